What follows belongs to an exercise in optimizing a design on an open flow for small area and a short achievable clock period; a production flow would make more cautious choices.
Where RTL was checked, it was by simulation tests only, not by an equivalence proof against the original.
Runs are listed by start time; runs that overlapped did not see each other's results, and the first one shown may already differ from the original design.
Not every run is shown, and edits may drop behaviour that the tests do not exercise.
No functional check of the RTL was part of runs 1 to 4 and 6 to 8.
Power figures rest on the tool's default switching activity, not on a simulated workload.

`design/flow/config.mk`:
```
export PLATFORM = sky130hd
export DESIGN_NAME = ex_stage_top
export DESIGN_NICKNAME = ex_stage_top
export VERILOG_FILES = /design/flow/design.v
export SDC_FILE = /design/flow/constraint.sdc
export NUM_CORES = 4
export LEC_CHECK = 0
export CAP_MARGIN = 20
export CORE_MARGIN = 2
export CORE_UTILIZATION = 40
export SETUP_SLACK_MARGIN = 3.5
export SLEW_MARGIN = 20
```
`design/flow/constraint.sdc`:
```
create_clock -name core_clock -period 8.0 [get_ports {clk_i}]
set_input_delay 1.6000 -clock core_clock [delete_from_list [all_inputs] [get_ports {clk_i}]]
set_output_delay 1.6000 -clock core_clock [all_outputs]
set_load 0.01 [all_outputs]
```
`design/flow/design.v`:
```
`default_nettype none
package rv_isa_pkg;
    localparam int unsigned XLEN       = 64;
    localparam int unsigned INST_W     = 32;
    localparam int unsigned REG_ADDR_W = 5;
    typedef logic [XLEN-1:0]       xlen_t;
    typedef logic [INST_W-1:0]     inst_t;
    typedef logic [REG_ADDR_W-1:0] reg_addr_t;
    typedef enum logic [6:0] {
        LOAD      = 7'b0000011,
        OP_IMM    = 7'b0010011,
        OP_IMM_32 = 7'b0011011,
        STORE     = 7'b0100011,
        OP        = 7'b0110011,
        OP_32     = 7'b0111011,
        BRANCH    = 7'b1100011
    } opcode_e;
    typedef enum logic [2:0] {
        ADD_SUB = 3'b000,
        SLL     = 3'b001,
        SLT     = 3'b010,
        SLTU    = 3'b011,
        XOR     = 3'b100,
        SR      = 3'b101,    
        OR      = 3'b110,
        AND     = 3'b111
    } alu_funct3_e;
    typedef enum logic [2:0] {
        BEQ  = 3'b000,
        BNE  = 3'b001,
        BLT  = 3'b100,
        BGE  = 3'b101,
        BLTU = 3'b110,
        BGEU = 3'b111
    } branch_funct3_e;
    typedef enum logic [2:0] {
        BYTE   = 3'b000,
        HALF   = 3'b001,
        WORD   = 3'b010,
        DOUBLE = 3'b011,
        BYTE_U = 3'b100,
        HALF_U = 3'b101,
        WORD_U = 3'b110
    } mem_size_e;
    localparam logic [6:0] FUNCT7_BASE = 7'b0000000;
    localparam logic [6:0] FUNCT7_ALT  = 7'b0100000;   
endpackage
`default_nettype wire
`default_nettype none
package ex_stage_pkg;
    localparam int unsigned MEM_CREDITS = 2;
    localparam int unsigned CREDIT_W    = $clog2(MEM_CREDITS + 1);
    typedef logic [CREDIT_W-1:0] credit_cnt_t;
    typedef struct packed {
        logic [31:0] inst;
        logic [63:0] pc;
        logic [63:0] op1;
        logic [63:0] op2;      
        logic [4:0]            rd;
        logic      rd_we;
    } ex_req_t;
    typedef struct packed {
        logic      valid;
        logic [4:0]            rd;
        logic [63:0] data;
    } wb_t;
    typedef struct packed {
        logic  valid;
        logic [63:0] target;
    } redirect_t;
    typedef struct packed {
        logic      valid;
        logic      we;
        logic [2:0]            size;
        logic [63:0] addr;
        logic [63:0] wdata;
        logic [4:0]            rd;       
    } mem_req_t;
endpackage
`default_nettype wire
`timescale 1ns/1ps
`default_nettype none
module ex_stage_top (
    input  logic        clk_i,
    input  logic        rst_n_i,
    input  logic        valid_i,
    input  logic [31:0] inst_i,
    input  logic [63:0] pc_i,
    input  logic [63:0] op1_i,
    input  logic [63:0] op2_i,
    input  logic [4:0]  rd_i,
    input  logic        rd_we_i,
    output logic        ready_o,
    output logic        wb_valid_o,
    output logic [4:0]  wb_rd_o,
    output logic [63:0] wb_data_o,
    output logic        redirect_valid_o,
    output logic [63:0] redirect_target_o,
    output logic        mem_valid_o,
    output logic        mem_we_o,
    output logic [2:0]  mem_size_o,
    output logic [63:0] mem_addr_o,
    output logic [63:0] mem_wdata_o,
    output logic [4:0]  mem_rd_o,
    input  logic        mem_credit_i
);
    logic [6:0]  opcode;
    logic [2:0]  f3;
    logic [6:0]  f7;
    assign opcode = inst_i[6:0];
    assign f3     = inst_i[14:12];
    assign f7     = inst_i[31:25];
    logic is_op, is_op32, is_imm, is_imm32, is_alu, is_w, is_immf;
    logic is_branch, is_load, is_store, is_mem;
    assign is_op     = (opcode == 7'b0110011);
    assign is_op32   = (opcode == 7'b0111011);
    assign is_imm    = (opcode == 7'b0010011);
    assign is_imm32  = (opcode == 7'b0011011);
    assign is_alu    = is_op || is_op32 || is_imm || is_imm32;
    assign is_w      = is_op32 || is_imm32;
    assign is_immf   = is_imm || is_imm32;
    assign is_branch = (opcode == 7'b1100011);
    assign is_load   = (opcode == 7'b0000011) && (f3 != 3'b111);
    assign is_store  = (opcode == 7'b0100011) && !f3[2];
    assign is_mem    = is_load || is_store;
    logic f7_base, f7_alt;
    assign f7_base = (f7[6:1] == 6'b000000) && (is_imm || !f7[0]);
    assign f7_alt  = (f7[6:1] == 6'b010000) && (is_imm || !f7[0]);
    logic legal;
    always_comb begin
        case (f3)
            3'b000:  legal = is_immf || f7_base || f7_alt;
            3'b001:  legal = f7_base;
            3'b101:  legal = f7_base || f7_alt;
            default: legal = !is_w && (is_immf || f7_base);
        endcase
    end
    logic c1_q, c2_q;
    logic issue;
    assign ready_o = !is_mem || c1_q;
    assign issue   = valid_i && is_mem && c1_q;
    always_ff @(posedge clk_i) begin
        if (!rst_n_i) begin
            c1_q <= 1'b1;
            c2_q <= 1'b1;
        end else if (issue && !mem_credit_i) begin
            c1_q <= c2_q;
            c2_q <= 1'b0;
        end else if (!issue && mem_credit_i) begin
            c1_q <= 1'b1;
            c2_q <= c1_q;
        end
    end
    logic        sub;
    logic [63:0] imm_s, b_sel, b_inv;
    logic [64:0] sum;
    assign sub   = is_branch || (!is_mem && (f3[2:1] == 2'b01 || (f3 == 3'b000 && !is_immf && f7[5])));
    assign imm_s = {{52{inst_i[31]}}, inst_i[31:25], inst_i[11:7]};
    assign b_sel = is_store ? imm_s : op2_i;
    assign b_inv = b_sel ^ {64{sub}};
    assign sum   = {1'b0, op1_i} + {1'b0, b_inv} + {64'd0, sub};
    logic lt_u, lt_s, eq, lt;
    logic [63:0] x_xor;
    assign x_xor = op1_i ^ op2_i;
    assign lt_u  = !sum[64];
    assign lt_s  = (op1_i[63] ^ op2_i[63]) ? op1_i[63] : lt_u;
    assign eq    = (x_xor == 64'd0);
    logic [5:0]  shamt;
    logic        left, arith, fill;
    logic [63:0] sh_in, sh_rev, sh_out, sh_out_rev;
    assign shamt = is_immf ? inst_i[25:20] : op2_i[5:0];
    assign left  = !f3[2];
    assign arith = f7[5];
    assign fill  = arith && (is_w ? op1_i[31] : op1_i[63]);
    always_comb begin
        for (int i = 0; i < 64; i++) sh_rev[i] = op1_i[63-i];
    end
    always_comb begin
        if (left)      sh_in = sh_rev;
        else if (is_w) sh_in = {{32{fill}}, op1_i[31:0]};
        else           sh_in = op1_i;
    end
    logic [127:0] sh_wide;
    assign sh_wide = {{64{fill && !left}}, sh_in} >> {!is_w && shamt[5], shamt[4:0]};
    assign sh_out  = sh_wide[63:0];
    always_comb begin
        for (int i = 0; i < 64; i++) sh_out_rev[i] = sh_out[63-i];
    end
    logic [63:0] alu_res, res;
    always_comb begin
        case (f3)
            3'b000:  alu_res = sum[63:0];
            3'b001:  alu_res = sh_out_rev;
            3'b010,
            3'b011:  alu_res = {63'd0, f3[0] ? lt_u : lt_s};
            3'b100:  alu_res = x_xor;
            3'b101:  alu_res = sh_out;
            3'b110:  alu_res = op1_i | op2_i;
            default: alu_res = op1_i & op2_i;
        endcase
        if (is_mem)     res = sum[63:0];
        else if (is_w)  res = {{32{alu_res[31]}}, alu_res[31:0]};
        else            res = alu_res;
    end
    logic taken;
    logic [63:0] imm_b, target;
    always_comb begin
        case (f3[2:1])
            2'b00:   taken = eq ^ f3[0];
            2'b10:   taken = lt_s ^ f3[0];
            2'b11:   taken = lt_u ^ f3[0];
            default: taken = 1'b0;
        endcase
    end
    assign imm_b  = {{52{inst_i[31]}}, inst_i[7], inst_i[30:25], inst_i[11:8], 1'b0};
    assign target = pc_i + imm_b;
    logic [63:0] r_q, w_q;
    logic [4:0]  rd_q;
    logic [2:0]  size_q;
    logic        we_q;
    logic        wb_v_q, br_v_q, mem_v_q;
    always_ff @(posedge clk_i) begin
        if (!rst_n_i) begin
            wb_v_q  <= 1'b0;
            br_v_q  <= 1'b0;
            mem_v_q <= 1'b0;
        end else begin
            wb_v_q  <= valid_i && is_alu && legal && rd_we_i;
            br_v_q  <= valid_i && is_branch && taken;
            mem_v_q <= issue;
        end
        r_q    <= res;
        w_q    <= is_branch ? target : op2_i;
        rd_q   <= rd_i;
        size_q <= f3;
        we_q   <= opcode[5];
    end
    assign wb_valid_o        = wb_v_q;
    assign wb_rd_o           = rd_q;
    assign wb_data_o         = r_q;
    assign redirect_valid_o  = br_v_q;
    assign redirect_target_o = w_q;
    assign mem_valid_o       = mem_v_q;
    assign mem_we_o          = we_q;
    assign mem_size_o        = size_q;
    assign mem_addr_o        = r_q;
    assign mem_rd_o          = rd_q;
    always_comb begin
        case (size_q[1:0])
            2'b00:   mem_wdata_o = {56'd0, w_q[7:0]};
            2'b01:   mem_wdata_o = {48'd0, w_q[15:0]};
            2'b10:   mem_wdata_o = {32'd0, w_q[31:0]};
            default: mem_wdata_o = w_q;
        endcase
    end
endmodule
`default_nettype wire
```
`design/flow/run.sh`:
```
#!/bin/bash
# synth_recipe.tcl (not shown) runs the flow's synth.tcl, then flattens the netlist and writes it again
# the make line also repeats each setting of config.mk as NAME=value (left out here)
make -C /OpenROAD-flow-scripts/flow DESIGN_CONFIG=/design/flow/config.mk WORK_HOME=/design/flow/orfs CLKGATE_MAP_FILE= SYNTH_SCRIPT=/design/flow/synth_recipe.tcl finish
```
==> results of run 1 <==
-- state kept, by name, indices dropped and copies added, names as in the netlist --
signal   count
we_q         1
c1_q         1
w_q         64
mem_v_q      1
rd_q         5
r_q         64
wb_v_q       1
br_v_q       1
c2_q         1
size_q       3
-- cell type report --
type | instances | share of cell area
clock buffers | 18 | 0.0120
flip-flops and latches | 142 | 0.0778
repair buffers | 888 | 0.243
diodes | 11 | 0.000753
inverters | 176 | 0.0182
multi-input cells | 2698 | 0.617
clock inverters | 14 | 0.00486
well taps | 782 | 0.0268
-- placed cells by master, fill, tap and decap left out, types with 29 or more instances in the layout --
cell type	netlist	final
inv_1	174	170
xnor2_1	127	104
a31oi_1	44	34
xor2_1	47	39
mux2i_2	1	32
and3_1	51	48
a21oi_1	368	290
a21oi_2	0	61
ha_1	254	202
clkdlybuf4s50_1	0	452
o211ai_1	55	55
o21ai_1	14	41
ha_4	0	32
and2_1	30	29
o21ai_0	269	216
nor2_1	201	178
buf_6	8	30
nor2b_1	30	29
nand2_1	279	264
mux2i_1	120	68
nand4_1	44	44
mux4_2	34	34
dfxtp_1	142	141
buf_4	89	305
buf_12	0	29
nand3_1	55	46
a21o_1	97	96
a211oi_1	71	50
-- worst max-delay path by stage --
stage	start	end	slack (ns)	cells past startpoint
6_report	inst_i[6]	r_q[63]	2.38	19
2_1_floorplan	inst_i[13]	r_q[63]	2.70	20
5_1_grt	inst_i[2]	br_v_q	2.32	23
3_3_place_gp	inst_i[4]	r_q[63]	0.80	18
4_1_cts	inst_i[2]	br_v_q	2.59	22
3_5_place_dp	inst_i[4]	r_q[63]	0.73	18
-- what timing repair did --
action	CTS	global route
pin swaps	140	126
setup buffers	142	88
cloned	22	4
setup endpoints to repair	100	80
hold buffers	0	0
resized for setup	556	232
-- report_power, final --
group	switching [mW]	internal (mW)
Sequential	0.0528	0.782
Clock	0.427	0.480
Combinational	2.04	1.48
Total	2.52	2.74
-- per-stage QoR --
stage	cell area, sq um	worst slack, ns	std cells	util
2_1_floorplan	24500	2.70	3318	-
5_1_grt	36500	2.32	4721	0.609
3_3_place_gp	29900	0.796	4428	0.498
6_report	36500	2.38	4729	0.609
3_5_place_dp	29900	0.733	4430	0.499
4_1_cts	34600	2.59	4626	0.576
-- routing by layer --
metal	GRT usage	up-vias
li1	-	13500
met1	0.583	15700
met2	0.719	2885
met3	0.167	815
met4	0.373	10
met5	0	-
-- logic make-up (layout without fill, tap and decap cells) --
family          count (synthesis)  after routing  synth area share
compound gates               1263           1266             0.336
simple gates                  811            813             0.160
buf+inv                       487           1096            0.0939
fa+ha+maj                     256            256             0.133
mux                           185            189            0.0960
xor+xnor                      174            174            0.0630
flops                         142            142             0.118
other cells                     0             11                 0
-- worst max-delay path: cells and delay by family --
kind | cells | cell delay [ns]
adder cells (fa/ha/maj) | 1 | 0.44
buffers and inverters | 5 | 0.75
AO/OA/AOI/OAI | 6 | 1.63
XOR/XNOR | 1 | 0.15
multiplexers | 1 | 0.23
AND/OR/NAND/NOR | 5 | 1.17
==> summary.md, run 1 <==
| Metric | Value |
|---|---|
| GRT overflow | 0 |
| Hold-critical path depth | 2 |
| Routed Antenna Nets | 0 |
| List of most frequent post-synthesis cells | a21oi_1, nand2_1, o21ai_0, ha_1, nor2_1 |
| Vias per cell | between 6 and 7 |
| Vias in the first global route | slightly above 30,000 |
| Core Rows | 90 |
| NumNets Final | between 4,000 and 5,000 |
| IO buf count | about 500 |
| Reg-to-reg endpoint | c2_q |
| Worst-path cell chain | buf_8 -> and4bb_2 -> buf_6 -> nand4_4 -> buf_4 -> buf_16 -> mux2i_1 -> xnor2_1 -> ha_2 -> nand2_1 -> o21ai_2 -> a31oi_1 -> buf_4 -> a2111o_2 -> a2111oi_4 -> o21ai_2 -> a21oi_2 -> nor3_1 -> or4b_4 |
| EDFF count, synth | 0 |
| Top layer in use | met5 |
| Clk latency of the worst-skew pair | between 0.5 and 0.6 ns |
| Post-synth top area share | 0.131 |
| Die height | between 200 and 250 um |
| Placeable Area | around 60,000 sq um |
| First-pass GRT wire length | roughly 220,000 um |
| DP HPWL | between 100,000 and 150,000 um |
| Crit path capture type | register |
| Largest net degree at the start of global routing | between 60 and 70 |
| I/O pin count | between 500 and 600 |
| Die area | 62,400 sq um |
| Yosys warns | 1 |
| CTS Buf Count | 17 |
| Met3 routed WL | ~22,000 um |
| Max Fclk | 178 MHz |
| Hold Crit Endpoint | c1_q |
| Setup TNS | 0 ns |
| Setup Viol. Count Final | 0 |
| Router iterations before antenna repair | 13 |
| DRT iter0 DRCs | between 5,000 and 6,000 |
| Crit path DAT | 6.00 ns |
| Clk root buf | clkbuf_16 |
| Post-route clock period utilization | 0.703 |
| Share of post-route cells with drive strength above 1 | 0.255 |
| Yosys reg bits | around 140 |
| Synthesized cell area | approximately 24,000 sq um |
| FILL cells | approximately 5,000 |
| Critical path fanouts, max | 10 |
| Worst slew pin tran | 1.38 ns |
| Maximum level of the CTS H-tree | 4 |
| Most common cell in the netlist | a21oi_1 |
| RR Startpoint | c1_q |
| Pwr Total | about 5.3 mW |
| Status | no timing/DRC/antenna violations |
| Wire length on met2 | roughly 66,000 um |
| Critical path data required time | about 8.4 ns |
| Total of max-cap violations | 0 |
| Startpoint types | input pin |
| Register area share after synthesis | 0.118 |
| Synth unique cells | 101 |
| Initial Utilization | 0.403 |
| Post-route DRC | 0 |
| Library cell with the largest summed area after synthesis | ha_1 |
| Ys async rst share | 0 |
| Min-Delay Path Class | reg -> reg |
| Clock Sinks | around 140 |
| Total GRT Usage | 0.488 |
| FF+latch area | 2840 sq um |
| M1 wire length | 58,400 um |
| Area of the multi-input gates | between 20,000 and 25,000 sq um |
| Max stage delay on crit path | a little over 0.6 ns |
| Final Critical Period | 5.62 ns |
| CTS clock-pin slew for the worst setup and hold paths | approximately 0.080 ns |
| Lkg Pwr | between 15 and 20 nW |
| Final setup skew | approximately 0.0078 ns |
| Via count | roughly 33,000 |
| Final wirelength | 162,000 um |
| P&R area growth vs syn | 51.1% |
| RSZ-0062 raised after global routing | true |
| Clk buf depth | 2 |
| Hold Vio Cnt, Final | 0 |
| Fin. max-slew vios | 0 |
| Hold Crit Start | c1_q |
| Kind of critical path | in -> reg |
| FF-to-FF path depth | 3 |
| CTS tree | done |
| Initial antenna violation count | 17 |
| Top cells by area, synth | ha_1, dfxtp_1, a21oi_1, o21ai_0, mux2i_1 |
| Die Wd | between 200 and 250 um |
| Primary FF master, synth | dfxtp_1 |
| WL/cell | 34.2 um |
| Synth Instances | between 3,000 and 4,000 |
| Slowest-stage cell, CP | a2111o_2 |
| Maximum VDD drop | 0.193 mV |
| Final hold slack | 0.572 ns |
| Rel. slew slack | 0.0734 |
| Setup slack, reg-to-reg | between 6 and 7 ns |
| Synthesized Nets | roughly 3,800 |
| Final RePlAce weighted congestion | 1.11 |
| Avg Cell Area, Syn | 7.29 sq um |
| Pwr Density | around 140 nW/um^2 |
==> run 2: changes to the inputs <==
--- a/design/flow/design.v
+++ b/design/flow/design.v
@@ -152,58 +152,74 @@
         end
     end
     logic        sub;
-    logic [63:0] imm_s, b_sel, b_inv;
-    logic [64:0] sum;
+    logic [63:0] imm_s, b_sel, b_inv, ag, ap;
+    logic [63:0] cy;           
+    logic        cout;
+    logic [63:0] sum;
     assign sub   = is_branch || (!is_mem && (f3[2:1] == 2'b01 || (f3 == 3'b000 && !is_immf && f7[5])));
     assign imm_s = {{52{inst_i[31]}}, inst_i[31:25], inst_i[11:7]};
     assign b_sel = is_store ? imm_s : op2_i;
     assign b_inv = b_sel ^ {64{sub}};
-    assign sum   = {1'b0, op1_i} + {1'b0, b_inv} + {64'd0, sub};
-    logic lt_u, lt_s, eq, lt;
-    logic [63:0] x_xor;
-    assign x_xor = op1_i ^ op2_i;
-    assign lt_u  = !sum[64];
+    assign ag    = op1_i & b_inv;
+    assign ap    = op1_i ^ b_inv;
+    logic [64:0] pg_g, pg_p;
+    always_comb begin
+        pg_g = {ag, sub};
+        pg_p = {ap, 1'b0};
+        for (int l = 0; l < 7; l++) begin
+            for (int i = 0; i < 65; i++) begin
+                if (((i + 1) % (2 << l)) == 0) begin
+                    pg_g[i] = pg_g[i] | (pg_p[i] & pg_g[i - (1 << l)]);
+                    pg_p[i] = pg_p[i] & pg_p[i - (1 << l)];
+                end
+            end
+        end
+        for (int l = 5; l >= 0; l--) begin
+            for (int i = 0; i < 65; i++) begin
+                if (((i + 1) % (2 << l)) == (1 << l) && i >= (2 << l)) begin
+                    pg_g[i] = pg_g[i] | (pg_p[i] & pg_g[i - (1 << l)]);
+                    pg_p[i] = pg_p[i] & pg_p[i - (1 << l)];
+                end
+            end
+        end
+    end
+    assign cy   = pg_g[63:0];
+    assign cout = pg_g[64];
+    assign sum  = ap ^ cy;
+    logic lt_u, lt_s, eq;
+    assign lt_u  = !cout;
     assign lt_s  = (op1_i[63] ^ op2_i[63]) ? op1_i[63] : lt_u;
-    assign eq    = (x_xor == 64'd0);
+    assign eq    = &ap;
     logic [5:0]  shamt;
     logic        left, arith, fill;
-    logic [63:0] sh_in, sh_rev, sh_out, sh_out_rev;
+    logic [63:0] sh_in, sh_out;
     assign shamt = is_immf ? inst_i[25:20] : op2_i[5:0];
     assign left  = !f3[2];
     assign arith = f7[5];
     assign fill  = arith && (is_w ? op1_i[31] : op1_i[63]);
     always_comb begin
-        for (int i = 0; i < 64; i++) sh_rev[i] = op1_i[63-i];
-    end
-    always_comb begin
-        if (left)      sh_in = sh_rev;
-        else if (is_w) sh_in = {{32{fill}}, op1_i[31:0]};
-        else           sh_in = op1_i;
+        for (int i = 0; i < 64; i++) begin
+            if (left)                sh_in[i] = op1_i[63-i];
+            else if (is_w && i >= 32) sh_in[i] = fill;
+            else                     sh_in[i] = op1_i[i];
+        end
     end
     logic [127:0] sh_wide;
     assign sh_wide = {{64{fill && !left}}, sh_in} >> {!is_w && shamt[5], shamt[4:0]};
     assign sh_out  = sh_wide[63:0];
-    always_comb begin
-        for (int i = 0; i < 64; i++) sh_out_rev[i] = sh_out[63-i];
-    end
-    logic [63:0] alu_res, res;
-    always_comb begin
-        case (f3)
-            3'b000:  alu_res = sum[63:0];
-            3'b001:  alu_res = sh_out_rev;
-            3'b010,
-            3'b011:  alu_res = {63'd0, f3[0] ? lt_u : lt_s};
-            3'b100:  alu_res = x_xor;
-            3'b101:  alu_res = sh_out;
-            3'b110:  alu_res = op1_i | op2_i;
-            default: alu_res = op1_i & op2_i;
-        endcase
-        if (is_mem)     res = sum[63:0];
-        else if (is_w)  res = {{32{alu_res[31]}}, alu_res[31:0]};
-        else            res = alu_res;
+    logic sel_s, sel_y, sel_p, sel_g, sel_lt;
+    logic [63:0] res;
+    assign sel_s  = is_mem || f3 == 3'b000;
+    assign sel_y  = !is_mem && f3[1:0] == 2'b01;
+    assign sel_p  = !is_mem && (f3 == 3'b100 || f3 == 3'b110);
+    assign sel_g  = !is_mem && f3[2:1] == 2'b11;
+    assign sel_lt = !is_mem && f3[2:1] == 2'b01;
+    always_comb begin
+        res = ({64{sel_s}} & sum) | ({64{sel_y}} & sh_out) |
+              ({64{sel_p}} & ap)  | ({64{sel_g}} & ag);
+        res[0] = res[0] | (sel_lt && (f3[0] ? lt_u : lt_s));
     end
     logic taken;
-    logic [63:0] imm_b, target;
     always_comb begin
         case (f3[2:1])
             2'b00:   taken = eq ^ f3[0];
@@ -212,13 +228,38 @@
             default: taken = 1'b0;
         endcase
     end
-    assign imm_b  = {{52{inst_i[31]}}, inst_i[7], inst_i[30:25], inst_i[11:8], 1'b0};
-    assign target = pc_i + imm_b;
+    logic [12:0] imm_b;
+    logic [13:0] t_lo;
+    logic        t_sgn, t_en;
+    logic [50:0] t_x, t_flip;
+    logic [63:0] target;
+    assign imm_b = {inst_i[31], inst_i[7], inst_i[30:25], inst_i[11:8], 1'b0};
+    assign t_lo  = {1'b0, pc_i[12:0]} + {1'b0, imm_b};
+    assign t_sgn = inst_i[31];
+    assign t_en  = t_lo[13] ^ t_sgn;
+    assign t_x   = pc_i[63:13] ^ {51{t_sgn}};
+    logic [51:0] fa;
+    always_comb begin
+        fa = {t_x, t_en};
+        for (int l = 0; l < 6; l++) begin
+            for (int i = 0; i < 52; i++) begin
+                if (((i + 1) % (2 << l)) == 0) fa[i] = fa[i] & fa[i - (1 << l)];
+            end
+        end
+        for (int l = 4; l >= 0; l--) begin
+            for (int i = 0; i < 52; i++) begin
+                if (((i + 1) % (2 << l)) == (1 << l) && i >= (2 << l)) fa[i] = fa[i] & fa[i - (1 << l)];
+            end
+        end
+    end
+    assign t_flip = fa[50:0];
+    assign target = {pc_i[63:13] ^ t_flip, t_lo[12:0]};
     logic [63:0] r_q, w_q;
     logic [4:0]  rd_q;
     logic [2:0]  size_q;
     logic        we_q;
     logic        wb_v_q, br_v_q, mem_v_q;
+    logic        rev_q, ext_q;
     always_ff @(posedge clk_i) begin
         if (!rst_n_i) begin
             wb_v_q  <= 1'b0;
@@ -234,10 +275,15 @@
         rd_q   <= rd_i;
         size_q <= f3;
         we_q   <= opcode[5];
+        rev_q  <= f3 == 3'b001;
+        ext_q  <= opcode[3];
     end
     assign wb_valid_o        = wb_v_q;
     assign wb_rd_o           = rd_q;
-    assign wb_data_o         = r_q;
+    always_comb begin
+        for (int i = 0; i < 64; i++) wb_data_o[i] = rev_q ? r_q[63-i] : r_q[i];
+        if (ext_q) wb_data_o[63:32] = {32{wb_data_o[31]}};
+    end
     assign redirect_valid_o  = br_v_q;
     assign redirect_target_o = w_q;
     assign mem_valid_o       = mem_v_q;
==> design/flow/flow/run.sh (new file) <==
#!/bin/bash
# standard layout, with plain buf_1 cells as the port buffers
set -euo pipefail
bash standard.sh "BUFFER_PORTS_ARGS=-buffer_cell sky130_fd_sc_hd__buf_1" finish > make_finish.log 2>&1
==> design/flow/standard.sh (new file) <==
#!/bin/bash
# synth_recipe.tcl (not shown) runs the flow's synth.tcl, then flattens the netlist and writes it again
# the make line also repeats each setting of config.mk as NAME=value (left out here)
make -C /OpenROAD-flow-scripts/flow DESIGN_CONFIG=/design/flow/config.mk WORK_HOME=/design/flow/orfs CLKGATE_MAP_FILE= SYNTH_SCRIPT=/design/flow/synth_recipe.tcl "${@:-finish}"
--- a/design/flow/config.mk
+++ b/design/flow/config.mk
@@ -5,8 +5,8 @@
 export SDC_FILE = /design/flow/constraint.sdc
 export NUM_CORES = 4
 export LEC_CHECK = 0
+export ABC_AREA = 1
 export CAP_MARGIN = 20
 export CORE_MARGIN = 2
 export CORE_UTILIZATION = 40
-export SETUP_SLACK_MARGIN = 3.5
 export SLEW_MARGIN = 20
removed: design/flow/run.sh
==> run 2 against run 1 <==
Compared with the run above: clock power down 4.3%; utilization fell by 15 points; setup slack got worse by 1.1 ns; sequential share of layout area rose by 6.1 points; design area is 43% lower; sequential power is 4.9% higher; combinational power down 55%; critical endpoint is now r_q[0]; largest cell class unchanged.
==> summary.md, run 2 <==
| Metric | Value |
|---|---|
| Critical path data required time | between 8 and 9 ns |
| Setup slack, reg-to-reg | between 6 and 7 ns |
| Register area share after synthesis | 0.159 |
| Setup TNS | 0 ns |
| Ys async rst share | 0 |
| Router iterations before antenna repair | 6 |
| Post-route DRC | 0 |
| Worst slew pin tran | roughly 1.1 ns |
| Largest net degree at the start of global routing | between 100 and 150 |
| Clock power frac | 0.261 |
| Synthesized Nets | around 3,400 |
| Vias per cell | about 5.5 |
| Pwr Density | between 150 and 200 nW/um^2 |
| Synth Instances | 3,039 |
| Hold-critical path depth | 2 |
| Clk root buf | clkbuf_16 |
| DP Cell Count | 3,977 |
| Lkg Pwr | ~9.8 nW |
| Yosys warns | 1 |
| Clk buf depth | 2 |
| Reg-to-reg endpoint | c1_q |
| Clk latency of the worst-skew pair | 0.48 ns |
| Kind of critical path | in -> reg |
| Top cells by area, synth | nand2_1, dfxtp_1, o21ai_0, nand3_1, inv_1 |
| Maximum level of the CTS H-tree | 4 |
| Total GRT Usage | 0.364 |
| Post-synth top area share | 0.175 |
| Placeable Area | between 40,000 and 50,000 sq um |
| Biggest regs | r_q x64, w_q x64, rd_q x5 |
| Post-CTS Setup Bufs | 0 |
| Hold Vio Cnt, Final | 0 |
| I/O pin count | about 500 |
| Critical Path Source | inst_i[3] |
| Combinational share of power | 0.475 |
| Placed cell area | slightly above 20,000 sq um |
| GRT overflow | 0 |
| Vias in the first global route | around 20,000 |
| Synthesized cell area | around 18,000 sq um |
| Post-route clock period utilization | 0.841 |
| Setup Viol. Count Final | 0 |
| Startpoint types | input pin |
| RR Startpoint | c1_q |
| NumNets Final | 3,741 |
| CTS tree | done |
| Max stage delay on crit path | approximately 0.62 ns |
| EDFF count, synth | 0 |
| CP dominant cell by count | nand2_2 |
| Routed Antenna Nets | 0 |
| Fin. max-slew vios | 0 |
| FF-to-FF path depth | 5 |
| Most common cell in the netlist | nand2_1 |
| Rel. slew slack | 0.259 |
| Avg Cell Area, Syn | roughly 6.0 sq um |
| Via count | 22,000 |
| CTS clock-pin slew for the worst setup and hold paths | about 0.07 ns |
| Synth unique cells | 62 |
| Final RePlAce weighted congestion | 0.974 |
| Commonest cells after routing, fill and taps aside | nand2_1, buf_1, inv_1 |
| Hold-fix buffers at CTS | 0 |
| WL/cell | 22.0 um |
| # diodes | 0 |
| Most common cell after layout, fill and taps aside | nand2_1 |
| Crit path capture type | register |
| Critical path fanouts, max | 44 |
| Crit path DAT | a little over 7 ns |
| RSZ-0062 raised after global routing | false |
| Library cell with the largest summed area after synthesis | nand2_1 |
| IO buf count | roughly 500 |
| Seq pwr share | 0.264 |
| P&R area growth vs syn | 14.3% |
| Post-CTS Resized | 0 |
| Initial Utilization | 0.403 |
| Min-Delay Path Class | reg -> reg |
| First-pass GRT wire length | around 130,000 um |
| Share of post-route cells with drive strength above 1 | 0.0493 |
| Primary FF master, synth | dfxtp_1 |
| DP HPWL | ~73,000 um |
| DRT iter0 DRCs | ~2,200 |
| Non-filler cells, final | between 4,000 and 5,000 |
| Die Wd | 217 um |
| List of most frequent post-synthesis cells | nand2_1, inv_1, o21ai_0, nand3_1, nor2_1 |
| CTS Buf Count | 17 |
| Final setup skew | approximately 0.00055 ns |
| Hold Crit Start | c2_q |
| Final Critical Period | between 6 and 7 ns |
| Total of max-cap violations | 0 |
| Status | no timing/DRC/antenna violations |
| Max Fclk | ~150 MHz |
| P_sw | about 1.5 mW |
| Slowest-stage cell, CP | nor4_1 |
| Initial antenna violation count | 3 |
| Hold Crit Endpoint | c2_q |
| Final Cell Area | between 20,000 and 25,000 sq um |
| Core Rows | 78 |
| Final wirelength | between 80,000 and 90,000 um |
| Maximum VDD drop | roughly 0.28 mV |
| Clock Sinks | 144 |
| Die area | 47,200 sq um |
| Yosys reg bits | between 100 and 150 |
| Total internal power | between 1.5 and 2 mW |
| Die height | about 220 um |
| Sw frac | 0.460 |
-- run 2: logic make-up after synthesis --
group,Yosys count,share of synthesized area
AOI/OAI and AO/OA,682,0.216
xor gates and xnor gates,157,0.0756
adders and majority gates,112,0.0905
buffers and inverters,549,0.127
DFF,144,0.159
muxes,8,0.00447
and+or+nand+nor,1387,0.328
-- run 2: worst max path at each step --
stage / cells after the start / slack [ns] / end
detailed placement: 30 / 0.75 / r_q[0]
finish: 30 / 1.27 / r_q[0]
global route: 31 / 0.82 / r_q[0]
CTS: 30 / 1.27 / r_q[0]
global placement: 30 / 0.83 / r_q[0]
floorplan: 30 / 2.01 / r_q[0]
-- run 2: critical path, delay by kind of cell --
kind | cells | cell delay [ns]
fa+ha+maj | 3 | 1.22
compound gates | 4 | 0.55
buf+inv | 4 | 0.68
xor+xnor | 1 | 0.16
simple gates | 18 | 2.89
-- run 2: routing by layer --
metal,global-route usage,vias to the layer above,part of all wire
li1,-,10600,-
met1,0.466,10200,0.42
met2,0.602,1032,0.46
met3,0.0595,134,0.076
met4,0.159,4,0.045
met5,0,-,0.00029
-- run 2: metrics by stage --
stage                     hold WS [ns]  power, mW   util  setup slack, ns
after global placement           0.450       2.42  0.447            0.830
after floorplan                  0.439       1.86      -             2.01
after global routing             0.519       3.52  0.461            0.820
after detailed placement         0.491       2.44  0.447            0.753
after CTS                        0.514       3.31  0.461             1.27
final                            0.509       3.32  0.461             1.27
-- run 2: final cells by class --
type / count / area (sq um)
clock inverter: 15 / 185
tap: 600 / 751
timing repair buffer: 535 / 2150
inverter: 352 / 1320
clock buffer: 17 / 425
fill: 4980 / 24300
sequential: 144 / 2890
multi-input combinational: 2346 / 13100
-- run 2: power groups by stage --
| stage | clock network, mW | logic (mW) | registers [mW] |
|---|---|---|---|
| 6_report | 0.868 | 1.58 | 0.876 |
| 5_1_grt | 0.908 | 1.73 | 0.881 |
| 4_1_cts | 0.885 | 1.55 | 0.875 |
| 3_5_place_dp | 0 | 1.55 | 0.891 |
| 3_3_place_gp | 0 | 1.53 | 0.888 |
| 2_1_floorplan | 0 | 0.966 | 0.896 |
==> run 3: changes to the inputs <==
--- a/design/flow/design.v
+++ b/design/flow/design.v
@@ -152,12 +152,14 @@
         end
     end
     logic        sub;
-    logic [63:0] imm_s, b_sel, b_inv, ag, ap;
+    logic [63:0] imm_s, x_ab, n_ab, ag, ap;
     logic [63:0] cy;           
-    logic        cout;
     logic [63:0] sum;
     assign sub   = is_branch || (!is_mem && (f3[2:1] == 2'b01 || (f3 == 3'b000 && !is_immf && f7[5])));
     assign imm_s = {{52{inst_i[31]}}, inst_i[31:25], inst_i[11:7]};
+    assign x_ab  = op1_i ^ op2_i;
+    assign n_ab  = op1_i & op2_i;
+    logic [63:0] b_sel, b_inv;
     assign b_sel = is_store ? imm_s : op2_i;
     assign b_inv = b_sel ^ {64{sub}};
     assign ag    = op1_i & b_inv;
@@ -175,7 +177,7 @@
             end
         end
         for (int l = 5; l >= 0; l--) begin
-            for (int i = 0; i < 65; i++) begin
+            for (int i = 0; i < 64; i++) begin
                 if (((i + 1) % (2 << l)) == (1 << l) && i >= (2 << l)) begin
                     pg_g[i] = pg_g[i] | (pg_p[i] & pg_g[i - (1 << l)]);
                     pg_p[i] = pg_p[i] & pg_p[i - (1 << l)];
@@ -183,13 +185,12 @@
             end
         end
     end
-    assign cy   = pg_g[63:0];
-    assign cout = pg_g[64];
-    assign sum  = ap ^ cy;
+    assign cy  = pg_g[63:0];
+    assign sum = ap ^ cy;
     logic lt_u, lt_s, eq;
-    assign lt_u  = !cout;
-    assign lt_s  = (op1_i[63] ^ op2_i[63]) ? op1_i[63] : lt_u;
-    assign eq    = &ap;
+    assign lt_s = x_ab[63] ? op1_i[63] : sum[63];
+    assign lt_u = x_ab[63] ? op2_i[63] : sum[63];
+    assign eq   = !(|x_ab);
     logic [5:0]  shamt;
     logic        left, arith, fill;
     logic [63:0] sh_in, sh_out;
@@ -216,7 +217,7 @@
     assign sel_lt = !is_mem && f3[2:1] == 2'b01;
     always_comb begin
         res = ({64{sel_s}} & sum) | ({64{sel_y}} & sh_out) |
-              ({64{sel_p}} & ap)  | ({64{sel_g}} & ag);
+              ({64{sel_p}} & x_ab) | ({64{sel_g}} & n_ab);
         res[0] = res[0] | (sel_lt && (f3[0] ? lt_u : lt_s));
     end
     logic taken;
--- a/design/flow/config.mk
+++ b/design/flow/config.mk
@@ -9,4 +9,5 @@
 export CAP_MARGIN = 20
 export CORE_MARGIN = 2
 export CORE_UTILIZATION = 40
+export SETUP_SLACK_MARGIN = 2.5
 export SLEW_MARGIN = 20
==> run 3 against run 2 <==
Compared with the run above: largest cell class unchanged; routed wire length grew 6.7%; worst hold slack lost 0.032 ns; critical path depth shrank 9.
==> summary.md, run 3 <==
| Metric | Value |
|---|---|
| Final setup skew | 0.000914 ns |
| Crit path DAT | roughly 5.7 ns |
| Clk root buf | clkbuf_16 |
| CTS Buf Count | 17 |
| Setup TNS | 0 ns |
| IO buf count | 502 |
| Lkg Pwr | between 10 and 15 nW |
| Min-Delay Path Class | reg -> reg |
| Slowest-stage cell, CP | o21ai_0 |
| Commonest cells after routing, fill and taps aside | nand2_1, buf_1, o21ai_0 |
| Primary FF master, synth | dfxtp_1 |
| Hold Vio Cnt, Final | 0 |
| Total of max-cap violations | 0 |
| Worst path bufs/invs | 6 |
| FF-to-FF path depth | 4 |
| Final RePlAce weighted congestion | 1.01 |
| Setup Viol. Count Final | 0 |
| Max Fclk | roughly 180 MHz |
| Initial antenna violation count | 15 |
| Clk latency of the worst-skew pair | 0.49 ns |
| Largest net degree at the start of global routing | 94 |
| Core Rows | around 80 |
| Final Critical Period | about 5.4 ns |
| Post-route clock period utilization | 0.678 |
| First-pass GRT wire length | about 130,000 um |
| Final core area utilization | 0.476 |
| Ys async rst share | 0 |
| EDFF count, synth | 0 |
| Avg Cell Area, Syn | about 6.1 sq um |
| Fin. max-slew vios | 0 |
| CTS tree | done |
| Most common cell in the netlist | nand2_1 |
| Critical path depth in cells | 21 |
| GRT overflow | 0 |
| Max stage delay on crit path | 0.84 ns |
| NumNets Final | between 3,000 and 4,000 |
| Biggest regs | r_q x64, w_q x64, rd_q x5 |
| P&R area growth vs syn | 17.4% |
| Share of post-route cells with drive strength above 1 | 0.0612 |
| Router iterations before antenna repair | 6 |
| Yosys reg bits | between 100 and 150 |
| Worst-path cell chain | clkbuf_2 -> inv_2 -> nand2_1 -> nor2_2 -> nand2_1 -> buf_6 -> nand2_1 -> o21ai_4 -> buf_4 -> inv_2 -> buf_4 -> o21ai_0 -> nand2_1 -> nand2_1 -> o21ai_0 -> nand2_1 -> o21ai_0 -> nand2_1 -> nand3_1 -> nand3_1 -> nand4_1 |
| Crit path capture type | register |
| Routed Antenna Nets | 0 |
| Die Wd | 219 um |
| Total GRT Usage | 0.381 |
| CP dominant cell by count | nand2_1 |
| Startpoint types | input pin |
| Final wirelength | around 94,000 um |
| Vias per cell | 5.57 |
| Synthesized Nets | between 3,000 and 4,000 |
| DP HPWL | around 77,000 um |
| DRT iter0 DRCs | around 2,300 |
| Most common cell after layout, fill and taps aside | nand2_1 |
| Clk buf depth | 2 |
| Initial Utilization | 0.406 |
| Clock Sinks | approximately 140 |
| Register area share after synthesis | 0.157 |
| Library cell with the largest summed area after synthesis | nand2_1 |
| RSZ-0062 raised after global routing | true |
| Vias in the first global route | between 20,000 and 25,000 |
| Status | no timing/DRC/antenna violations |
| Synth Instances | roughly 3,000 |
| CTS clock-pin slew for the worst setup and hold paths | about 0.070 ns |
| FF+latch area | between 2000 and 3000 sq um |
| Post-route DRC | 0 |
| Worst path top cell family by delay | simple AND/OR/NAND/NOR gates |
| Hold-critical path depth | 2 |
| Worst slew pin tran | 0.996 ns |
| Pwr Density | 153 nW/um^2 |
| FILL cells | just under 5,000 |
| Synth unique cells | 61 |
| Synthesized cell area | about 18,000 sq um |
| Maximum level of the CTS H-tree | 4 |
| Maximum VDD drop | 0.130 mV |
| Critical path data required time | 8.22 ns |
| Area of the multi-input gates | 13,800 sq um |
| Critical path fanouts, max | between 60 and 70 |
| Post-synth top area share | 0.186 |
| WL/cell | ~23 um |
| I/O pin count | 508 |
| Die area | between 40,000 and 50,000 sq um |
| Via count | between 20,000 and 25,000 |
| List of most frequent post-synthesis cells | nand2_1, o21ai_0, inv_1, nor2_1 |
| Top cells by area, synth | nand2_1, dfxtp_1, ha_1, o21ai_0, inv_1 |
| Placeable Area | roughly 45,000 sq um |
| Yosys warns | 1 |
| Rel. slew slack | 0.335 |
| Die height | approximately 220 um |
| Kind of critical path | in -> reg |
## run 3: path summary, 6_finish.rpt
check	to	start	slack (ns)
max	r_q[9]	inst_i[5]	2.58
min	c1_q	c1_q	0.48
max reg2reg	c2_q	c1_q	6.64
min reg2reg	c1_q	c1_q	0.48
## run 3: cells by family after synthesis
group           synth area share
mux                       0.0131
compound gates             0.216
buf+inv                    0.113
flops                      0.157
xor+xnor                  0.0790
fa+ha+maj                  0.129
simple gates               0.293
## run 3: worst reg2reg max path, cell delays in order (launching register included)
cell and delay (ns):
dfxtp_1 0.33, inv_1 0.09, nor3_1 0.28, ha_1 0.32, o31ai_1 0.26
## run 3: cell type report
| cell class | count | share of cell area |
|---|---|---|
| clock buffer | 18 | 0.0203 |
| clock inverter | 14 | 0.00648 |
| multi-input combinational | 2381 | 0.639 |
| antenna | 5 | 0.000579 |
| inverter | 320 | 0.0562 |
| timing repair buffer | 557 | 0.110 |
| sequential | 144 | 0.134 |
| tap | 600 | 0.0347 |
## run 3: through the flow
stage / cells / hold WS [ns] / instance area [sq um] / power (mW) / setup WS (ns)
after floorplan: 3038 / 0.439 / 18400 / 1.80 / 2.51
after global placement: 3984 / 0.452 / 20500 / 2.38 / 1.66
after detailed placement: 3984 / 0.472 / 20500 / 2.40 / 1.54
after CTS: 4020 / 0.488 / 21200 / 3.24 / 2.49
after global routing: 4038 / 0.523 / 21600 / 3.49 / 2.41
final: 4039 / 0.477 / 21600 / 3.30 / 2.58
## run 3: report_power, final
part / switching [mW] / internal [mW] / total, mW
clock network: 0.400 / 0.421 / 0.820
logic: 1.09 / 0.520 / 1.62
registers: 0.0704 / 0.793 / 0.863
## run 3: metal layers
| layer | vias to the layer above | global-route usage | part of all wire |
|---|---|---|---|
| met5 | - | 0 | 0.00074 |
| met1 | 10400 | 0.502 | 0.42 |
| met4 | 12 | 0.160 | 0.042 |
| met2 | 1173 | 0.594 | 0.44 |
| li1 | 10700 | - | - |
| met3 | 171 | 0.0875 | 0.10 |
## run 3: what timing repair did
action | 4_1_cts | 5_1_grt
resized for setup | 16 | 53
setup endpoints to repair | 36 | 45
setup buffers | 2 | 13
pin swaps | 2 | 13
cloned | 2 | 1
hold buffers | 0 | 0
==> run 4: changes to the inputs <==
--- a/design/flow/design.v
+++ b/design/flow/design.v
@@ -123,6 +123,12 @@
     assign is_load   = (opcode == 7'b0000011) && (f3 != 3'b111);
     assign is_store  = (opcode == 7'b0100011) && !f3[2];
     assign is_mem    = is_load || is_store;
+    logic dp_branch, dp_store, dp_mem, dp_immf, dp_w;
+    assign dp_branch = inst_i[6];               
+    assign dp_store  = !inst_i[6] && inst_i[5] && !inst_i[4];
+    assign dp_mem    = !inst_i[4];              
+    assign dp_immf   = !inst_i[5];              
+    assign dp_w      = inst_i[3];               
     logic f7_base, f7_alt;
     assign f7_base = (f7[6:1] == 6'b000000) && (is_imm || !f7[0]);
     assign f7_alt  = (f7[6:1] == 6'b010000) && (is_imm || !f7[0]);
@@ -155,12 +161,12 @@
     logic [63:0] imm_s, x_ab, n_ab, ag, ap;
     logic [63:0] cy;           
     logic [63:0] sum;
-    assign sub   = is_branch || (!is_mem && (f3[2:1] == 2'b01 || (f3 == 3'b000 && !is_immf && f7[5])));
+    assign sub   = dp_branch || (!dp_mem && (f3[2:1] == 2'b01 || (f3 == 3'b000 && !dp_immf && f7[5])));
     assign imm_s = {{52{inst_i[31]}}, inst_i[31:25], inst_i[11:7]};
     assign x_ab  = op1_i ^ op2_i;
     assign n_ab  = op1_i & op2_i;
     logic [63:0] b_sel, b_inv;
-    assign b_sel = is_store ? imm_s : op2_i;
+    assign b_sel = dp_store ? imm_s : op2_i;
     assign b_inv = b_sel ^ {64{sub}};
     assign ag    = op1_i & b_inv;
     assign ap    = op1_i ^ b_inv;
@@ -194,27 +200,27 @@
     logic [5:0]  shamt;
     logic        left, arith, fill;
     logic [63:0] sh_in, sh_out;
-    assign shamt = is_immf ? inst_i[25:20] : op2_i[5:0];
+    assign shamt = dp_immf ? inst_i[25:20] : op2_i[5:0];
     assign left  = !f3[2];
     assign arith = f7[5];
-    assign fill  = arith && (is_w ? op1_i[31] : op1_i[63]);
+    assign fill  = arith && (dp_w ? op1_i[31] : op1_i[63]);
     always_comb begin
         for (int i = 0; i < 64; i++) begin
             if (left)                sh_in[i] = op1_i[63-i];
-            else if (is_w && i >= 32) sh_in[i] = fill;
+            else if (dp_w && i >= 32) sh_in[i] = fill;
             else                     sh_in[i] = op1_i[i];
         end
     end
     logic [127:0] sh_wide;
-    assign sh_wide = {{64{fill && !left}}, sh_in} >> {!is_w && shamt[5], shamt[4:0]};
+    assign sh_wide = {{64{fill && !left}}, sh_in} >> {!dp_w && shamt[5], shamt[4:0]};
     assign sh_out  = sh_wide[63:0];
     logic sel_s, sel_y, sel_p, sel_g, sel_lt;
     logic [63:0] res;
-    assign sel_s  = is_mem || f3 == 3'b000;
-    assign sel_y  = !is_mem && f3[1:0] == 2'b01;
-    assign sel_p  = !is_mem && (f3 == 3'b100 || f3 == 3'b110);
-    assign sel_g  = !is_mem && f3[2:1] == 2'b11;
-    assign sel_lt = !is_mem && f3[2:1] == 2'b01;
+    assign sel_s  = dp_mem || f3 == 3'b000;
+    assign sel_y  = !dp_mem && f3[1:0] == 2'b01;
+    assign sel_p  = !dp_mem && (f3 == 3'b100 || f3 == 3'b110);
+    assign sel_g  = !dp_mem && f3[2:1] == 2'b11;
+    assign sel_lt = !dp_mem && f3[2:1] == 2'b01;
     always_comb begin
         res = ({64{sel_s}} & sum) | ({64{sel_y}} & sh_out) |
               ({64{sel_p}} & x_ab) | ({64{sel_g}} & n_ab);
@@ -272,7 +278,7 @@
             mem_v_q <= issue;
         end
         r_q    <= res;
-        w_q    <= is_branch ? target : op2_i;
+        w_q    <= dp_branch ? target : op2_i;
         rd_q   <= rd_i;
         size_q <= f3;
         we_q   <= opcode[5];
==> design/flow/flow/run.sh (replaced) <==
#!/bin/bash
# standard layout, with plain buf_1 cells as the port buffers and without
# the half/full adder cells (synthesis then leaves adders to abc as gates)
set -euo pipefail
DU=" sky130_fd_sc_hd__probe_p_8 sky130_fd_sc_hd__probec_p_8 sky130_fd_sc_hd__lpflow_bleeder_1 sky130_fd_sc_hd__lpflow_clkbufkapwr_1 sky130_fd_sc_hd__lpflow_clkbufkapwr_16 sky130_fd_sc_hd__lpflow_clkbufkapwr_2 sky130_fd_sc_hd__lpflow_clkbufkapwr_4 sky130_fd_sc_hd__lpflow_clkbufkapwr_8 sky130_fd_sc_hd__lpflow_clkinvkapwr_1 sky130_fd_sc_hd__lpflow_clkinvkapwr_16 sky130_fd_sc_hd__lpflow_clkinvkapwr_2 sky130_fd_sc_hd__lpflow_clkinvkapwr_4 sky130_fd_sc_hd__lpflow_clkinvkapwr_8 sky130_fd_sc_hd__lpflow_decapkapwr_12 sky130_fd_sc_hd__lpflow_decapkapwr_3 sky130_fd_sc_hd__lpflow_decapkapwr_4 sky130_fd_sc_hd__lpflow_decapkapwr_6 sky130_fd_sc_hd__lpflow_decapkapwr_8 sky130_fd_sc_hd__lpflow_inputiso0n_1 sky130_fd_sc_hd__lpflow_inputiso0p_1 sky130_fd_sc_hd__lpflow_inputiso1n_1 sky130_fd_sc_hd__lpflow_inputiso1p_1 sky130_fd_sc_hd__lpflow_inputisolatch_1 sky130_fd_sc_hd__lpflow_isobufsrc_1 sky130_fd_sc_hd__lpflow_isobufsrc_16 sky130_fd_sc_hd__lpflow_isobufsrc_2 sky130_fd_sc_hd__lpflow_isobufsrc_4 sky130_fd_sc_hd__lpflow_isobufsrc_8 sky130_fd_sc_hd__lpflow_isobufsrckapwr_16 sky130_fd_sc_hd__lpflow_lsbuf_lh_hl_isowell_tap_1 sky130_fd_sc_hd__lpflow_lsbuf_lh_hl_isowell_tap_2 sky130_fd_sc_hd__lpflow_lsbuf_lh_hl_isowell_tap_4 sky130_fd_sc_hd__lpflow_lsbuf_lh_isowell_4 sky130_fd_sc_hd__lpflow_lsbuf_lh_isowell_tap_1 sky130_fd_sc_hd__lpflow_lsbuf_lh_isowell_tap_2 sky130_fd_sc_hd__lpflow_lsbuf_lh_isowell_tap_4  sky130_fd_sc_hd__fa_1 sky130_fd_sc_hd__fa_2 sky130_fd_sc_hd__fa_4 sky130_fd_sc_hd__ha_1 sky130_fd_sc_hd__ha_2 sky130_fd_sc_hd__ha_4"
bash standard.sh "BUFFER_PORTS_ARGS=-buffer_cell sky130_fd_sc_hd__buf_1" "DONT_USE_CELLS=$DU" finish > make_finish.log 2>&1
--- a/design/flow/config.mk
+++ b/design/flow/config.mk
@@ -9,5 +9,5 @@
 export CAP_MARGIN = 20
 export CORE_MARGIN = 2
 export CORE_UTILIZATION = 40
-export SETUP_SLACK_MARGIN = 2.5
+export SETUP_SLACK_MARGIN = 3.0
 export SLEW_MARGIN = 20
==> run 4 against run 3 <==
Compared with the run above: still clean; synthesized cell count rose by 16%; sequential power rose by 6.6%; count of clock-buffer cells in the layout is the same; maximum frequency up 9.3%; critical endpoint is now r_q[5]; largest cell class unchanged; highest routed layer unchanged.
==> summary.md, run 4 <==
| Metric | Value |
|---|---|
| Register area share after synthesis | 0.153 |
| Hold-fix buffers at CTS | 0 |
| Synthesized cell area | around 19,000 sq um |
| Vias per cell | 5.45 |
| Top cells by area, synth | nand2_1, dfxtp_1, o21ai_0, inv_1, xor2_1 |
| I/O pin count | approximately 500 |
| Setup TNS | 0 ns |
| Crit path capture type | register |
| Library cell with the largest summed area after synthesis | nand2_1 |
| Die area | a little under 50,000 sq um |
| Avg Cell Area, Syn | 5.32 sq um |
| Crit path DAT | roughly 5.2 ns |
| Die Wd | ~220 um |
| Worst slew pin tran | 1.01 ns |
| Startpoint types | input pin |
| DP HPWL | between 70,000 and 80,000 um |
| Total of max-cap violations | 0 |
| Final Critical Period | approximately 5.0 ns |
| Via count | 24,600 |
| Initial antenna violation count | 16 |
| Biggest regs | r_q x64, w_q x64, rd_q x5 |
| Kind of critical path | in -> reg |
| First-pass GRT wire length | 133,000 um |
| Clock Sinks | approximately 140 |
| Largest net degree at the start of global routing | around 130 |
| Clk buf depth | 2 |
| M2 GR Usage | 0.566 |
| Post-route DRC | 0 |
| Maximum level of the CTS H-tree | 4 |
| Total GRT Usage | 0.359 |
| RSZ-0062 raised after global routing | true |
| NumNets Final | between 4,000 and 5,000 |
| Die height | approximately 220 um |
| Critical path data required time | slightly above 8 ns |
| Setup Viol. Count Final | 0 |
| Most common cell in the netlist | nand2_1 |
| DP Cell Count | 4,459 |
| Fin. max-slew vios | 0 |
| Clk latency of the worst-skew pair | roughly 0.46 ns |
| P&R area growth vs syn | 15.6% |
| Vias in the first global route | between 20,000 and 25,000 |
| Primary FF master, synth | dfxtp_1 |
| CTS clock-pin slew for the worst setup and hold paths | approximately 0.06 ns |
| Yosys warns | 1 |
| Status | no timing/DRC/antenna violations |
| Commonest cells after routing, fill and taps aside | nand2_1, buf_1, o21ai_0 |
| Busiest grt layer | met2 |
| DRT iter0 DRCs | about 2,600 |
| Final setup skew | about 0.00004 ns |
| Non-filler cells, final | 4,517 |
| Final Cell Area | around 22,000 sq um |
| WL/cell | ~20 um |
| Post-route clock period utilization | 0.620 |
| Min-Delay Path Class | reg -> reg |
| Final setup margin | roughly 3 ns |
| Hold Vio Cnt, Final | 0 |
| Core Rows | 79 |
| FILL cells | ~5,300 |
| Placeable Area | about 46,000 sq um |
| CTS Buf Count | 17 |
| Met1 Track Usage GR | 0.469 |
| Lkg Pwr | 10.5 nW |
| Post-synth top area share | 0.239 |
| Clk root buf | clkbuf_16 |
| Rel. slew slack | 0.321 |
| CTS tree | done |
| Placed cell area | between 20,000 and 25,000 sq um |
| Synthesized Nets | about 3,800 |
| Pwr Density | about 160 nW/um^2 |
| Critical path fanouts, max | between 40 and 50 |
| Max Fclk | between 200 and 250 MHz |
| Maximum VDD drop | approximately 0.17 mV |
| Synth unique cells | 58 |
| Pre-CTS setup slack | between 2 and 2.5 ns |
| Initial Utilization | 0.405 |
| Pwr Total | 3.45 mW |
| Routed Antenna Nets | 0 |
| Final wirelength | roughly 93,000 um |
| List of most frequent post-synthesis cells | nand2_1, o21ai_0, inv_1, nor2_1, nand3_1 |
| Share of post-route cells with drive strength above 1 | 0.0425 |
| GR Layer Usage met3 | 0.0886 |
| IO buf count | 502 |
| Yosys reg bits | approximately 140 |
| Router iterations before antenna repair | 6 |
| GRT overflow | 0 |
| Ys async rst share | 0 |
| Final RePlAce weighted congestion | between 1 and 1.5 |
| Most common cell after layout, fill and taps aside | nand2_1 |
| EDFF count, synth | 0 |
| Synth Instances | 3,533 |
-- run 4: cell types whose count changed after synthesis, sizes merged, moves of 23 or more --
cell	previous run	this run
fa	32	0
clkbuf	115	149
nor2	157	252
inv	318	432
nand2	925	1216
ha	139	0
nand3	130	220
a22oi	6	29
-- run 4: through the flow --
step	util	hold WS [ns]
after floorplan	-	0.449
after global placement	0.448	0.478
after detailed placement	0.448	0.484
after CTS	0.461	0.495
after global routing	0.468	0.526
final	0.468	0.513
-- run 4: worst paths after layout --
| check | to | slack (ns) | from | cells after the start |
|---|---|---|---|---|
| worst max register to register | c2_q | 7.11 | c1_q | 6 |
| worst max-delay path | r_q[5] | 3.04 | inst_i[5] | 15 |
| worst min-delay path | c1_q | 0.51 | c1_q | 2 |
| worst min register to register | c1_q | 0.51 | c1_q | 2 |
-- run 4: routing by layer --
metal,routed length (um),part of all wire
met2,40700,0.44
met5,13,0.00014
met4,3630,0.039
met3,10900,0.12
met1,37600,0.40
-- run 4: power by group --
| group | internal (mW) | leakage, nW | total [mW] | switching [mW] |
|---|---|---|---|---|
| combinational | 0.517 | 9.08 | 1.77 | 1.25 |
| sequential | 0.821 | 1.21 | 0.920 | 0.0991 |
| clock | 0.398 | 0.247 | 0.765 | 0.367 |
-- run 4: repair_timing --
item,CTS,global route
pin swaps,2,7
setup buffers,2,12
setup endpoints to repair,43,74
gates resized for setup,8,38
cloned,1,5
-- run 4: final cells by class --
class | count | area, sq um | area share
Antenna cell | 6 | 15.0 | 0.000691
Clock buffer | 18 | 429 | 0.0197
Sequential cell | 144 | 2890 | 0.133
Inverter | 433 | 1640 | 0.0755
Multi-Input combinational cell | 2752 | 13600 | 0.625
Timing Repair Buffer | 542 | 2310 | 0.106
Tap cell | 607 | 759 | 0.0349
Clock inverter | 14 | 110 | 0.00507
Timing Repair inverter | 1 | 5.00 | 0.000230
-- run 4: cell families after synthesis --
kind of cell	after synthesis	share of synthesized area
AND/OR/NAND/NOR	1816	0.400
flip-flops	144	0.153
XOR/XNOR	179	0.0834
buffers and inverters	642	0.137
AO/OA/AOI/OAI	728	0.214
multiplexers	24	0.0128
-- run 4: worst max-delay path: stages --
cell and delay [ns]:
clkbuf_4 0.25, buf_4 0.27, nand2_1 0.12, o21ai_4 0.09, inv_4 0.36, buf_4 0.30, o21ai_0 0.11, inv_1 0.10
nand2_1 0.05, o21ai_0 0.20, o21ai_0 0.21, o21ai_0 0.39, nor2_1 0.08, o221ai_1 0.46, o2111ai_1 0.52
==> run 5: changes to the inputs <==
--- a/design/flow/design.v
+++ b/design/flow/design.v
@@ -125,7 +125,7 @@
     assign is_mem    = is_load || is_store;
     logic dp_branch, dp_store, dp_mem, dp_immf, dp_w;
     assign dp_branch = inst_i[6];               
-    assign dp_store  = !inst_i[6] && inst_i[5] && !inst_i[4];
+    assign dp_store  = inst_i[5] && !inst_i[4];
     assign dp_mem    = !inst_i[4];              
     assign dp_immf   = !inst_i[5];              
     assign dp_w      = inst_i[3];               
@@ -161,7 +161,7 @@
     logic [63:0] imm_s, x_ab, n_ab, ag, ap;
     logic [63:0] cy;           
     logic [63:0] sum;
-    assign sub   = dp_branch || (!dp_mem && (f3[2:1] == 2'b01 || (f3 == 3'b000 && !dp_immf && f7[5])));
+    assign sub   = inst_i[30] && inst_i[5] && inst_i[4];    
     assign imm_s = {{52{inst_i[31]}}, inst_i[31:25], inst_i[11:7]};
     assign x_ab  = op1_i ^ op2_i;
     assign n_ab  = op1_i & op2_i;
@@ -193,10 +193,21 @@
     end
     assign cy  = pg_g[63:0];
     assign sum = ap ^ cy;
-    logic lt_u, lt_s, eq;
-    assign lt_s = x_ab[63] ? op1_i[63] : sum[63];
-    assign lt_u = x_ab[63] ? op2_i[63] : sum[63];
-    assign eq   = !(|x_ab);
+    logic [63:0] c_lt, c_eq;
+    logic        lt_u, lt_s, eq;
+    always_comb begin
+        c_lt = ~op1_i & op2_i;
+        c_eq = ~x_ab;
+        for (int l = 0; l < 6; l++) begin
+            for (int i = 0; i < 64; i += (2 << l)) begin
+                c_lt[i + (2 << l) - 1] = c_lt[i + (2 << l) - 1] | (c_eq[i + (2 << l) - 1] & c_lt[i + (1 << l) - 1]);
+                c_eq[i + (2 << l) - 1] = c_eq[i + (2 << l) - 1] & c_eq[i + (1 << l) - 1];
+            end
+        end
+    end
+    assign eq   = c_eq[63];
+    assign lt_u = c_lt[63];
+    assign lt_s = x_ab[63] ? op1_i[63] : lt_u;
     logic [5:0]  shamt;
     logic        left, arith, fill;
     logic [63:0] sh_in, sh_out;
--- a/design/flow/config.mk
+++ b/design/flow/config.mk
@@ -9,5 +9,5 @@
 export CAP_MARGIN = 20
 export CORE_MARGIN = 2
 export CORE_UTILIZATION = 40
-export SETUP_SLACK_MARGIN = 3.0
+export SETUP_SLACK_MARGIN = 3.8
 export SLEW_MARGIN = 20
==> run 5 against run 4 <==
Compared with the run above: critical path depth increased by 7; synthesized cell count increased by 1.4%; non-clock buffer count increased by 46; count of clock-buffer cells in the layout unchanged; register-to-register slack about the same; critical path type unchanged; setup slack improved by 0.66 ns; design area increased by 8.8%; maximum frequency increased by 15%; first-iteration DRC count increased by 9.7%; synthesized area increased by 2.8%; routed wire length increased by 8.6%; sequential share of layout area decreased by 1.1 points.
==> summary.md, run 5 <==
| Metric | Value |
|---|---|
| Status | no timing/DRC/antenna violations |
| NumNets Final | ~4,200 |
| Top cells by area, synth | nand2_1, dfxtp_1, o21ai_0, nand3_1, inv_1 |
| Post-synthesis compound-gate area fraction | 0.212 |
| Most common cell after layout, fill and taps aside | nand2_1 |
| Largest family of logic cells by synthesized area | simple AND/OR/NAND/NOR gates |
| Seq pwr share | 0.253 |
| Initial Utilization | 0.405 |
| Critical path data required time | 8.29 ns |
| Final wirelength | about 100,000 um |
| Clk root buf | clkbuf_16 |
| Post-synth top area share | 0.227 |
| Final RePlAce weighted congestion | between 1 and 1.5 |
| Routed Antenna Nets | 0 |
| Via count | 25,900 |
| Critical path fanouts, max | 8 |
| Die Wd | around 220 um |
| CTS Buf Count | 17 |
| Kind of critical path | in -> reg |
| I/O pin count | between 500 and 600 |
| Largest net degree at the start of global routing | between 100 and 150 |
| CTS tree | done |
| Rel. slew slack | 0.449 |
| Router iterations before antenna repair | 8 |
| Lkg Pwr | ~11 nW |
| Clock power frac | 0.233 |
| Min-Delay Path Class | reg -> reg |
| Vias per cell | roughly 5.6 |
| Yosys warns | 1 |
| Setup TNS | 0 ns |
| Total internal power | approximately 1.9 mW |
| Final hold slack | ~0.49 ns |
| Total GRT Usage | 0.375 |
| Final Critical Period | around 4.3 ns |
| Clock Sinks | 144 |
| Combinational share of power | 0.514 |
| Maximum level of the CTS H-tree | 4 |
| Synthesized Nets | between 3,000 and 4,000 |
| Fin. max-slew vios | 0 |
| First-pass GRT wire length | approximately 140,000 um |
| Worst slew pin tran | about 0.83 ns |
| Clk buf depth | 2 |
| Total of max-cap violations | 0 |
| Primary FF master, synth | dfxtp_1 |
| Pwr Density | roughly 150 nW/um^2 |
| CTS clock-pin slew for the worst setup and hold paths | ~0.07 ns |
| Die area | between 50,000 and 60,000 sq um |
| Post-route DRC | 0 |
| Final setup skew | just over 0.0005 ns |
| P&R area growth vs syn | 22.4% |
| Simple-Gate Fraction of Synth Area | 0.405 |
| Most common cell in the netlist | nand2_1 |
| WL/cell | 21.8 um |
| Avg Cell Area, Syn | approximately 5.4 sq um |
| FILL cells | 5,242 |
| Synth unique cells | 59 |
| Die height | approximately 220 um |
| List of most frequent post-synthesis cells | nand2_1, o21ai_0, inv_1, nand3_1, nor2_1 |
| Commonest cells after routing, fill and taps aside | nand2_1, buf_1, o21ai_0 |
| Synth Instances | about 3,600 |
| Placeable Area | approximately 48,000 sq um |
| Adder-Cell Fraction of Synth Area | 0 |
| P_sw | 1.78 mW |
| Clk latency of the worst-skew pair | approximately 0.47 ns |
| IO buf count | ~500 |
| Mux share of post-synthesis cell area | 0.0229 |
| Library cell with the largest summed area after synthesis | nand2_1 |
| Biggest regs | r_q x64, w_q x64, rd_q x5 |
| Hold Vio Cnt, Final | 0 |
| GRT overflow | 0 |
| Vias in the first global route | roughly 22,000 |
| Max Fclk | roughly 230 MHz |
| Sw frac | 0.491 |
| Maximum VDD drop | about 0.17 mV |
| Share of post-route cells with drive strength above 1 | 0.0922 |
| Startpoint types | input pin |
| Register area share after synthesis | 0.149 |
| DRT iter0 DRCs | approximately 2,800 |
| XOR/XNOR share of the synthesized area | 0.0784 |
| Synthesized cell area | approximately 19,000 sq um |
| DP HPWL | ~76,000 um |
| Crit path capture type | register |
| Crit path DAT | between 4 and 5 ns |
| RSZ-0062 raised after global routing | true |
| EDFF count, synth | 0 |
| Yosys reg bits | roughly 140 |
| Ys async rst share | 0 |
| Initial antenna violation count | 16 |
| Setup Viol. Count Final | 0 |
| Core Rows | 80 |
| Post-route clock period utilization | 0.537 |
-- run 5: cell types whose count changed in the layout (fill, tap and decap cells not counted), moves of 21 or more --
cell / change
nand3_1: +96
nand2_1: -61
inv_1: -45
buf_1: -39
o211ai_1: +28
buf_4: +23
o21ai_0: -21
-- run 5: cells by family after synthesis --
family	count (synthesis)
compound gates	729
flops	144
buf+inv	625
simple gates	1869
mux	44
xor+xnor	173
-- run 5: final timing paths --
path	startpoint	endpoint	slack, ns	cells past startpoint
worst min register to register	c1_q	c1_q	0.49	2
worst min-delay path	c1_q	c1_q	0.49	2
worst max register to register	c1_q	c2_q	7.10	6
worst max-delay path	inst_i[5]	r_q[21]	3.70	22
-- run 5: power by group through the flow --
stage	Clock, mW	Combinational [mW]	Sequential [mW]
6_report	0.846	1.87	0.920
4_1_cts	0.858	1.72	0.915
2_1_floorplan	0	1.04	0.930
3_5_place_dp	0	1.65	0.933
5_1_grt	0.881	2.02	0.927
3_3_place_gp	0	1.65	0.933
-- run 5: per-layer routing --
| layer | track usage | share of wire | vias to the layer above |
|---|---|---|---|
| li1 | - | - | 12500 |
| met3 | 0.110 | 0.13 | 191 |
| met1 | 0.484 | 0.40 | 11800 |
| met5 | 0 | 0.00050 | - |
| met4 | 0.166 | 0.048 | 8 |
| met2 | 0.577 | 0.43 | 1442 |
-- run 5: area by class of cell --
class                           instances  area, sq um  share of cell area
Sequential cell                       144         2890               0.122
Tap cell                              615          769              0.0325
Inverter                              412         1590              0.0673
Clock buffer                           18          439              0.0186
Clock inverter                         14          168             0.00709
Multi-Input combinational cell       2823        14700               0.620
Antenna cell                           10         25.0             0.00106
Timing Repair inverter                  2         13.8            0.000582
Timing Repair Buffer                  588         3100               0.131
-- run 5: critical path, cell delays in order --
cell       delay, ns
clkbuf_16       0.14
buf_12          0.14
nand2_4         0.06
nor2_4          0.14
buf_12          0.16
clkbuf_16       0.17
nand2_4         0.06
nand2_4         0.11
xor2_4          0.08
nor2_2          0.15
nand2_2         0.06
nor2_1          0.10
nand2_1         0.11
nand2_2         0.17
nand2_2         0.09
o21ai_2         0.19
nand2_1         0.09
nand2_2         0.09
inv_2           0.04
o21ai_2         0.15
nor2_1          0.06
o211ai_1        0.60
-- run 5: metrics by stage --
stage                     cells  setup WS [ns]  power (mW)  utilization  cell area [sq um]
after global placement     4517           2.13        2.59        0.446              21300
after floorplan            3584           3.80        1.97            -              19400
after global routing       4619           3.65        3.83        0.495              23600
after detailed placement   4517           2.08        2.59        0.446              21300
final                      4626           3.70        3.63        0.496              23700
after CTS                  4577           3.78        3.49        0.474              22600
-- run 5: timing repair --
action / 4_1_cts / 5_1_grt
hold buffers: 0 / 0
endpoints found under the setup margin: 112 / 95
pin swaps: 15 / 57
hold endpoints to repair: 0 / 0
resized for setup: 122 / 167
setup buffers: 20 / 28
gates cloned: 8 / 11
==> run 6: changes to the inputs <==
--- a/design/flow/design.v
+++ b/design/flow/design.v
@@ -141,20 +141,24 @@
             default: legal = !is_w && (is_immf || f7_base);
         endcase
     end
-    logic c1_q, c2_q;
+    logic n1_q, c2_q;
     logic issue;
-    assign ready_o = !is_mem || c1_q;
-    assign issue   = valid_i && is_mem && c1_q;
+    logic rd_a, rd_b, rd_c;
+    assign rd_a    = !(inst_i[6] || inst_i[4] || inst_i[3]);
+    assign rd_b    = !inst_i[2] && inst_i[1] && inst_i[0];
+    assign rd_c    = !((f3[2] && f3[1] && f3[0]) || (f3[2] && inst_i[5]));
+    assign ready_o = !(n1_q && rd_a && rd_b && rd_c);
+    assign issue   = valid_i && is_mem && !n1_q;
     always_ff @(posedge clk_i) begin
         if (!rst_n_i) begin
-            c1_q <= 1'b1;
+            n1_q <= 1'b0;
             c2_q <= 1'b1;
         end else if (issue && !mem_credit_i) begin
-            c1_q <= c2_q;
+            n1_q <= !c2_q;
             c2_q <= 1'b0;
         end else if (!issue && mem_credit_i) begin
-            c1_q <= 1'b1;
-            c2_q <= c1_q;
+            n1_q <= 1'b0;
+            c2_q <= !n1_q;
         end
     end
     logic        sub;
@@ -272,6 +276,15 @@
     end
     assign t_flip = fa[50:0];
     assign target = {pc_i[63:13] ^ t_flip, t_lo[12:0]};
+    logic [63:0] wdata;
+    always_comb begin
+        case (f3[1:0])
+            2'b00:   wdata = {56'd0, op2_i[7:0]};
+            2'b01:   wdata = {48'd0, op2_i[15:0]};
+            2'b10:   wdata = {32'd0, op2_i[31:0]};
+            default: wdata = op2_i;
+        endcase
+    end
     logic [63:0] r_q, w_q;
     logic [4:0]  rd_q;
     logic [2:0]  size_q;
@@ -289,7 +302,7 @@
             mem_v_q <= issue;
         end
         r_q    <= res;
-        w_q    <= dp_branch ? target : op2_i;
+        w_q    <= dp_branch ? target : wdata;
         rd_q   <= rd_i;
         size_q <= f3;
         we_q   <= opcode[5];
@@ -309,13 +322,6 @@
     assign mem_size_o        = size_q;
     assign mem_addr_o        = r_q;
     assign mem_rd_o          = rd_q;
-    always_comb begin
-        case (size_q[1:0])
-            2'b00:   mem_wdata_o = {56'd0, w_q[7:0]};
-            2'b01:   mem_wdata_o = {48'd0, w_q[15:0]};
-            2'b10:   mem_wdata_o = {32'd0, w_q[31:0]};
-            default: mem_wdata_o = w_q;
-        endcase
-    end
+    assign mem_wdata_o       = w_q;
 endmodule
 `default_nettype wire
--- a/design/flow/config.mk
+++ b/design/flow/config.mk
@@ -9,5 +9,6 @@
 export CAP_MARGIN = 20
 export CORE_MARGIN = 2
 export CORE_UTILIZATION = 40
+export CTS_BUF_LIST = sky130_fd_sc_hd__clkbuf_4 sky130_fd_sc_hd__clkbuf_8
 export SETUP_SLACK_MARGIN = 3.8
 export SLEW_MARGIN = 20
==> run 6 against run 5 <==
Compared with the run above: first-iteration DRC count up 6.0%; still clean; clock power down 31%; critical path type unchanged; cell count down 2.2%; setup slack better by 0.0070 ns; die area down 0.60%; design area down 3.7%.
==> summary.md, run 6 <==
| Metric | Value |
|---|---|
| Critical path data required time | 8.32 ns |
| Clk root buf | clkbuf_8 |
| Simple-Gate Fraction of Synth Area | 0.385 |
| I/O pin count | approximately 500 |
| Final Critical Period | around 4.3 ns |
| Final wirelength | between 100,000 and 150,000 um |
| Lkg Pwr | between 10 and 15 nW |
| Worst-path cell chain | buf_1 -> inv_1 -> nand2_1 -> o21ai_4 -> inv_2 -> buf_6 -> nor2_1 -> a31oi_1 -> nand2_1 -> o21ai_1 -> o21ai_0 -> mux2i_1 -> nand2_1 -> nand3_1 -> o2111ai_1 |
| Register area share after synthesis | 0.150 |
| Combinational share of power | 0.551 |
| IO buf count | ~500 |
| Sw frac | 0.512 |
| Total of max-cap violations | 0 |
| Worst slew pin tran | about 1.1 ns |
| Crit path capture type | register |
| Final RePlAce weighted congestion | between 1 and 1.5 |
| Final hold slack | between 0.5 and 0.6 ns |
| Yosys warns | 1 |
| P_sw | about 1.7 mW |
| Setup slack, reg-to-reg | roughly 6.7 ns |
| EDFF count, synth | 0 |
| DP HPWL | around 80,000 um |
| Core Rows | 80 |
| Clock power frac | 0.174 |
| Min-Delay Path Class | reg -> reg |
| Setup Viol. Count Final | 0 |
| DRT iter0 DRCs | 2,989 |
| Critical path fanouts, max | 46 |
| Final setup skew | about 0.011 ns |
| Initial antenna violation count | 15 |
| Post-synthesis compound-gate area fraction | 0.221 |
| Placeable Area | around 48,000 sq um |
| Kind of critical path | in -> reg |
| P&R area growth vs syn | 18.7% |
| First-pass GRT wire length | between 100,000 and 150,000 um |
| Library cell with the largest summed area after synthesis | nand2_1 |
| Clk buf depth | 2 |
| Die area | 49,800 sq um |
| Largest family of logic cells by synthesized area | simple AND/OR/NAND/NOR gates |
| Vias in the first global route | between 20,000 and 25,000 |
| Routed Antenna Nets | 0 |
| Hold Vio Cnt, Final | 0 |
| Most common cell after layout, fill and taps aside | nand2_1 |
| Max Fclk | between 200 and 250 MHz |
| Yosys reg bits | about 140 |
| Worst path top cell family by delay | buffers and inverters |
| Post-route DRC | 0 |
| Primary FF master, synth | dfxtp_1 |
| Biggest regs | r_q x64, w_q x64, rd_q x5 |
| Avg Cell Area, Syn | about 5.5 sq um |
| Worst path bufs/invs | 4 |
| Post-route clock period utilization | 0.537 |
| XOR/XNOR share of the synthesized area | 0.0803 |
| Ys async rst share | 0 |
| Mux share of post-synthesis cell area | 0.0246 |
| Clock Sinks | between 100 and 150 |
| Crit path DAT | approximately 4.6 ns |
| NumNets Final | between 4,000 and 5,000 |
| WL/cell | 22.5 um |
| Die height | roughly 220 um |
| Max stage delay on crit path | between 0.4 and 0.5 ns |
| Most common cell in the netlist | nand2_1 |
| Maximum level of the CTS H-tree | 4 |
| Synth unique cells | 59 |
| Top cells by area, synth | nand2_1, dfxtp_1, o21ai_0, nand3_1, inv_1 |
| Clk latency of the worst-skew pair | about 0.57 ns |
| Total internal power | between 1.5 and 2 mW |
| Setup TNS | 0 ns |
| Commonest cells after routing, fill and taps aside | nand2_1, buf_1, o21ai_0 |
| CTS clock-pin slew for the worst setup and hold paths | 0.10 ns |
| Router iterations before antenna repair | 6 |
| Adder-Cell Fraction of Synth Area | 0 |
| GRT overflow | 0 |
| Initial Utilization | 0.404 |
| Slowest-stage cell, CP | mux2i_1 |
| CTS tree | done |
| Status | no timing/DRC/antenna violations |
| Die Wd | 223 um |
| Synthesized Nets | between 3,000 and 4,000 |
| Post-synth top area share | 0.224 |
| Rel. slew slack | 0.282 |
| Total GRT Usage | 0.386 |
| Synth Instances | 3,517 |
| Via count | approximately 26,000 |
| Fin. max-slew vios | 0 |
| RSZ-0062 raised after global routing | true |
| CP dominant cell by count | nand2_1 |
| Synthesized cell area | 19,200 sq um |
| Pwr Density | approximately 150 nW/um^2 |
| Startpoint types | input pin |
| Share of post-route cells with drive strength above 1 | 0.0767 |
| Seq pwr share | 0.275 |
| Maximum VDD drop | roughly 0.12 mV |
| CTS Buf Count | 17 |
| Largest net degree at the start of global routing | approximately 130 |
| List of most frequent post-synthesis cells | nand2_1, o21ai_0, inv_1, nand3_1, nor2_1 |
| Vias per cell | 5.68 |
-- run 6: cell count changes in the layout (fill, tap and decap cells not counted), moves of 11 or more --
cell,before,now
nor2_1,227,187
inv_1,375,339
buf_1,457,487
clkbuf_16,25,6
clkbuf_2,23,5
clkbuf_8,1,18
o21ai_0,413,429
nand2_1,1133,1118
o21ai_1,45,30
xor2_1,118,133
inv_2,25,12
nand2_2,38,26
nand4_1,32,20
nand3_2,17,6
-- run 6: worst paths after layout --
kind,cells after the start,endpoint,start
hold / removal,2,c2_q,c2_q
setup / recovery,15,r_q[2],op2_i[1]
setup reg to reg,5,c2_q,n1_q
hold reg to reg,2,c2_q,c2_q
-- run 6: per-layer routing --
layer | global-route usage | wire length (um) | vias to the layer above
met3 | 0.0952 | 11700 | 273
met2 | 0.599 | 43900 | 1495
li1 | - | - | 12200
met4 | 0.213 | 6250 | 14
met5 | 0 | 92 | -
met1 | 0.491 | 39800 | 11700
-- run 6: stage by stage --
stage	instances	util	setup slack [ns]	instance area, sq um	power, mW
floorplan	3517	-	3.83	19200	1.97
global placement	4411	0.439	1.84	20900	2.59
detailed placement	4411	0.439	1.83	20900	2.59
CTS	4468	0.460	3.80	21900	3.22
global route	4518	0.479	3.66	22800	3.53
finish	4522	0.479	3.71	22800	3.34
-- run 6: cell type report --
type                            count  area [sq um]
Multi-Input combinational cell   2763         14300
Clock inverter                     12           111
Antenna cell                       11          27.5
Tap cell                          615           769
Clock buffer                       19           249
Timing Repair Buffer              594          3050
Fill cell                        5418         24800
Sequential cell                   144          2890
Timing Repair inverter              5          42.5
Inverter                          359          1390
-- run 6: repair_timing --
action,CTS,global route
endpoints found under the setup margin,115,90
hold buffers,0,0
resized for setup,62,151
gates cloned,10,10
pin swaps,9,21
setup buffers,16,33
-- run 6: logic make-up after synthesis --
family / after synthesis
AOI/OAI and AO/OA: 749
xor gates and xnor gates: 176
buffers and inverters: 615
DFF: 144
muxes: 47
and+or+nand+nor: 1786
-- run 6: worst min-delay path: stages (launching register included) --
cell      delay, ns
dfxtp_1        0.33
nand2_1        0.06
o221ai_1       0.09
-- run 6: power by group through the flow --
stage,logic (mW),registers (mW),clock network [mW]
floorplan,1.04,0.929,0
global placement,1.66,0.930,0
detailed placement,1.66,0.929,0
CTS,1.71,0.912,0.598
global route,1.98,0.924,0.621
finish,1.84,0.916,0.580
==> run 7: changes to the inputs <==
--- a/design/flow/config.mk
+++ b/design/flow/config.mk
@@ -6,9 +6,9 @@
 export NUM_CORES = 4
 export LEC_CHECK = 0
 export ABC_AREA = 1
-export CAP_MARGIN = 20
+export CAP_MARGIN = 5
 export CORE_MARGIN = 2
 export CORE_UTILIZATION = 40
 export CTS_BUF_LIST = sky130_fd_sc_hd__clkbuf_4 sky130_fd_sc_hd__clkbuf_8
 export SETUP_SLACK_MARGIN = 3.8
-export SLEW_MARGIN = 20
+export SLEW_MARGIN = 5
==> run 7 against run 6 <==
Compared with the run above: still clean on timing, DRC and antenna; die area did not move; non-clock buffer count did not move; utilization did not move; design area did not move; maximum frequency did not move; count of clock-buffer cells in the layout did not move; highest routed layer unchanged.
==> summary.md, run 7 <==
| Metric | Value |
|---|---|
| Status | no timing/DRC/antenna violations |
| Setup TNS | 0 ns |
| Commonest cells after routing, fill and taps aside | nand2_1, buf_1, o21ai_0 |
| GRT overflow | 0 |
| Synthesized cell area | 19,200 sq um |
| Maximum VDD drop | 0.124 mV |
| List of most frequent post-synthesis cells | nand2_1, o21ai_0, inv_1, nand3_1, nor2_1 |
| Library cell with the largest summed area after synthesis | nand2_1 |
| Vias per cell | approximately 5.7 |
| Synth Instances | roughly 3,500 |
| CTS Buf Count | 17 |
| Hold-critical path depth | 2 |
| Worst slew pin tran | ~1.1 ns |
| Placeable Area | 47,500 sq um |
| Primary FF master, synth | dfxtp_1 |
| Seq pwr share | 0.275 |
| Router iterations before antenna repair | 6 |
| P&R area growth vs syn | 18.7% |
| Die height | ~220 um |
| Yosys warns | 1 |
| RSZ-0062 raised after global routing | true |
| Final setup skew | roughly 0.011 ns |
| Total internal power | around 1.6 mW |
| Post-route clock period utilization | 0.537 |
| RR Startpoint | n1_q |
| Clk root buf | clkbuf_8 |
| GR Layer Usage met3 | 0.0952 |
| First-pass GRT wire length | 142,000 um |
| Clock Sinks | approximately 140 |
| Top cells by area, synth | nand2_1, dfxtp_1, o21ai_0, nand3_1, inv_1 |
| Clk latency of the worst-skew pair | between 0.5 and 0.6 ns |
| Die Wd | roughly 220 um |
| Post-route DRC | 0 |
| Total GRT Usage | 0.386 |
| Yosys reg bits | roughly 140 |
| Final RePlAce weighted congestion | 1.05 |
| Pwr Total | approximately 3.3 mW |
| Register area share after synthesis | 0.150 |
| Lkg Pwr | ~11 nW |
| Startpoint types | input pin |
| EDFF count, synth | 0 |
| I/O pin count | a little over 500 |
| Routed Antenna Nets | 0 |
| Critical Path Source | op2_i[1] |
| Fin. max-slew vios | 0 |
| FILL cells | between 5,000 and 6,000 |
| Share of post-route cells with drive strength above 1 | 0.0767 |
| Vias in the first global route | 22,000 |
| Min-Delay Path Class | reg -> reg |
| Setup Viol. Count Final | 0 |
| Avg Cell Area, Syn | ~5.5 sq um |
| Biggest regs | r_q x64, w_q x64, rd_q x5 |
| Reg-to-reg endpoint | c2_q |
| Sw frac | 0.512 |
| Final wirelength | between 100,000 and 150,000 um |
| Initial Utilization | 0.404 |
| Most common cell after layout, fill and taps aside | nand2_1 |
| DP HPWL | between 70,000 and 80,000 um |
| Combinational share of power | 0.551 |
| Hold Crit Start | c2_q |
| Total of max-cap violations | 0 |
| Initial antenna violation count | 15 |
| Hold-fix buffers at CTS | 0 |
| DRT iter0 DRCs | ~3,000 |
| Critical path fanouts, max | 46 |
| Post-synth top area share | 0.224 |
| Critical path data required time | between 8 and 9 ns |
| M2 GR Usage | 0.599 |
| Core Rows | 80 |
| Hold Crit Endpoint | c2_q |
| Final Critical Period | about 4.3 ns |
| Setup slack, reg-to-reg | 6.65 ns |
| Kind of critical path | in -> reg |
| Largest net degree at the start of global routing | ~130 |
| Crit path capture type | register |
| Met1 Track Usage GR | 0.491 |
| Synth unique cells | roughly 60 |
| Ys async rst share | 0 |
| Die area | approximately 50,000 sq um |
| Busiest grt layer | met2 |
| Crit path DAT | ~4.6 ns |
| Rel. slew slack | 0.282 |
| Hold Vio Cnt, Final | 0 |
| Clock power frac | 0.174 |
| Pre-CTS setup slack | approximately 1.8 ns |
| CTS clock-pin slew for the worst setup and hold paths | roughly 0.10 ns |
| FF-to-FF path depth | 5 |
| Synthesized Nets | 3,751 |
| NumNets Final | ~4,100 |
| Pwr Density | 146 nW/um^2 |
| WL/cell | between 20 and 25 um |
| IO buf count | 502 |
| Max Fclk | ~230 MHz |
| Via count | about 26,000 |
| Final hold slack | roughly 0.53 ns |
| Clk buf depth | 2 |
| Final setup margin | about 3.7 ns |
| P_sw | approximately 1.7 mW |
| CTS tree | done |
| Most common cell in the netlist | nand2_1 |
| Maximum level of the CTS H-tree | 4 |
## run 7: cell counts in the layout (fill, tap and decap cells not counted)
No cell type changed its count.
## run 7: worst max path at each step
stage | to | slack, ns | cells past startpoint
CTS | r_q[3] | 3.80 | 16
global placement | r_q[61] | 1.84 | 24
global route | r_q[62] | 3.66 | 29
detailed placement | r_q[61] | 1.83 | 24
floorplan | ready_o | 3.83 | 7
finish | r_q[2] | 3.71 | 15
## run 7: worst max-delay path, cell delays in order
cell       delay [ns]
buf_1            0.20
inv_1            0.15
nand2_1          0.14
o21ai_4          0.09
inv_2            0.25
buf_6            0.38
nor2_1           0.09
a31oi_1          0.24
nand2_1          0.07
o21ai_1          0.18
o21ai_0          0.16
mux2i_1          0.45
nand2_1          0.11
nand3_1          0.20
o2111ai_1        0.28
## run 7: cell type report
class	instances	area, sq um	share of cell area
well taps	615	769	0.0338
multi-input cells	2763	14300	0.626
repair buffers	594	3050	0.134
clock inverters	12	111	0.00489
repair inverters	5	42.5	0.00187
inverters	359	1390	0.0609
flip-flops and latches	144	2890	0.127
diodes	11	27.5	0.00121
clock buffers	19	249	0.0109
## run 7: through the flow
| step | cells | utilization | cell area, sq um |
|---|---|---|---|
| 2_1_floorplan | 3517 | - | 19200 |
| 3_3_place_gp | 4411 | 0.439 | 20900 |
| 3_5_place_dp | 4411 | 0.439 | 20900 |
| 4_1_cts | 4468 | 0.460 | 21900 |
| 5_1_grt | 4518 | 0.479 | 22800 |
| 6_report | 4522 | 0.479 | 22800 |
## run 7: logic make-up (layout without fill, tap and decap cells)
kind of cell	Yosys count	count (layout)	share of synthesized area
and+or+nand+nor	1786	1791	0.385
AOI/OAI and AO/OA	749	749	0.221
buffers and inverters	615	989	0.139
xor gates and xnor gates	176	176	0.0803
DFF	144	144	0.150
muxes	47	47	0.0246
other	0	11	0
## run 7: power groups by stage
| stage | combinational (mW) | clock, mW | sequential (mW) |
|---|---|---|---|
| 6_report | 1.84 | 0.580 | 0.916 |
| 3_3_place_gp | 1.66 | 0 | 0.930 |
| 2_1_floorplan | 1.04 | 0 | 0.929 |
| 5_1_grt | 1.98 | 0.621 | 0.924 |
| 3_5_place_dp | 1.66 | 0 | 0.929 |
| 4_1_cts | 1.71 | 0.598 | 0.912 |
## run 7: layer usage
metal	up-vias	wire, um	share of wire
li1	12200	-	-
met1	11700	39800	0.39
met2	1495	43900	0.43
met3	273	11700	0.12
met4	14	6250	0.061
met5	-	92	0.00090
## run 7: timing repair
| item | 4_1_cts | 5_1_grt |
|---|---|---|
| endpoints found under the setup margin | 115 | 90 |
| gates resized for setup | 62 | 151 |
| pin swaps | 9 | 21 |
| cloned | 10 | 10 |
| setup buffers | 16 | 33 |
==> run 8: changes to the inputs <==
==> design/flow/config.mk (replaced) <==
export PLATFORM = sky130hd
export DESIGN_NAME = ex_stage_top
export DESIGN_NICKNAME = ex_stage_top
export VERILOG_FILES = /design/flow/design.v
export SDC_FILE = /design/flow/constraint.sdc
export NUM_CORES = 4
export LEC_CHECK = 0
export ABC_AREA = 1
export CAP_MARGIN = 20
export CORE_MARGIN = 2
export CORE_UTILIZATION = 40
export CTS_BUF_LIST = sky130_fd_sc_hd__clkbuf_8
export CTS_CLUSTER_DIAMETER = 60
export CTS_CLUSTER_SIZE = 30
export SETUP_SLACK_MARGIN = 3.8
export SLEW_MARGIN = 20
==> run 8 against run 7 <==
Compared with the run above: highest routed layer unchanged; global-route usage is the same; sequential cell count did not move; synthesized cell count stayed put; synthesized area stayed put; design area barely moved; largest power group unchanged; utilization about the same; maximum frequency rose by 0.43%; cell count about the same.
==> summary.md, run 8 <==
| Metric | Value |
|---|---|
| Status | no timing/DRC/antenna violations |
| Pwr Density | approximately 150 nW/um^2 |
| Crit path capture type | register |
| Final setup skew | approximately 0.011 ns |
| Lkg Pwr | ~11 nW |
| FF-to-FF path depth | 5 |
| DRT iter0 DRCs | approximately 3,000 |
| Area of the multi-input gates | 14,300 sq um |
| Crit path DAT | between 4 and 5 ns |
| Synth Instances | between 3,000 and 4,000 |
| Rel. slew slack | 0.289 |
| Kind of critical path | in -> reg |
| Max Fclk | between 200 and 250 MHz |
| Routed Antenna Nets | 0 |
| Initial Utilization | 0.404 |
| CTS Buf Count | 17 |
| Synthesized Nets | approximately 3,800 |
| Placeable Area | 47,500 sq um |
| Reg-to-reg endpoint | c2_q |
| Ys async rst share | 0 |
| Hold-fix buffers at CTS | 0 |
| Avg Cell Area, Syn | 5.46 sq um |
| Clk latency of the worst-skew pair | 0.56 ns |
| Router iterations before antenna repair | 6 |
| Largest net degree at the start of global routing | between 100 and 150 |
| Die area | 49,800 sq um |
| Core Rows | 80 |
| CTS tree | done |
| Final RePlAce weighted congestion | 1.05 |
| Initial antenna violation count | 15 |
| Fin. max-slew vios | 0 |
| P&R area growth vs syn | 18.7% |
| Worst path top cell family by delay | simple AND/OR/NAND/NOR gates |
| Die height | between 200 and 250 um |
| Vias in the first global route | between 20,000 and 25,000 |
| Worst setup path end | r_q[0] |
| Worst path bufs/invs | 4 |
| Max stage delay on crit path | between 0.4 and 0.5 ns |
| Library cell with the largest summed area after synthesis | nand2_1 |
| Hold Vio Cnt, Final | 0 |
| Startpoint types | input pin |
| NumNets Final | 4,118 |
| I/O pin count | 508 |
| Setup Viol. Count Final | 0 |
| Setup slack, reg-to-reg | ~6.7 ns |
| Yosys warns | 1 |
| CP dominant cell by count | nand2_1 |
| EDFF count, synth | 0 |
| Slowest-stage cell, CP | nand4_1 |
| Commonest cells after routing, fill and taps aside | nand2_1, buf_1, o21ai_0 |
| Register area share after synthesis | 0.150 |
| Primary FF master, synth | dfxtp_1 |
| Setup TNS | 0 ns |
| List of most frequent post-synthesis cells | nand2_1, o21ai_0, inv_1, nand3_1, nor2_1 |
| RR Startpoint | n1_q |
| Worst slew pin tran | about 1.1 ns |
| First-pass GRT wire length | approximately 140,000 um |
| Synth unique cells | 59 |
| Die Wd | between 200 and 250 um |
| IO buf count | ~500 |
| Critical path data required time | slightly above 8 ns |
| Total of max-cap violations | 0 |
| RSZ-0062 raised after global routing | true |
| Clock Sinks | 144 |
| Top cells by area, synth | nand2_1, dfxtp_1, o21ai_0, nand3_1, inv_1 |
| DP HPWL | 78,200 um |
| CTS clock-pin slew for the worst setup and hold paths | approximately 0.1 ns |
| GRT overflow | 0 |
| Via count | ~26,000 |
| WL/cell | roughly 22 um |
| Worst-path cell chain | buf_1 -> inv_1 -> nand2_1 -> o21ai_4 -> buf_4 -> buf_12 -> mux2i_1 -> nand2_1 -> nand2_1 -> nor2_1 -> a31oi_1 -> o21ai_0 -> mux2i_2 -> nand2_1 -> nand3_1 -> nand4_1 |
| Post-route clock period utilization | 0.534 |
| Most common cell in the netlist | nand2_1 |
| Min-Delay Path Class | reg -> reg |
| Pwr Total | between 3 and 4 mW |
| FILL cells | 5,415 |
| Critical Path Source | op2_i[0] |
| Final Critical Period | 4.27 ns |
| Most common cell after layout, fill and taps aside | nand2_1 |
| Clk buf depth | 2 |
| Post-synth top area share | 0.224 |
| Yosys reg bits | between 100 and 150 |
| Clk root buf | clkbuf_8 |
| Hold Crit Start | c2_q |
| Post-route DRC | 0 |
| FF+latch area | approximately 2900 sq um |
| Total GRT Usage | 0.386 |
| Final wirelength | about 100,000 um |
| Critical path fanouts, max | 31 |
| Vias per cell | about 5.7 |
| Share of post-route cells with drive strength above 1 | 0.0762 |
| Synthesized cell area | a little under 20,000 sq um |
| Maximum VDD drop | roughly 0.12 mV |
| Biggest regs | r_q x64, w_q x64, rd_q x5 |
| Maximum level of the CTS H-tree | 4 |
| Critical path depth in cells | 16 |
run 8: how the worst min path moves through the flow:
stage                      end  cells after the start
after global placement    c2_q                      2
after global routing      c2_q                      2
after CTS                 c2_q                      2
after detailed placement  c2_q                      2
final                     c2_q                      2
after floorplan           c2_q                      2
run 8: logic make-up (layout without fill, tap and decap cells):
logic type / count (synthesis) / in the layout / share of synthesized area
DFF: 144 / 144 / 0.150
muxes: 47 / 47 / 0.0246
and+or+nand+nor: 1786 / 1791 / 0.385
buffers and inverters: 615 / 989 / 0.139
AOI/OAI and AO/OA: 749 / 749 / 0.221
other: 0 / 12 / 0
xor gates and xnor gates: 176 / 176 / 0.0803
run 8: per-layer routing:
layer	vias up	global-route usage	share of wire
li1	12200	-	-
met1	11700	0.491	0.39
met2	1489	0.599	0.43
met3	265	0.0952	0.11
met4	12	0.213	0.061
met5	-	0	0.00077
run 8: repair_timing:
action                     CTS  global route
pin swaps                    9            21
setup buffers               16            33
gates cloned                10            10
setup endpoints to repair  115            90
gates resized for setup     62           151
run 8: layout make-up:
cell class | count | area share
tap | 615 | 0.0338
antenna | 12 | 0.00132
clock buffer | 17 | 0.0103
clock inverter | 14 | 0.00522
timing repair inverter | 5 | 0.00187
timing repair buffer | 594 | 0.134
sequential | 144 | 0.127
multi-input combinational | 2763 | 0.626
inverter | 359 | 0.0609
run 8: through the flow:
stage / std cells / hold WS [ns] / setup WS (ns) / util / cell area, sq um
after detailed placement: 4411 / 0.520 / 1.83 / 0.439 / 20900
after CTS: 4468 / 0.533 / 3.80 / 0.460 / 21900
final: 4523 / 0.533 / 3.73 / 0.479 / 22800
after global placement: 4411 / 0.508 / 1.84 / 0.439 / 20900
after global routing: 4518 / 0.588 / 3.66 / 0.479 / 22800
after floorplan: 3517 / 0.487 / 3.83 / - / 19200
run 8: power breakdown:
part | switching [mW] | internal [mW] | leakage, nW | total (mW)
Sequential | 0.101 | 0.816 | 1.21 | 0.917
Combinational | 1.28 | 0.562 | 9.17 | 1.84
Clock | 0.327 | 0.242 | 0.181 | 0.569
Total | 1.70 | 1.62 | 10.6 | 3.32
run 8: worst reg2reg max path, stage by stage (launching register included):
cell and delay (ns):
dfxtp_1 0.34, a2111oi_0 0.38, nand3_1 0.22, nand2_1 0.13
nand2_1 0.05, o221ai_1 0.14
==> run 9: changes to the inputs <==
--- a/design/flow/design.v
+++ b/design/flow/design.v
@@ -227,7 +227,7 @@
         end
     end
     logic [127:0] sh_wide;
-    assign sh_wide = {{64{fill && !left}}, sh_in} >> {!dp_w && shamt[5], shamt[4:0]};
+    assign sh_wide = {{64{fill && !left}}, sh_in} >> {!dp_w && shamt[5], shamt[4:1], 1'b0};
     assign sh_out  = sh_wide[63:0];
     logic sel_s, sel_y, sel_p, sel_g, sel_lt;
     logic [63:0] res;
@@ -290,7 +290,7 @@
     logic [2:0]  size_q;
     logic        we_q;
     logic        wb_v_q, br_v_q, mem_v_q;
-    logic        rev_q, ext_q;
+    logic        rev_q, ext_q, sh1_q, fill_q;
     always_ff @(posedge clk_i) begin
         if (!rst_n_i) begin
             wb_v_q  <= 1'b0;
@@ -308,11 +308,15 @@
         we_q   <= opcode[5];
         rev_q  <= f3 == 3'b001;
         ext_q  <= opcode[3];
+        sh1_q  <= f3[1:0] == 2'b01 && shamt[0];    
+        fill_q <= fill && !left;
     end
     assign wb_valid_o        = wb_v_q;
     assign wb_rd_o           = rd_q;
+    logic [63:0] wb_sh;
     always_comb begin
-        for (int i = 0; i < 64; i++) wb_data_o[i] = rev_q ? r_q[63-i] : r_q[i];
+        wb_sh = sh1_q ? {fill_q, r_q[63:1]} : r_q;
+        for (int i = 0; i < 64; i++) wb_data_o[i] = rev_q ? wb_sh[63-i] : wb_sh[i];
         if (ext_q) wb_data_o[63:32] = {32{wb_data_o[31]}};
     end
     assign redirect_valid_o  = br_v_q;
--- a/design/flow/config.mk
+++ b/design/flow/config.mk
@@ -9,8 +9,6 @@
 export CAP_MARGIN = 20
 export CORE_MARGIN = 2
 export CORE_UTILIZATION = 40
-export CTS_BUF_LIST = sky130_fd_sc_hd__clkbuf_8
-export CTS_CLUSTER_DIAMETER = 60
-export CTS_CLUSTER_SIZE = 30
+export CTS_BUF_LIST = sky130_fd_sc_hd__clkbuf_4 sky130_fd_sc_hd__clkbuf_8
 export SETUP_SLACK_MARGIN = 3.8
 export SLEW_MARGIN = 20
==> run 9 against run 8 <==
Compared with the run above: cell count is 0.46% higher; setup slack better by 0.064 ns; sequential cell count is 2 higher; utilization is 0.14 points higher; clock power is 12% higher; synthesized area is 1.0% higher; die area is 0.98% higher; via count up 1.2%; largest cell class unchanged.
==> summary.md, run 9 <==
| Metric | Value |
|---|---|
| Status | no timing/DRC/antenna violations |
| FF-to-FF path depth | 5 |
| Min-Delay Path Class | reg -> reg |
| Worst path bufs/invs | 5 |
| Synth Instances | around 3,500 |
| Hold Vio Cnt, Final | 0 |
| Worst path top cell family by delay | compound AO/OA/AOI/OAI gates |
| Slowest-stage cell, CP | o211ai_1 |
| Pwr Density | approximately 150 nW/um^2 |
| FILL cells | roughly 5,300 |
| Top cells by area, synth | nand2_1, dfxtp_1, o21ai_0, nand3_1, inv_1 |
| Maximum level of the CTS H-tree | 4 |
| GRT overflow | 0 |
| Core Rows | 80 |
| DRT iter0 DRCs | 3,138 |
| Critical path fanouts, max | 15 |
| Share of post-route cells with drive strength above 1 | 0.0826 |
| Reg-to-reg endpoint | c2_q |
| Placeable Area | 47,800 sq um |
| Non-filler cells, final | around 4,500 |
| Register area share after synthesis | 0.151 |
| Clock Sinks | 146 |
| Critical path data required time | 8.38 ns |
| Avg Cell Area, Syn | between 5 and 6 sq um |
| Clk root buf | clkbuf_8 |
| DP Cell Count | between 4,000 and 5,000 |
| Max stage delay on crit path | between 0.5 and 0.6 ns |
| Synthesized Nets | about 3,800 |
| Total GRT Usage | 0.382 |
| Initial antenna violation count | 9 |
| IO buf count | between 500 and 600 |
| Synthesized cell area | about 19,000 sq um |
| Die Wd | roughly 220 um |
| Yosys reg bits | roughly 150 |
| Router iterations before antenna repair | 9 |
| Initial Utilization | 0.405 |
| Post-route DRC | 0 |
| Worst slew pin tran | approximately 1.1 ns |
| Crit path capture type | register |
| Vias per cell | ~5.7 |
| RSZ-0062 raised after global routing | true |
| Post-synth top area share | 0.219 |
| Die area | just over 50,000 sq um |
| Worst setup path end | r_q[23] |
| Synth unique cells | between 60 and 70 |
| Rel. slew slack | 0.237 |
| Total of max-cap violations | 0 |
| Largest net degree at the start of global routing | between 60 and 70 |
| List of most frequent post-synthesis cells | nand2_1, o21ai_0, inv_1, nand3_1, nor2_1 |
| Final RePlAce weighted congestion | roughly 1.0 |
| Final setup skew | 0.000277 ns |
| DP HPWL | between 70,000 and 80,000 um |
| First-pass GRT wire length | roughly 140,000 um |
| Primary FF master, synth | dfxtp_1 |
| EDFF count, synth | 0 |
| Maximum VDD drop | 0.104 mV |
| Library cell with the largest summed area after synthesis | nand2_1 |
| Critical Path Source | inst_i[30] |
| Biggest regs | r_q x64, w_q x64, rd_q x5 |
| CTS tree | done |
| Yosys warns | 1 |
| Max Fclk | roughly 240 MHz |
| Setup Viol. Count Final | 0 |
| Crit path DAT | between 4 and 5 ns |
| Final Critical Period | 4.21 ns |
| Most common cell after layout, fill and taps aside | nand2_1 |
| Most common cell in the netlist | nand2_1 |
| NumNets Final | approximately 4,100 |
| Vias in the first global route | 22,400 |
| Post-route clock period utilization | 0.526 |
| Setup slack, reg-to-reg | between 6 and 7 ns |
| Worst-path cell chain | buf_8 -> inv_1 -> a21oi_2 -> nor2_2 -> buf_4 -> clkinvlp_4 -> buf_4 -> a22oi_1 -> nand2_1 -> nand3_1 -> o21ai_0 -> o21ai_0 -> nor2_1 -> o211ai_1 -> o2111ai_1 |
| WL/cell | around 22 um |
| Startpoint types | input pin |
| Ys async rst share | 0 |
| Final hold slack | 0.524 ns |
| Setup TNS | 0 ns |
| RR Startpoint | n1_q |
| CTS clock-pin slew for the worst setup and hold paths | 0.10 ns |
| Clk latency of the worst-skew pair | 0.57 ns |
| Clk buf depth | 2 |
| Kind of critical path | in -> reg |
| Commonest cells after routing, fill and taps aside | nand2_1, buf_1, o21ai_0 |
| Critical path depth in cells | 15 |
| I/O pin count | just over 500 |
| P&R area growth vs syn | 18.6% |
| Fin. max-slew vios | 0 |
| Via count | approximately 26,000 |
| Die height | ~220 um |
| CTS Buf Count | 17 |
| Routed Antenna Nets | 0 |
| Final wirelength | around 100,000 um |
| Lkg Pwr | 10.6 nW |
-- run 9: layout make-up --
class	instances	area (sq um)	area share
diodes	6	15.0	0.000653
well taps	615	769	0.0335
repair buffers	603	3210	0.139
inverters	334	1290	0.0562
clock inverters	15	186	0.00810
multi-input cells	2805	14400	0.624
clock buffers	17	234	0.0102
flip-flops and latches	146	2930	0.127
repair inverters	3	17.5	0.000762
-- run 9: timing repair --
action,CTS,global route
setup endpoints to repair,126,92
gates cloned,18,4
setup buffers,34,27
pin swaps,13,30
hold buffers,0,0
resized for setup,79,99
-- run 9: per-stage QoR --
stage	utilization	setup slack (ns)	instance area [sq um]	power [mW]
after floorplan	-	3.84	19400	1.99
after global placement	0.438	2.14	21000	2.58
after detailed placement	0.438	2.14	21000	2.58
after CTS	0.467	3.80	22400	3.30
after global routing	0.481	3.76	23000	3.59
final	0.481	3.79	23000	3.39
-- run 9: cells by family (layout without fill, tap and decap cells) --
kind of cell | Yosys count | after routing | share of synthesized area
flip-flops | 146 | 146 | 0.151
XOR/XNOR | 182 | 182 | 0.0822
multiplexers | 10 | 10 | 0.00516
buffers and inverters | 603 | 972 | 0.137
AO/OA/AOI/OAI | 760 | 760 | 0.226
other | 0 | 6 | 0
AND/OR/NAND/NOR | 1844 | 1853 | 0.400
-- run 9: worst min-delay path: stages (launching register included) --
cell and delay (ns):
dfxtp_1 0.33, nand2_1 0.06, o221ai_1 0.09
-- run 9: worst min path at each step --
stage          start    to  slack [ns]  cells after the start
2_1_floorplan   c2_q  c2_q        0.49                      2
3_3_place_gp    c2_q  c2_q        0.50                      2
3_5_place_dp    c2_q  c2_q        0.52                      2
4_1_cts         c2_q  c2_q        0.53                      2
5_1_grt         c2_q  c2_q        0.55                      2
6_report        c2_q  c2_q        0.52                      2
-- run 9: where the power goes --
| group | switching (mW) | internal (mW) |
|---|---|---|
| combinational | 1.22 | 0.563 |
| sequential | 0.149 | 0.825 |
| clock | 0.395 | 0.240 |
| total | 1.76 | 1.63 |
-- run 9: layer usage --
metal / vias to the layer above / global-route usage / share of wire
met4: 10 / 0.215 / 0.062
met5: - / 0 / 0.00071
li1: 12300 / - / -
met3: 288 / 0.109 / 0.13
met1: 11700 / 0.488 / 0.39
met2: 1649 / 0.578 / 0.42
==> run 10: changes to the inputs <==
--- a/design/flow/config.mk
+++ b/design/flow/config.mk
@@ -10,5 +10,5 @@
 export CORE_MARGIN = 2
 export CORE_UTILIZATION = 40
 export CTS_BUF_LIST = sky130_fd_sc_hd__clkbuf_4 sky130_fd_sc_hd__clkbuf_8
-export SETUP_SLACK_MARGIN = 3.8
+export SETUP_SLACK_MARGIN = 4.0
 export SLEW_MARGIN = 20
==> run 10 against run 9 <==
Compared with the run above: count of clock-buffer cells in the layout up 1; still clean on timing, DRC and antenna; clock power grew 1%; sequential power fell by 0.9%.
==> summary.md, run 10 <==
| Metric | Value |
|---|---|
| Clk latency of the worst-skew pair | between 0.5 and 0.6 ns |
| P_sw | around 1.8 mW |
| Startpoint types | input pin |
| Maximum VDD drop | 0.111 mV |
| Hold Vio Cnt, Final | 0 |
| Die Wd | between 200 and 250 um |
| Avg Cell Area, Syn | about 5.5 sq um |
| Post-synth top area share | 0.219 |
| Final setup skew | roughly 0.0010 ns |
| WL/cell | 22.6 um |
| Status | no timing/DRC/antenna violations |
| Clk buf depth | 2 |
| Synthesized cell area | just under 20,000 sq um |
| Hold-fix buffers at CTS | 0 |
| Via count | 26,500 |
| Synthesized Nets | 3,779 |
| Final core area utilization | 0.503 |
| Non-filler cells, final | 4,588 |
| Crit path DAT | ~4.4 ns |
| Clk root buf | clkbuf_8 |
| Total internal power | around 1.7 mW |
| Total of max-cap violations | 0 |
| Primary FF master, synth | dfxtp_1 |
| NumNets Final | 4,183 |
| Worst slew pin tran | approximately 1.0 ns |
| Placeable Area | 47,800 sq um |
| Min-Delay Path Class | reg -> reg |
| P&R area growth vs syn | 24.0% |
| DP HPWL | 74,800 um |
| Critical path fanouts, max | 16 |
| Core Rows | 80 |
| Largest net degree at the start of global routing | a little over 100 |
| First-pass GRT wire length | 145,000 um |
| Routed Antenna Nets | 0 |
| Post-route clock period utilization | 0.505 |
| Setup Viol. Count Final | 0 |
| Clock Sinks | roughly 150 |
| Library cell with the largest summed area after synthesis | nand2_1 |
| Total GRT Usage | 0.389 |
| Pre-CTS setup slack | 1.92 ns |
| Final Critical Period | roughly 4.0 ns |
| Pwr Density | roughly 150 nW/um^2 |
| Fin. max-slew vios | 0 |
| Register area share after synthesis | 0.151 |
| Clock power frac | 0.184 |
| Synth Instances | 3,545 |
| Maximum level of the CTS H-tree | 4 |
| I/O pin count | approximately 510 |
| Yosys warns | 1 |
| DP Cell Count | 4,420 |
| Final hold slack | roughly 0.53 ns |
| Initial Utilization | 0.405 |
| Max Fclk | 248 MHz |
| Setup TNS | 0 ns |
| Top cells by area, synth | nand2_1, dfxtp_1, o21ai_0, nand3_1, inv_1 |
| Combinational share of power | 0.541 |
| FF+latch area | ~3000 sq um |
| Share of post-route cells with drive strength above 1 | 0.118 |
| Router iterations before antenna repair | 6 |
| Seq pwr share | 0.276 |
| Crit path capture type | register |
| Synth unique cells | 61 |
| CTS clock-pin slew for the worst setup and hold paths | ~0.10 ns |
| Vias in the first global route | between 20,000 and 25,000 |
| Die area | 50,300 sq um |
| Sw frac | 0.513 |
| Kind of critical path | in -> reg |
| CTS tree | done |
| Most common cell in the netlist | nand2_1 |
| CTS Buf Count | 17 |
| FILL cells | 5,205 |
| DRT iter0 DRCs | between 3,000 and 4,000 |
| Yosys reg bits | around 150 |
| Area of the multi-input gates | ~15,000 sq um |
| RSZ-0062 raised after global routing | true |
| Final setup margin | around 4 ns |
| Final RePlAce weighted congestion | between 1 and 1.5 |
| Final wirelength | between 100,000 and 150,000 um |
| IO buf count | ~500 |
| Initial antenna violation count | 16 |
| List of most frequent post-synthesis cells | nand2_1, o21ai_0, inv_1, nand3_1, nor2_1 |
| Die height | around 220 um |
| Lkg Pwr | approximately 11 nW |
| Post-route DRC | 0 |
| Vias per cell | 5.78 |
| Rel. slew slack | 0.311 |
| Ys async rst share | 0 |
| GRT overflow | 0 |
| Critical path data required time | 8.36 ns |
| Most common cell after layout, fill and taps aside | nand2_1 |
| Biggest regs | r_q x64, w_q x64, rd_q x5 |
| EDFF count, synth | 0 |
| Commonest cells after routing, fill and taps aside | nand2_1, buf_1, o21ai_0 |
## run 10: worst max-delay path, stage by stage
cell	delay [ns]
buf_1	0.16
inv_2	0.11
a21oi_2	0.11
nor2_2	0.17
clkinvlp_4	0.15
buf_12	0.17
a22oi_1	0.28
nand2_1	0.07
o21ai_0	0.13
o21ai_0	0.21
nand2_1	0.11
nand2_1	0.06
o21ai_0	0.34
nor2_1	0.11
o21ai_2	0.31
o2111ai_2	0.31
## run 10: logic make-up after synthesis
group           Yosys count  share of synthesized area
compound gates          760                      0.226
xor+xnor                182                     0.0822
buf+inv                 603                      0.137
flops                   146                      0.151
mux                      10                    0.00516
simple gates           1844                      0.400
## run 10: power groups by stage
stage,combinational (mW),clock (mW),sequential [mW]
3_5_place_dp,1.61,0,0.969
5_1_grt,2.04,0.681,0.963
6_report,1.89,0.643,0.965
4_1_cts,1.72,0.660,0.953
2_1_floorplan,1.05,0,0.941
3_3_place_gp,1.61,0,0.970
## run 10: area by class of cell
type	instances	share of cell area
Timing Repair inverter	4	0.00146
Clock buffer	18	0.0103
Clock inverter	14	0.00676
Multi-Input combinational cell	2810	0.618
Timing Repair Buffer	636	0.154
Tap cell	615	0.0320
Inverter	334	0.0551
Antenna cell	11	0.00114
Sequential cell	146	0.122
## run 10: what timing repair did
action                                  in CTS  in global routing
gates resized for setup                    115                240
endpoints found under the setup margin     137                108
gates cloned                                23                  9
pin swaps                                   20                 60
setup buffers                               45                 48
## run 10: metal layers
layer,up-vias,share of wire,track usage
li1,12500,-,-
met1,12000,0.37,0.494
met2,1734,0.42,0.592
met3,312,0.14,0.111
met4,4,0.063,0.212
met5,-,0.00022,0
## run 10: metrics by stage
stage / area (sq um) / power [mW]
detailed placement: 20900 / 2.58
global route: 24000 / 3.69
floorplan: 19400 / 1.99
global placement: 20900 / 2.58
CTS: 22700 / 3.33
finish: 24100 / 3.50
## run 10: worst paths after layout
check	depth (start not counted)	slack, ns	start	endpoint
worst min-delay path	2	0.53	c2_q	c2_q
worst min register to register	2	0.53	c2_q	c2_q
worst max-delay path	16	3.96	op1_i[31]	r_q[17]
worst max register to register	5	6.68	n1_q	c2_q

-- separate check: timing with driven ports --
The results above use ideal ports. As a check the final layouts listed here were re-extracted and re-timed, cells and wires unchanged. Step 1: set_driving_cell puts a clkbuf_16 on clk_i and a buf_2 on each other input, an assumption about the parent block. Step 2 adds t to the input delays and takes it off the output delays; t is the mean of the earliest and latest rising clock arrival at the registers after step 1. Input paths then give back, and output paths get back, about the clock's delay inside the block. Three values: no drivers, after step 1, after step 2; two values: the first two.
| run | t, ns | setup WS [ns] | latest minus earliest clock arrival (ns) |
|---|---|---|---|
| run 1 | 0.563 | 2.377 / 2.385 / 1.822 | 0.024 / 0.024 |
| run 2 | 0.544 | 1.272 / 1.288 / 0.744 | 0.014 / 0.014 |
| run 3 | 0.548 | 2.576 / 2.607 / 2.059 | 0.019 / 0.019 |
| run 4 | 0.538 | 3.037 / 3.074 / 2.536 | 0.031 / 0.030 |
| run 5 | 0.532 | 3.700 / 3.696 / 3.164 | 0.026 / 0.026 |
| run 6 | 0.605 | 3.707 / 3.679 / 3.074 | 0.031 / 0.030 |
| run 7 | 0.605 | 3.707 / 3.679 / 3.074 | 0.031 / 0.030 |
| run 8 | 0.597 | 3.725 / 3.712 / 3.115 | 0.029 / 0.029 |
| run 9 | 0.621 | 3.789 / 3.748 / 3.128 | 0.021 / 0.021 |
| run 10 | 0.617 | 3.961 / 3.927 / 3.310 | 0.023 / 0.023 |
After both steps every run listed still meets setup and hold. For run 9, which loses most, drivers alone change the setup slack by -0.041 ns; drivers and shift together by -0.661 ns.
